This is an optimization exercise on Yosys and OpenROAD, whose aim is small area, not a production implementation.
Where RTL was checked, it was by simulation tests only, not by an equivalence proof against the original.
Runs are listed by start time; runs that overlapped did not see each other's results, and the first one shown may already differ from the original design.
Not every run is shown, and edits may drop behaviour that the tests do not exercise.
The RTL of run 1 was laid out without a check of its function.
Power is estimated from default activity; no workload was simulated.

===== flow/run.sh =====
#!/bin/bash
# synth_recipe.tcl (not shown) runs the flow's synth.tcl, then flattens the netlist and writes it again
# the make line also repeats each setting of config.mk as NAME=value (left out here)
make -C /OpenROAD-flow-scripts/flow DESIGN_CONFIG=/design/flow/config.mk WORK_HOME=/design/flow/orfs CLKGATE_MAP_FILE= SYNTH_SCRIPT=/design/flow/synth_recipe.tcl finish

===== flow/config.mk =====
export PLATFORM = sky130hd
export DESIGN_NAME = wb_regfile
export DESIGN_NICKNAME = wb_regfile
export VERILOG_FILES = /design/flow/design.v
export SDC_FILE = /design/flow/constraint.sdc
export NUM_CORES = 4
export LEC_CHECK = 0
export CAP_MARGIN = 20
export CORE_MARGIN = 2
export CORE_UTILIZATION = 40
export PLACE_DENSITY = 0.6
export SLEW_MARGIN = 20

===== flow/constraint.sdc =====
create_clock -name core_clock -period 7.0 [get_ports {clk_i}]
set_input_delay 1.4000 -clock core_clock [delete_from_list [all_inputs] [get_ports {clk_i}]]
set_output_delay 1.4000 -clock core_clock [all_outputs]
set_load 0.01 [all_outputs]

===== flow/design.v =====
module wb_regfile #(
    parameter int unsigned XLEN = 32,
    parameter int unsigned NREG = 32,
    parameter int unsigned CNTW = 16
) (
    input  logic                    clk_i,
    input  logic                    rst_i,
    input  logic                    RegWrite_i,
    input  logic                    MemtoReg_i,
    input  logic [XLEN-1:0]         ALUResult_i,
    input  logic [XLEN-1:0]         RDdata_i,
    input  logic [$clog2(NREG)-1:0] RDaddr_i,
    input  logic [$clog2(NREG)-1:0] RS1addr_i,
    input  logic [$clog2(NREG)-1:0] RS2addr_i,
    output logic [XLEN-1:0]         RS1data_o,
    output logic [XLEN-1:0]         RS2data_o,
    output logic [XLEN-1:0]         WBdata_o,
    output logic                    WBvalid_o,
    output logic [CNTW-1:0]         WBcount_o
);
    localparam int unsigned AW = $clog2(NREG);
    logic [XLEN-1:0] regs_q [NREG];
    logic [CNTW-1:0] cnt_q;
    logic [XLEN-1:0] wb_data_c;
    logic            wb_valid_c;
    always_comb begin
        wb_data_c  = MemtoReg_i ? RDdata_i : ALUResult_i;
        wb_valid_c = RegWrite_i && (RDaddr_i != '0);
    end
    function automatic logic [XLEN-1:0] read_port(input logic [AW-1:0] addr);
        logic [XLEN-1:0] data;
        data = regs_q[addr];
        if (addr == '0)
            data = '0;
        else if (wb_valid_c && !rst_i && (addr == RDaddr_i))
            data = wb_data_c;
        read_port = data;
    endfunction
    always_comb begin
        WBdata_o  = wb_data_c;
        WBvalid_o = wb_valid_c;
        WBcount_o = cnt_q;
        RS1data_o = read_port(RS1addr_i);
        RS2data_o = read_port(RS2addr_i);
    end
    always_ff @(posedge clk_i) begin
        if (rst_i) begin
            for (int i = 0; i < int'(NREG); i++) regs_q[i] <= '0;
            cnt_q <= '0;
        end else if (wb_valid_c) begin
            regs_q[RDaddr_i] <= wb_data_c;
            cnt_q            <= cnt_q + CNTW'(1);
        end
    end
endmodule

==> results of run 1 <==
==> power breakdown <==
part / switching [µW] / internal [µW]
clock: 2550 / 3380
sequential: 166 / 7180
combinational: 1460 / 920
==> worst reg2reg max path: cells and delay by family, from the launching register on <==
kind / cells / cell delay, ns
AOI/OAI and AO/OA: 1 / 0.57
xor gates and xnor gates: 1 / 0.16
DFF: 1 / 0.41
and+or+nand+nor: 3 / 0.72
==> layout make-up <==
| class | count | area, µm² |
|---|---|---|
| clock buffers | 129 | 2824 |
| inverters | 36 | 135.1 |
| well taps | 1768 | 2212 |
| fillers | 11840 | 70950 |
| repair buffers | 447 | 4184 |
| clock inverters | 67 | 703.2 |
| multi-input cells | 2503 | 21380 |
| diodes | 2 | 5.005 |
| flip-flops and latches | 1040 | 31070 |
==> sequential cells by signal, summed over array words and instances (netlist names) <==
signal / cells
cnt_q: 16
regs_q: 1024
==> kinds of logic (layout without fill, tap and decap cells) <==
| family | Yosys count | in the layout | share of synthesized area |
|---|---|---|---|
| xor gates and xnor gates | 20 | 20 | 0.003257 |
| AOI/OAI and AO/OA | 474 | 474 | 0.06426 |
| buffers and inverters | 458 | 679 | 0.03876 |
| DFF | 1040 | 1040 | 0.5777 |
| and+or+nand+nor | 1290 | 1290 | 0.09718 |
| other | 1 | 34 | 0.00006973 |
| muxes | 686 | 686 | 0.2185 |
| adders and majority gates | 1 | 1 | 0.0002326 |
==> synthesized netlist by cell type, drive strengths merged, types with 34 or more instances <==
cell type	number	area, µm²
nor2	1076	4039
edfxtp	1024	30750
mux4	385	8671
clkbuf	284	1067
mux2i	246	2462
buf	138	882.1
o22ai	122	763.2
nor3	81	415.4
o21ai	58	294.0
mux2	55	619.3
nand2	47	176.4
a21oi	44	220.2
a211oi	42	455.4
o211ai	37	277.8
a221oi	36	315.3
a22oi	36	270.3
inv	36	135.1
nand2b	36	225.2
o21a	34	255.2
==> per-stage QoR <==
stage	hold WS (ns)	power, µW	instance area, µm²
floorplan	0.5036	8638	53900
global placement	0.4891	9744	58970
detailed placement	0.4942	9766	58970
CTS	0.5047	15590	62500
global route	0.5362	15970	62510
finish	0.5040	15660	62510
==> worst paths after layout <==
| kind | start | to | slack, ns | cells past startpoint |
|---|---|---|---|---|
| max | RS2addr_i[4] | RS2data_o[2] | 0.23 | 10 |
| min | cnt_q[8] | cnt_q[8] | 0.50 | 2 |
| max reg2reg | cnt_q[1] | cnt_q[15] | 5.00 | 5 |
| min reg2reg | cnt_q[8] | cnt_q[8] | 0.50 | 2 |
==> metal layers <==
| metal | track usage | routed length, µm | vias to the layer above |
|---|---|---|---|
| li1 | - | - | 15460 |
| met1 | 0.3876 | 75870 | 20010 |
| met2 | 0.4587 | 94000 | 3133 |
| met3 | 0.1025 | 29040 | 631 |
| met4 | 0.1798 | 13800 | 14 |
| met5 | 0.001399 | 70 | - |
==> reports/metrics.cfg, run 1 <==
[hold_path]
worstHoldPathType=reg2reg

[synth]
synthesis.area_um2=53780
yosys_warnings=1
synth-edff-count=1024
ys.flop_type=edfxtp_1
synth_cell_type_count=58
synth-seq-cells=1040
ys_seq_area_frac=0.5777
avgSynthCellArea_um2=13.55
syn_inst=3970
synthArstFlopShare=0

[sta]
tightest_slew_ns=1.152
fmax_ghz=0.1477
slew_violations=0
skew_ns=0.005617
setup_violations=0
tns_ns=0
fin_ws_ns=0.2290
finalCritPeriodShare=0.9673
min_period_ns=6.771
hold_viol=0
slew_headroom=0.2155
grt_setup_unrepaired=no

[clocking]
cts-resized-gates=0
cts.sinks=1040
cts_hold_buf=0
cts_tree=built
numCtsBuffers=110
clockBufferDepth=3
post_cts_buffers=0
cts-root-buf=clkbuf_16
h-tree-depth=3
clock_latency_ns=0.73
cts.reportedPaths.clkPinSlew_ns=0.06

[setup_path]
cpMaxStageDelayCell=clkdlybuf4s50_1
critPathArrivalTime_ns=5.37
crit_buf_inv=5
worst_path_largest_cell_delay_ns=0.77
critPathKind=in2out
worstSetupEndpointType=output port
cp_max_fo=28
path_delay_family=buffers and inverters
path_cells=clkdlybuf4s50_1, buf_4, buf_4, nor3b_4, buf_4, a221o_1, nor3_1, nor3_1, a211oi_2, clkdlybuf4s50_1
crit_path_frequent_cell=buf_4
start_kind=input port
worst-endpoint-required_ns=5.60

[drt]
dr_total_vias=39250
wl_per_cell_um=35.51
drc=0
viasPerCell=6.550
drtAntennaViolNets=0
drt_wl_total_um=212800
drt_iter0_drc=5726
dr.pass1.iters=6

[final_layout]
final_common_cell=nor2_1
fin_cells=5992
final_cell_mix=nor2_1, edfxtp_1, mux4_2
drive_gt1_frac=0.2359
syn_to_final_growth_pct=16.24
nNetsFinal=4222
fin_util=0.4684

[place]
dp_hpwl_um=134000
pre_cts_slack_ns=0.5089
routabilityCongestion=1.012
dp_cells=5794
io_buffers=195

[die]
die_h_um=370.7
die_x_um=370.7
die_area_um2=137400
io_pins=196
core_um2=133500
start_util=0.4030
placementRows=134

[global_routing]
overflow=0
grt.total_usage=0.3064
grt_max_degree=79
antenna_found_initial=10
grt_pass1_vias=38750
grt_pass1_wl_um=294100

[run]
maxCapViolCount=0

[power]
pwr_density_cell_nw_per_um2=250.5
vdd_drop_max_mv=0.2190
power_leakage_uw=0.02166

[outcome]
status=complete, no violations

==> run 2: changes to the inputs <==
==> flow/design.v (replaced) <==
module wb_regfile_rdsel #(
    parameter int unsigned NREG = 32,
    parameter int unsigned AW   = 5
) (
    input  logic [AW-1:0]   addr_i,
    input  logic [AW-1:0]   rd_i,
    input  logic            wbv_i,
    input  logic [NREG-1:1] rd_ok_i,
    output logic [NREG-1:0] sel_o
);
    always_comb begin
        sel_o[0] = wbv_i && (addr_i == rd_i);
        for (int i = 1; i < int'(NREG); i++)
            sel_o[i] = rd_ok_i[i] && (addr_i == AW'(i));
    end
endmodule
module wb_regfile_aoi3 (
    input  logic [2:0] sel_i,
    input  logic [2:0] d_i,
    output logic       y_n_o
);
    assign y_n_o = ~|(sel_i & d_i);
endmodule
module wb_regfile_aoi2 (
    input  logic [1:0] sel_i,
    input  logic [1:0] d_i,
    output logic       y_n_o
);
    assign y_n_o = ~|(sel_i & d_i);
endmodule
module wb_regfile_andor (
    input  logic [31:0] sel_i,
    input  logic [31:0] d_i,
    output logic        y_o
);
    logic [10:0] t_n;
    for (genvar g = 0; g < 10; g++) begin : g_grp
        wb_regfile_aoi3 u_aoi (.sel_i(sel_i[3*g+2:3*g]), .d_i(d_i[3*g+2:3*g]), .y_n_o(t_n[g]));
    end
    wb_regfile_aoi2 u_aoi2 (.sel_i(sel_i[31:30]), .d_i(d_i[31:30]), .y_n_o(t_n[10]));
    assign y_o = ~&t_n;
endmodule
module wb_regfile_hold (
    input  logic we_i,
    input  logic wen_i,
    input  logic wd_i,
    input  logic q_i,
    output logic d_o
);
    assign d_o = (we_i & wd_i) | (wen_i & q_i);
endmodule
module wb_regfile_strobe (
    input  logic a_i,
    input  logic b_i,
    output logic y_o
);
    assign y_o = a_i & b_i;
endmodule
module wb_regfile #(
    parameter int unsigned XLEN = 32,
    parameter int unsigned NREG = 32,
    parameter int unsigned CNTW = 16
) (
    input  logic                    clk_i,
    input  logic                    rst_i,
    input  logic                    RegWrite_i,
    input  logic                    MemtoReg_i,
    input  logic [XLEN-1:0]         ALUResult_i,
    input  logic [XLEN-1:0]         RDdata_i,
    input  logic [$clog2(NREG)-1:0] RDaddr_i,
    input  logic [$clog2(NREG)-1:0] RS1addr_i,
    input  logic [$clog2(NREG)-1:0] RS2addr_i,
    output logic [XLEN-1:0]         RS1data_o,
    output logic [XLEN-1:0]         RS2data_o,
    output logic [XLEN-1:0]         WBdata_o,
    output logic                    WBvalid_o,
    output logic [CNTW-1:0]         WBcount_o
);
    localparam int unsigned AW = $clog2(NREG);
    logic [XLEN-1:0] regs_q [1:NREG-1];
    logic [XLEN-1:0] regs_d [1:NREG-1];
    logic [CNTW-1:0] cnt_q;
    logic [XLEN-1:0] wb_data_c;
    logic            wb_valid_c;
    logic [NREG-1:1] wr_c, wrn_c, we_c, hold_c, rd_ok_c;
    logic            run_c;
    logic [NREG-1:0] sel1, sel2;
    always_comb begin
        wb_data_c  = MemtoReg_i ? RDdata_i : ALUResult_i;
        wb_valid_c = RegWrite_i && (RDaddr_i != '0);
        run_c      = !rst_i;
        for (int i = 1; i < int'(NREG); i++) begin
            wr_c[i]  = RegWrite_i && (RDaddr_i == AW'(i));
            wrn_c[i] = !wr_c[i];
            rd_ok_c[i] = wrn_c[i];
        end
    end
    for (genvar i = 1; i < int'(NREG); i++) begin : g_stb
        wb_regfile_strobe u_we   (.a_i(run_c), .b_i(wr_c[i]),  .y_o(we_c[i]));
        wb_regfile_strobe u_hold (.a_i(run_c), .b_i(wrn_c[i]), .y_o(hold_c[i]));
    end
    wb_regfile_rdsel #(.NREG(NREG), .AW(AW)) u_sel1 (
        .addr_i(RS1addr_i), .rd_i(RDaddr_i), .wbv_i(wb_valid_c), .rd_ok_i(rd_ok_c), .sel_o(sel1));
    wb_regfile_rdsel #(.NREG(NREG), .AW(AW)) u_sel2 (
        .addr_i(RS2addr_i), .rd_i(RDaddr_i), .wbv_i(wb_valid_c), .rd_ok_i(rd_ok_c), .sel_o(sel2));
    for (genvar b = 0; b < int'(XLEN); b++) begin : g_bit
        logic [NREG-1:0] col;
        always_comb begin
            col[0] = wb_data_c[b];
            for (int i = 1; i < int'(NREG); i++) col[i] = regs_q[i][b];
        end
        wb_regfile_andor u_rd1 (.sel_i(sel1), .d_i(col), .y_o(RS1data_o[b]));
        wb_regfile_andor u_rd2 (.sel_i(sel2), .d_i(col), .y_o(RS2data_o[b]));
    end
    for (genvar i = 1; i < int'(NREG); i++) begin : g_reg
        for (genvar b = 0; b < int'(XLEN); b++) begin : g_b
            wb_regfile_hold u_hold (
                .we_i(we_c[i]), .wen_i(hold_c[i]), .wd_i(wb_data_c[b]), .q_i(regs_q[i][b]),
                .d_o(regs_d[i][b]));
        end
    end
    always_comb begin
        WBdata_o  = wb_data_c;
        WBvalid_o = wb_valid_c;
        WBcount_o = cnt_q;
    end
    always_ff @(posedge clk_i) begin
        for (int i = 1; i < int'(NREG); i++) regs_q[i] <= regs_d[i];
    end
    always_ff @(posedge clk_i) begin
        if (rst_i)           cnt_q <= '0;
        else if (wb_valid_c) cnt_q <= cnt_q + CNTW'(1);
    end
endmodule
==> flow/flow/run.sh (new file) <==
#!/bin/bash
# Standard ORFS layout (standard.sh, unchanged synthesis) with a few layout-only choices
# set in env.sh: minimum-size port buffers, combinational cells reset to drive strength
# 1 before placement (the resizer's repair steps upsize where needed), and a clock tree
# of clkbuf_8 buffers in small clusters without dummy loads.
set -euo pipefail
source flow/env.sh
bash standard.sh > standard.log 2>&1
==> flow/flow/downsize.tcl (new file) <==
# Start placement from the smallest drive strength of every combinational cell that
# synthesis upsized; the resizer's repair steps upsize again where timing needs it.
set n 0
foreach inst [get_cells *] {
  set ref [get_property $inst ref_name]
  if {![regexp {^(sky130_fd_sc_hd__[a-z0-9]+)_([0-9]+)$} $ref -> base sz]} continue
  if {$sz <= 1} continue
  if {[regexp {df|dl|buf|inv|conb|tap|fill|decap|mux} $base]} continue
  set lc [get_lib_cells -quiet */${base}_1]
  if {$lc eq ""} continue
  replace_cell $inst [lindex $lc 0]
  incr n
}
puts "downsize.tcl: replaced $n cells with drive strength 1"
==> flow/flow/env.sh (new file) <==
export BUFFER_PORTS_ARGS="-buffer_cell sky130_fd_sc_hd__buf_1"
export POST_FLOORPLAN_TCL="$PWD/flow/downsize.tcl"
export CTS_ARGS="-sink_clustering_enable -repair_clock_nets -dont_use_dummy_load -buf_list {sky130_fd_sc_hd__clkbuf_8} -sink_clustering_size 14 -sink_clustering_max_diameter 100"
==> flow/standard.sh (new file) <==
#!/bin/bash
# synth_recipe.tcl (not shown) runs the flow's synth.tcl, then flattens the netlist and writes it again
# the make line also repeats each setting of config.mk as NAME=value (left out here)
make -C /OpenROAD-flow-scripts/flow DESIGN_CONFIG=/design/flow/config.mk WORK_HOME=/design/flow/orfs CLKGATE_MAP_FILE= SYNTH_SCRIPT=/design/flow/synth_recipe.tcl "${@:-finish}"
--- a/flow/config.mk
+++ b/flow/config.mk
@@ -6,7 +6,10 @@
 export NUM_CORES = 4
 export LEC_CHECK = 0
 export CAP_MARGIN = 20
+export CELL_PAD_IN_SITES_DETAIL_PLACEMENT = 1
+export CELL_PAD_IN_SITES_GLOBAL_PLACEMENT = 1
 export CORE_MARGIN = 2
-export CORE_UTILIZATION = 40
-export PLACE_DENSITY = 0.6
+export CORE_UTILIZATION = 55
+export PLACE_DENSITY = 0.65
 export SLEW_MARGIN = 20
+export SYNTH_HIERARCHICAL = 1
removed: flow/run.sh
==> run 2 against run 1 <==
Compared with the run above: first-iteration DRC count up 88%; sequential power down 21%; combinational power down 65%; critical path type unchanged; critical endpoint is now RS2data_o[24]; register-to-register slack better by 0.02 ns.
==> reports/metrics.cfg, run 2 <==
[global_routing]
overflow=0  ; unchanged
antenna_found_initial=23  ; +13
grt_pass1_vias=42810  ; +10%
grt.total_usage=0.5464  ; +0.2400
grt_pass1_wl_um=301500  ; +2.5%
grt_max_degree=37  ; -53%

[power]
netSwitchingFraction=0.2777  ; +0.01065
intPower_uw=6962  ; -39%
vdd_drop_max_mv=0.2427  ; +11%
p_sw_uw=2676  ; -36%
p_seq_frac=0.604  ; +0.135
clkPwrFrac=0.310  ; -0.069
combPwrFrac=0.086  ; -0.066
power_leakage_uw=0.01623  ; -25%
pwr_density_cell_nw_per_um2=219.6  ; -12%

[synth]
ys_top_cells_by_count=dfxtp_1, a22o_1, a222oi_1, nand4_1, nand3_1
synth_cell_type_count=44  ; -24%
syn_inst=3361  ; -15%
synth-seq-cells=1008  ; -3.1%
synthTopCellsByArea=dfxtp_1, a22o_1, a222oi_1
yosys_warnings=11  ; +10
avgSynthCellArea_um2=11.97  ; -12%
yosysMostFrequentCell=dfxtp_1
ys_seq_area_frac=0.5016  ; -0.07610
synthArstFlopShare=0  ; unchanged
synth_top_cell_by_area=dfxtp_1
synthesis.area_um2=40230  ; -25%
ys.flop_type=dfxtp_1
synth-edff-count=0  ; -100%
yosysTopAreaCellShare=0.5016  ; -0.07014

[place]
pre_cts_slack_ns=0.6670  ; +0.1581 ns
dp_hpwl_um=127900  ; -4.5%
io_buffers=195  ; unchanged
dpl-instance-area_um2=42720  ; -28%
routabilityCongestion=1.070  ; +5.7%

[drt]
wl_met1_um=68890  ; -9.2%
drtAntennaViolNets=0  ; unchanged
top_layer_used=met5
route.met2.wl_um=86630  ; -7.8%
viasPerCell=9.100  ; +39%
wl_per_cell_um=45.01  ; +27%
dr.pass1.iters=12  ; +6
drt_wl_total_um=212900  ; about the same
drc=0  ; unchanged
drt_iter0_drc=10770  ; +88%
dr_total_vias=43030  ; +9.6%
wl_met3_um=33150  ; +14%

[clocking]
cts.reportedPaths.clkPinSlew_ns=0.09  ; +0.03 ns
cts.sinks=1008  ; -3.1%
post_cts_buffers=0  ; unchanged
numCtsBuffers=81  ; -26%
clockBufferDepth=3  ; unchanged
clock_latency_ns=0.70  ; -0.03 ns
h-tree-depth=3  ; unchanged
cts-root-buf=clkbuf_8
cts_hold_buf=0  ; unchanged
cts-resized-gates=0  ; unchanged
cts_tree=built

[final_layout]
fill_cells=7474  ; -37%
multi_input_area_um2=19240  ; -10%
final_cell_mix=dfxtp_1, a22o_1, a222oi_1
final_common_cell=dfxtp_1
postLayoutCellArea_um2=43880  ; -30%
drive_gt1_frac=0.08167  ; -0.1542
nNetsFinal=3845  ; -8.9%
syn_to_final_growth_pct=9.072
top_regs=regs_q x992, cnt_q x16
ff_latch_area_um2=20180  ; -35%
regMostFlops=regs_q
largest_reg_flops=992  ; -3.1%

[run]
maxCapViolCount=0  ; unchanged

[sta]
setup_violations=0  ; unchanged
finalCritPeriodShare=0.9816  ; +0.01427
hold_viol=0  ; unchanged
skew_ns=0.01788  ; +0.01226 ns
min_period_ns=6.871  ; +0.09990 ns
fmax_ghz=0.1455  ; -1.5%
tightest_slew_ns=1.400  ; +0.2477 ns
slew_violations=0  ; unchanged
tns_ns=0  ; unchanged
fin_ws_ns=0.1291  ; -0.09990 ns
fin_hold_ws_ns=0.5095  ; +0.005504 ns
grt_setup_unrepaired=no
slew_headroom=0.06676  ; -0.1487

[die]
io_pins=196  ; unchanged
die_h_um=274.5  ; -26%
start_util=0.5533  ; +0.1503
core_um2=72710  ; -46%
die_x_um=274.5  ; -26%
die_area_um2=75320  ; -45%
placementRows=99  ; -26%

[setup_path]
cpMaxStageDelayCell=nand4_1
crit_path_frequent_cell=or3_1
worst-endpoint-required_ns=5.60  ; about the same
cp_max_fo=22  ; -21%
path_cells=buf_1, or3_1, or3_1, and3_2, a222oi_1, nand4_1, or3_1, buf_1
critPathKind=in2out
critPathArrivalTime_ns=5.47  ; +0.10 ns
reg2reg_slack_ns=5.02  ; +0.02 ns
worstSetupEndpointType=output port
worst_path_largest_cell_delay_ns=0.98  ; +0.21 ns
start_kind=input port

[hold_path]
worstHoldPathType=reg2reg

[outcome]
status=complete, no violations

## run 2: worst paths after layout
kind	cells past startpoint	endpoint	from
max	8	RS2data_o[24]	RDaddr_i[0]
min	1	regs_q[16][16]	regs_q[16][16]
max reg2reg	4	cnt_q[15]	cnt_q[3]
min reg2reg	1	regs_q[16][16]	regs_q[16][16]
## run 2: layout make-up
class / instances / area share
diodes: 11 / 0.0006273
clock buffers: 81 / 0.02541
inverters: 35 / 0.002994
multi-input cells: 2273 / 0.4385
flip-flops and latches: 1008 / 0.4599
well taps: 959 / 0.02735
repair buffers: 362 / 0.04528
## run 2: cell families (layout without fill, tap and decap cells)
group                      after synthesis  after routing  synth area share
DFF                                   1008           1008            0.5016
AOI/OAI and AO/OA                     1720           1720            0.3993
and+or+nand+nor                        503            503           0.07530
muxes                                   34             34          0.009486
other                                    0             11                 0
buffers and inverters                   80            478           0.01070
adders and majority gates                1              1         0.0003110
xor gates and xnor gates                15             15          0.003266
## run 2: metrics by stage
stage	utilization	power (µW)	instances
2_1_floorplan	-	6291	3361
3_3_place_gp	0.5875	6668	4636
3_5_place_dp	0.5875	6694	4636
4_1_cts	0.6028	9491	4717
5_1_grt	0.6032	9780	4721
6_report	0.6035	9638	4729
## run 2: Yosys stat by module, one instance, submodules excluded, excerpt
module	times used	flip-flops and latches	cells
wb_regfile_aoi2	64	0	1
wb_regfile	1	1008	1239
wb_regfile_strobe	62	0	1
wb_regfile_andor	64	0	4
wb_regfile_hold	992	0	1
wb_regfile_aoi3	640	0	1
## run 2: power by group through the flow
| stage | clock (µW) | combinational (µW) | sequential (µW) |
|---|---|---|---|
| finish | 2990 | 832 | 5820 |
| floorplan | 0 | 355 | 5940 |
| global placement | 0 | 725 | 5940 |
| CTS | 2930 | 748 | 5820 |
| global route | 3150 | 805 | 5820 |
| detailed placement | 0 | 745 | 5950 |
## run 2: layer usage
| layer | global-route usage | vias up |
|---|---|---|
| li1 | - | 16150 |
| met1 | 0.6378 | 20740 |
| met2 | 0.7823 | 4578 |
| met3 | 0.2058 | 1542 |
| met4 | 0.4804 | 22 |
| met5 | 0.006418 | - |
## run 2: worst max-delay path, delay by kind of cell
family,cells,cell delay (ns)
AOI/OAI and AO/OA,1,0.43
and+or+nand+nor,5,3.18
buffers and inverters,2,0.43
==> run 3: changes to the inputs <==
==> flow/flow/env.sh (replaced) <==
export BUFFER_PORTS_ARGS="-buffer_cell sky130_fd_sc_hd__buf_1"
export POST_FLOORPLAN_TCL="$PWD/flow/downsize.tcl"
export CTS_ARGS="-sink_clustering_enable -repair_clock_nets -dont_use_dummy_load -buf_list {sky130_fd_sc_hd__clkbuf_8} -sink_clustering_size 12 -sink_clustering_max_diameter 100"
--- a/flow/config.mk
+++ b/flow/config.mk
@@ -11,5 +11,6 @@
 export CORE_MARGIN = 2
 export CORE_UTILIZATION = 55
 export PLACE_DENSITY = 0.65
+export SETUP_SLACK_MARGIN = 0.1
 export SLEW_MARGIN = 20
 export SYNTH_HIERARCHICAL = 1
==> run 3 against run 2 <==
Compared with the run above: wire length is essentially flat; core utilization up 0.21 points; synthesized cell count unchanged; die area did not move; setup slack improved by 0.071 ns; count of clock-buffer cells in the layout grew 12; largest power group unchanged; highest routed layer unchanged.
==> reports/metrics.cfg, run 3 <==
[clocking]
clockBufferDepth=3  ; unchanged
cts.sinks=1008  ; unchanged
cts_hold_buf=0  ; unchanged
cts-resized-gates=0  ; unchanged
clock_latency_ns=0.71  ; about the same
post_cts_buffers=0  ; unchanged
cts_tree=built
cts.reportedPaths.clkPinSlew_ns=0.08  ; about the same
cts-root-buf=clkbuf_8
h-tree-depth=3  ; unchanged
numCtsBuffers=93  ; +15%

[synth]
synth_top_cell_by_area=dfxtp_1
synthesis.area_um2=40230  ; unchanged
ys_seq_area_frac=0.5016  ; unchanged
yosys_warnings=11  ; unchanged
ys.flop_type=dfxtp_1
synthTopCellsByArea=dfxtp_1, a22o_1, a222oi_1
synth_cell_type_count=44  ; unchanged
syn_inst=3361  ; unchanged
yosysMostFrequentCell=dfxtp_1
ys_top_cells_by_count=dfxtp_1, a22o_1, a222oi_1, nand4_1, nand3_1
avgSynthCellArea_um2=11.97  ; unchanged
synth-edff-count=0  ; unchanged
synth-seq-cells=1008  ; unchanged
yosysTopAreaCellShare=0.5016  ; unchanged
synthArstFlopShare=0  ; unchanged

[die]
core_um2=72710  ; unchanged
die_area_um2=75320  ; unchanged
start_util=0.5533  ; unchanged
placementRows=99  ; unchanged
die_h_um=274.5  ; unchanged
io_pins=196  ; unchanged
die_x_um=274.5  ; unchanged

[sta]
setup_violations=0  ; unchanged
grt_setup_unrepaired=no
tightest_slew_ns=1.347  ; -0.05262 ns
finalCritPeriodShare=0.9714  ; -0.01019
hold_viol=0  ; unchanged
min_period_ns=6.800  ; -0.07133 ns
slew_headroom=0.1018  ; +0.03508
slew_violations=0  ; unchanged
fmax_ghz=0.1471  ; +1.0%
skew_ns=0.01228  ; -0.005599 ns
tns_ns=0  ; unchanged

[drt]
drc=0  ; unchanged
wl_per_cell_um=44.90  ; -0.25%
dr_total_vias=43010  ; -0.042%
drt_wl_total_um=212700  ; about the same
drtAntennaViolNets=0  ; unchanged
viasPerCell=9.080  ; -0.21%
dr.pass1.iters=14  ; +2
drt_iter0_drc=10260  ; -4.8%

[power]
finalPower_uw=9822  ; +1.9%
power_leakage_uw=0.01632  ; +0.53%
pwr_density_cell_nw_per_um2=223.1  ; +1.6%
vdd_drop_max_mv=0.2172  ; -10%

[setup_path]
rr_worst_depth=4  ; unchanged
reg2reg_slack_ns=5.03  ; about the same
start_kind=input port
critPathKind=in2out
worst_path_largest_cell_delay_ns=0.75  ; -0.23 ns
critPathArrivalTime_ns=5.40  ; -0.07 ns
crit_path_frequent_cell=buf_1
worstReg2RegStart=cnt_q[3]
cpMaxStageDelayCell=nand4_1
worst-endpoint-required_ns=5.60  ; about the same
cp_max_fo=22  ; unchanged
path_cells=buf_1, nand2_1, nor2b_1, nand3_1, and3_1, a222oi_1, nand4_1, or3_1, buf_1
worstSetupEndpointType=output port
r2r_end=cnt_q[15]

[global_routing]
overflow=0  ; unchanged
grt_pass1_wl_um=301300  ; about the same
grt_pass1_vias=42800  ; -0.037%
grt.total_usage=0.5453  ; -0.001119
grt_max_degree=37  ; unchanged
antenna_found_initial=16  ; -30%

[final_layout]
final_cell_mix=dfxtp_1, a22o_1, a222oi_1
largest_reg_flops=992  ; unchanged
regMostFlops=regs_q
syn_to_final_growth_pct=9.449
nNetsFinal=3857  ; +0.31%
fin_util=0.6055  ; +0.002082
drive_gt1_frac=0.08433  ; +0.002657
postLayoutCellArea_um2=44030  ; +0.35%
top_regs=regs_q x992, cnt_q x16
final_common_cell=dfxtp_1

[hold_path]
hold_path_end=regs_q[1][25]
hp-start=regs_q[1][25]
worstHoldPathType=reg2reg
hold_depth=1  ; unchanged

[run]
maxCapViolCount=0  ; unchanged

[place]
dp_hpwl_um=127900  ; unchanged
dpl-instance-area_um2=42720  ; unchanged
routabilityCongestion=1.070  ; unchanged
io_buffers=195  ; unchanged

[outcome]
status=complete, no violations

-- run 3: logic make-up after synthesis --
| logic type | synth area share |
|---|---|
| compound gates | 0.3993 |
| xor+xnor | 0.003266 |
| fa+ha+maj | 0.0003110 |
| buf+inv | 0.01070 |
| flops | 0.5016 |
| mux | 0.009486 |
| simple gates | 0.07530 |
-- run 3: area by class of cell --
class | instances | area [µm²]
Fill cell | 7449 | 28680
Sequential cell | 1008 | 20180
Multi-Input combinational cell | 2273 | 19240
Timing Repair Buffer | 362 | 1984
Clock buffer | 93 | 1280
Tap cell | 959 | 1200
Inverter | 35 | 131.4
Antenna cell | 7 | 17.52
-- run 3: how the worst max path moves through the flow --
stage / start / end / slack, ns / cells after the start
finish: RDaddr_i[3] / RS1data_o[24] / 0.20 / 9
CTS: RDaddr_i[2] / RS1data_o[28] / 0.68 / 9
global route: RDaddr_i[1] / RS1data_o[28] / 0.17 / 10
global placement: RDaddr_i[1] / RS2data_o[28] / 0.76 / 10
floorplan: RDaddr_i[3] / RS1data_o[0] / 1.88 / 8
detailed placement: RDaddr_i[2] / RS1data_o[28] / 0.67 / 9
-- run 3: per-layer routing --
metal	share of wire	wire, µm	global-route usage
met1	0.32	68520	0.6310
met2	0.41	86950	0.7830
met3	0.16	33400	0.2092
met4	0.11	23780	0.4830
met5	0.00022	46	0.002567
-- run 3: worst max-delay path, delay by kind of cell --
kind / cells / cell delay [ns]
AND/OR/NAND/NOR: 6 / 2.80
AO/OA/AOI/OAI: 1 / 0.53
buffers and inverters: 2 / 0.64
-- run 3: through the flow --
stage / setup WS [ns] / hold slack (ns) / cells
4_1_cts: 0.6801 / 0.5039 / 4729
3_3_place_gp: 0.7578 / 0.4723 / 4636
2_1_floorplan: 1.876 / 0.4599 / 3361
5_1_grt: 0.1742 / 0.5191 / 4732
6_report: 0.2004 / 0.5062 / 4737
3_5_place_dp: 0.6670 / 0.4787 / 4636
-- run 3: Yosys stat by module (local to each module, per instance), a selection --
module             cells  area, µm²  flip-flops and latches  times used
wb_regfile_hold        1      8.758                       0         992
wb_regfile_strobe      1      6.256                       0          62
wb_regfile_aoi2        1      12.51                       0          64
wb_regfile          1239      21660                    1008           1
wb_regfile_andor       4      23.77                       0          64
wb_regfile_aoi3        1      10.01                       0         640
-- run 3: where the power goes --
| group | internal, µW | switching (µW) | leakage [µW] | total, µW |
|---|---|---|---|---|
| registers | 5770 | 43.7 | 0.00813 | 5820 |
| clock network | 1180 | 1990 | 0.000669 | 3170 |
| logic | 149 | 683 | 0.00753 | 831 |
| total | 7100 | 2720 | 0.0163 | 9820 |
==> run 4: changes to the inputs <==
==> flow/flow/run.sh (replaced) <==
#!/bin/bash
# Standard ORFS layout (standard.sh) with a few layout-only choices set in env.sh:
# minimum-size port buffers; synthesis buffers removed and combinational cells reset to
# drive strength 1 before placement (the resizer's repair steps upsize where needed);
# repair restricted to buffers no larger than buf_2; and a clock tree of clkbuf_8
# buffers in small clusters without dummy loads.
# Synthesis runs first on its own, exactly as standard.sh makes it; the layout steps
# then run with the extra don't-use cells.
set -euo pipefail
source flow/env.sh
bash standard.sh synth > synth.log 2>&1
bash standard.sh "DONT_USE_CELLS=$LAYOUT_DONT_USE" finish > standard.log 2>&1
--- a/flow/flow/downsize.tcl
+++ b/flow/flow/downsize.tcl
@@ -1,5 +1,7 @@
-# Start placement from the smallest drive strength of every combinational cell that
-# synthesis upsized; the resizer's repair steps upsize again where timing needs it.
+# Drop the buffers synthesis inserted and start placement from the smallest drive
+# strength of every combinational cell; the resizer's repair steps buffer and upsize
+# again where slew, capacitance or timing need it.
+remove_buffers
 set n 0
 foreach inst [get_cells *] {
   set ref [get_property $inst ref_name]
==> flow/flow/env.sh (replaced) <==
export BUFFER_PORTS_ARGS="-buffer_cell sky130_fd_sc_hd__buf_1"
export POST_FLOORPLAN_TCL="$PWD/flow/downsize.tcl"
export CTS_ARGS="-sink_clustering_enable -repair_clock_nets -dont_use_dummy_load -buf_list {sky130_fd_sc_hd__clkbuf_8} -sink_clustering_size 14 -sink_clustering_max_diameter 100"
# Cells kept out of the layout steps (not synthesis): the platform's own don't-use list
# plus buffers larger than buf_2 and delay cells, so repair buffers with small cells.
export LAYOUT_DONT_USE="sky130_fd_sc_hd__probe_p_8 sky130_fd_sc_hd__probec_p_8 sky130_fd_sc_hd__lpflow_bleeder_1 sky130_fd_sc_hd__lpflow_clkbufkapwr_1 sky130_fd_sc_hd__lpflow_clkbufkapwr_16 sky130_fd_sc_hd__lpflow_clkbufkapwr_2 sky130_fd_sc_hd__lpflow_clkbufkapwr_4 sky130_fd_sc_hd__lpflow_clkbufkapwr_8 sky130_fd_sc_hd__lpflow_clkinvkapwr_1 sky130_fd_sc_hd__lpflow_clkinvkapwr_16 sky130_fd_sc_hd__lpflow_clkinvkapwr_2 sky130_fd_sc_hd__lpflow_clkinvkapwr_4 sky130_fd_sc_hd__lpflow_clkinvkapwr_8 sky130_fd_sc_hd__lpflow_decapkapwr_12 sky130_fd_sc_hd__lpflow_decapkapwr_3 sky130_fd_sc_hd__lpflow_decapkapwr_4 sky130_fd_sc_hd__lpflow_decapkapwr_6 sky130_fd_sc_hd__lpflow_decapkapwr_8 sky130_fd_sc_hd__lpflow_inputiso0n_1 sky130_fd_sc_hd__lpflow_inputiso0p_1 sky130_fd_sc_hd__lpflow_inputiso1n_1 sky130_fd_sc_hd__lpflow_inputiso1p_1 sky130_fd_sc_hd__lpflow_inputisolatch_1 sky130_fd_sc_hd__lpflow_isobufsrc_1 sky130_fd_sc_hd__lpflow_isobufsrc_16 sky130_fd_sc_hd__lpflow_isobufsrc_2 sky130_fd_sc_hd__lpflow_isobufsrc_4 sky130_fd_sc_hd__lpflow_isobufsrc_8 sky130_fd_sc_hd__lpflow_isobufsrckapwr_16 sky130_fd_sc_hd__lpflow_lsbuf_lh_hl_isowell_tap_1 sky130_fd_sc_hd__lpflow_lsbuf_lh_hl_isowell_tap_2 sky130_fd_sc_hd__lpflow_lsbuf_lh_hl_isowell_tap_4 sky130_fd_sc_hd__lpflow_lsbuf_lh_isowell_4 sky130_fd_sc_hd__lpflow_lsbuf_lh_isowell_tap_1 sky130_fd_sc_hd__lpflow_lsbuf_lh_isowell_tap_2 sky130_fd_sc_hd__lpflow_lsbuf_lh_isowell_tap_4 sky130_fd_sc_hd__buf_4 sky130_fd_sc_hd__buf_6 sky130_fd_sc_hd__buf_8 sky130_fd_sc_hd__buf_12 sky130_fd_sc_hd__buf_16 sky130_fd_sc_hd__bufbuf_8 sky130_fd_sc_hd__bufbuf_16 sky130_fd_sc_hd__bufinv_8 sky130_fd_sc_hd__bufinv_16 sky130_fd_sc_hd__clkbuf_16 sky130_fd_sc_hd__clkbuf_4 sky130_fd_sc_hd__clkdlybuf4s15_1 sky130_fd_sc_hd__clkdlybuf4s15_2 sky130_fd_sc_hd__clkdlybuf4s18_1 sky130_fd_sc_hd__clkdlybuf4s18_2 sky130_fd_sc_hd__clkdlybuf4s25_1 sky130_fd_sc_hd__clkdlybuf4s25_2 sky130_fd_sc_hd__clkdlybuf4s50_1 sky130_fd_sc_hd__clkdlybuf4s50_2 sky130_fd_sc_hd__dlygate4sd1_1 sky130_fd_sc_hd__dlygate4sd2_1 sky130_fd_sc_hd__dlygate4sd3_1 sky130_fd_sc_hd__dlymetal6s2s_1 sky130_fd_sc_hd__dlymetal6s4s_1 sky130_fd_sc_hd__dlymetal6s6s_1"
--- a/flow/config.mk
+++ b/flow/config.mk
@@ -10,7 +10,8 @@
 export CELL_PAD_IN_SITES_GLOBAL_PLACEMENT = 1
 export CORE_MARGIN = 2
 export CORE_UTILIZATION = 55
+export GPL_TIMING_DRIVEN = 0
 export PLACE_DENSITY = 0.65
-export SETUP_SLACK_MARGIN = 0.1
+export SETUP_SLACK_MARGIN = 0.15
 export SLEW_MARGIN = 20
 export SYNTH_HIERARCHICAL = 1
==> run 4 against run 3 <==
Compared with the run above: still clean on timing, DRC and antenna; first-iteration DRC count is 2.4% lower; clock skew up 0.00095 ns; power decreased by 3.1%; flip-flop and latch count did not move; sequential power is essentially flat; sequential share of layout area is 0.69 points higher; critical endpoint is now RS1data_o[2]; largest cell class unchanged; highest routed layer unchanged.
==> reports/metrics.cfg, run 4 <==
[outcome]
status=complete, no violations

[global_routing]
antenna_found_initial=9  ; -7
grt.total_usage=0.5060  ; -0.03931
grt_max_degree=63  ; +70%
grt_pass1_wl_um=281600  ; -6.5%
overflow=0  ; unchanged
grt_pass1_vias=41470  ; -3.1%

[run]
maxCapViolCount=0  ; unchanged

[drt]
viasPerCell=8.919  ; -1.8%
dr_total_vias=41770  ; -2.9%
drtAntennaViolNets=0  ; unchanged
wl_per_cell_um=42.77  ; -4.7%
dr.pass1.iters=14  ; unchanged
drc=0  ; unchanged
drt_iter0_drc=10010  ; -2.4%
drt_wl_total_um=200300  ; -5.8%

[setup_path]
worstSetupEndpointType=output port
worstReg2RegStart=cnt_q[3]
cpMaxStageDelayCell=nand4_1
worst_path_largest_cell_delay_ns=0.77  ; +0.02 ns
crit_path_frequent_cell=or3_1
cp_max_fo=25  ; +14%
critPathKind=in2out
start_kind=input port
path_cells=buf_1, or3_1, or3_1, and3_2, buf_2, a222oi_1, nand4_1, or3_1, buf_1
critPathArrivalTime_ns=5.35  ; -0.05 ns
worst-endpoint-required_ns=5.60  ; about the same
crit_start=RDaddr_i[0]

[synth]
synthArstFlopShare=0  ; unchanged
synth_top_cell_by_area=dfxtp_1
ys.flop_type=dfxtp_1
ys_top_cells_by_count=dfxtp_1, a22o_1, a222oi_1, nand4_1, nand3_1
synth-edff-count=0  ; unchanged
yosysMostFrequentCell=dfxtp_1
synth-seq-cells=1008  ; unchanged
yosysTopAreaCellShare=0.5016  ; unchanged
yosys_warnings=11  ; unchanged
synthTopCellsByArea=dfxtp_1, a22o_1, a222oi_1
synth_cell_type_count=44  ; unchanged
ys_seq_area_frac=0.5016  ; unchanged
synthesis.area_um2=40230  ; unchanged
avgSynthCellArea_um2=11.97  ; unchanged
syn_inst=3361  ; unchanged

[clocking]
cts-root-buf=clkbuf_8
h-tree-depth=3  ; unchanged
cts_hold_buf=0  ; unchanged
cts.sinks=1008  ; unchanged
clock_latency_ns=0.67  ; -0.04 ns
cts.reportedPaths.clkPinSlew_ns=0.09  ; about the same
clockBufferDepth=3  ; unchanged
numCtsBuffers=81  ; -13%
cts_tree=built
post_cts_buffers=0  ; unchanged

[sta]
finalCritPeriodShare=0.9648  ; -0.006560
tightest_slew_ns=1.042  ; -0.3051 ns
hold_viol=0  ; unchanged
slew_headroom=0.3053  ; +0.2034
grt_setup_unrepaired=no
setup_violations=0  ; unchanged
min_period_ns=6.754  ; -0.04592 ns
slew_violations=0  ; unchanged
fmax_ghz=0.1481  ; +0.68%
fin_hold_ws_ns=0.5087  ; +0.002540 ns
tns_ns=0  ; unchanged
skew_ns=0.01323  ; +0.0009519 ns

[die]
core_um2=72710  ; unchanged
die_area_um2=75320  ; unchanged
die_x_um=274.5  ; unchanged
io_pins=196  ; unchanged
placementRows=99  ; unchanged
start_util=0.5533  ; unchanged
die_h_um=274.5  ; unchanged

[final_layout]
drive_gt1_frac=0.09925  ; +0.01492
multi_input_area_um2=19370  ; +0.70%
nNetsFinal=3804  ; -1.4%
regMostFlops=regs_q
final_cell_mix=dfxtp_1, a22o_1, a222oi_1
largest_reg_flops=992  ; unchanged
ff_latch_area_um2=20180  ; unchanged
fin_cells=4683  ; -1.1%
top_regs=regs_q x992, cnt_q x16
fill_cells=7635  ; +2.5%
final_common_cell=dfxtp_1
syn_to_final_growth_pct=7.825
postLayoutCellArea_um2=43380  ; -1.5%

[place]
dp_cells=4596  ; -0.86%
dpl-instance-area_um2=42240  ; -1.1%
io_buffers=195  ; unchanged
routabilityCongestion=0.9199  ; -14%
dp_hpwl_um=129800  ; +1.4%

[power]
power_leakage_uw=0.01604  ; -1.7%
vdd_drop_max_mv=0.1955  ; -10%
pwr_density_cell_nw_per_um2=219.5  ; -1.6%

[hold_path]
worstHoldPathType=reg2reg
hp-start=regs_q[14][18]

[run 4: cell types whose count changed in the layout (fill, tap and decap cells not counted), sizes merged]
| cell | before | now |
|---|---|---|
| buf | 360 | 320 |
| clkbuf | 95 | 82 |
| diode | 7 | 6 |
[run 4: kinds of logic (layout without fill, tap and decap cells)]
logic type,Yosys count,after routing,share of synthesized area
xor+xnor,15,15,0.003266
flops,1008,1008,0.5016
simple gates,503,503,0.07530
buf+inv,80,437,0.01070
fa+ha+maj,1,1,0.0003110
mux,34,34,0.009486
other cells,0,6,0
compound gates,1720,1720,0.3993
[run 4: final cells by class]
cell class                 instances  share of cell area
antenna                            6           0.0003461
multi-input combinational       2273              0.4466
tap                              959             0.02766
timing repair buffer             321             0.03147
inverter                          35            0.003029
sequential                      1008              0.4652
clock buffer                      81             0.02570
[run 4: repair_timing]
action                     4_1_cts  5_1_grt
resized for setup                0        3
hold endpoints to repair         0        0
setup endpoints to repair        0        2
[run 4: per-module statistics from Yosys, one instance, submodules excluded, a selection]
module / cells inside / times used / flip-flops and latches / area, µm²
wb_regfile_hold: 1 / 992 / 0 / 8.758
wb_regfile_strobe: 1 / 62 / 0 / 6.256
wb_regfile: 1239 / 1 / 1008 / 21660
wb_regfile_aoi3: 1 / 640 / 0 / 10.01
wb_regfile_aoi2: 1 / 64 / 0 / 12.51
wb_regfile_andor: 4 / 64 / 0 / 23.77
[run 4: worst paths after layout]
| check | end | slack [ns] | depth (start not counted) |
|---|---|---|---|
| max | RS1data_o[2] | 0.25 | 9 |
| min | regs_q[14][18] | 0.51 | 1 |
| max reg2reg | cnt_q[15] | 5.05 | 4 |
| min reg2reg | regs_q[14][18] | 0.51 | 1 |
[run 4: routing by layer]
metal	part of all wire	track usage
met5	0.0014	0.02375
met4	0.083	0.3451
met3	0.17	0.2130
met2	0.41	0.7167
met1	0.34	0.6201
[run 4: through the flow]
| step | setup WS, ns | utilization | power [µW] |
|---|---|---|---|
| floorplan | 1.876 | - | 6291 |
| global placement | 0.3367 | 0.5700 | 6576 |
| detailed placement | 0.5043 | 0.5809 | 6626 |
| CTS | 0.4923 | 0.5962 | 9430 |
| global route | 0.1839 | 0.5964 | 9703 |
| finish | 0.2463 | 0.5966 | 9520 |
[run 4: critical path: cells and delay by family]
kind                   cells  cell delay [ns]
buffers and inverters      3             0.86
AND/OR/NAND/NOR            5             2.60
AO/OA/AOI/OAI              1             0.46
[run 4: power breakdown]
part | internal [µW] | leakage (µW) | switching (µW) | total (µW)
Sequential | 5770 | 0.00813 | 39.3 | 5810
Clock | 1040 | 0.000582 | 1920 | 2960
Combinational | 124 | 0.00733 | 621 | 745
Total | 6940 | 0.0160 | 2580 | 9520
==> run 5: changes to the inputs <==
--- a/flow/config.mk
+++ b/flow/config.mk
@@ -5,7 +5,7 @@
 export SDC_FILE = /design/flow/constraint.sdc
 export NUM_CORES = 4
 export LEC_CHECK = 0
-export CAP_MARGIN = 20
+export CAP_MARGIN = 5
 export CELL_PAD_IN_SITES_DETAIL_PLACEMENT = 1
 export CELL_PAD_IN_SITES_GLOBAL_PLACEMENT = 1
 export CORE_MARGIN = 2
@@ -13,5 +13,5 @@
 export GPL_TIMING_DRIVEN = 0
 export PLACE_DENSITY = 0.65
 export SETUP_SLACK_MARGIN = 0.15
-export SLEW_MARGIN = 20
+export SLEW_MARGIN = 5
 export SYNTH_HIERARCHICAL = 1
==> run 5 against run 4 <==
Compared with the run above: combinational power barely moved; worst hold slack got worse by 0.0025 ns; largest power group unchanged; wire length is 0.12% lower; die area unchanged; non-clock buffer count fell by 26; critical path depth grew 1; final cell count decreased by 0.56%; power rose by 0.18%; first-iteration DRC count down 3.8%; synthesized area unchanged; global-route usage is 0.14 points higher; count of clock-buffer cells in the layout is the same.
==> reports/metrics.cfg, run 5 <==
[outcome]
status=complete, no violations

[sta]
tightest_slew_ns=1.130  ; +0.08816 ns
slew_violations=0  ; unchanged
fmax_ghz=0.1472  ; -0.61%
tns_ns=0  ; unchanged
skew_ns=0.01459  ; +0.001354 ns
min_period_ns=6.795  ; +0.04130 ns
finalCritPeriodShare=0.9707  ; +0.005900
hold_viol=0  ; unchanged
fin_hold_ws_ns=0.5062  ; -0.002462 ns
grt_setup_unrepaired=no
setup_violations=0  ; unchanged
slew_headroom=0.2465  ; -0.05877

[drt]
dr_total_vias=41630  ; -0.33%
drc=0  ; unchanged
wl_per_cell_um=42.96  ; +0.44%
dr.pass1.iters=14  ; unchanged
drt_iter0_drc=9636  ; -3.8%
viasPerCell=8.940  ; +0.23%
drtAntennaViolNets=0  ; unchanged
drt_wl_total_um=200000  ; -0.12%

[place]
dp_hpwl_um=126100  ; -2.8%
dp_cells=4570  ; -0.57%
routabilityCongestion=0.9199  ; unchanged
io_buffers=195  ; unchanged
dpl-instance-area_um2=42110  ; -0.31%

[die]
placementRows=99  ; unchanged
die_area_um2=75320  ; unchanged
die_x_um=274.5  ; unchanged
die_h_um=274.5  ; unchanged
core_um2=72710  ; unchanged
start_util=0.5533  ; unchanged
io_pins=196  ; unchanged

[synth]
synth-edff-count=0  ; unchanged
yosys_warnings=11  ; unchanged
synth_xor_xnor_area_share=0.003266  ; unchanged
synth-seq-cells=1008  ; unchanged
synth-adder-area-share=0.0003110  ; unchanged
avgSynthCellArea_um2=11.97  ; unchanged
ys_seq_area_frac=0.5016  ; unchanged
synth_cell_type_count=44  ; unchanged
synth_compound_area_frac=0.3993  ; unchanged
ys_top_cells_by_count=dfxtp_1, a22o_1, a222oi_1, nand4_1, nand3_1
synth_top_cell_by_area=dfxtp_1
yosysMostFrequentCell=dfxtp_1
synth.mux.area_fraction=0.009486  ; unchanged
synthesis.area_um2=40230  ; unchanged
yosysTopAreaCellShare=0.5016  ; unchanged
syn_inst=3361  ; unchanged
synthSimpleGateAreaFrac=0.07530  ; unchanged
ys.flop_type=dfxtp_1
synth_comb_area_leader=compound AO/OA/AOI/OAI gates
synthArstFlopShare=0  ; unchanged
synthTopCellsByArea=dfxtp_1, a22o_1, a222oi_1

[final_layout]
final_cell_mix=dfxtp_1, a22o_1, a222oi_1
fill_cells=7583  ; -0.68%
syn_to_final_growth_pct=7.492
fin_cells=4657  ; -0.56%
nNetsFinal=3778  ; -0.68%
final_common_cell=dfxtp_1
top_regs=regs_q x992, cnt_q x16
postLayoutCellArea_um2=43240  ; -0.31%
drive_gt1_frac=0.09290  ; -0.006343
largest_reg_flops=992  ; unchanged
regMostFlops=regs_q

[clocking]
cts_tree=built
cts_hold_buf=0  ; unchanged
clock_latency_ns=0.69  ; +0.02 ns
cts.sinks=1008  ; unchanged
cts.reportedPaths.clkPinSlew_ns=0.09  ; about the same
numCtsBuffers=81  ; unchanged
h-tree-depth=3  ; unchanged
clockBufferDepth=3  ; unchanged
cts-root-buf=clkbuf_8

[global_routing]
overflow=0  ; unchanged
grt_pass1_wl_um=282100  ; +0.18%
grt.total_usage=0.5074  ; +0.001431
grt_max_degree=63  ; unchanged
grt_pass1_vias=41410  ; -0.15%
antenna_found_initial=15  ; +6

[power]
power_leakage_uw=0.01591  ; -0.83%
pwr_density_cell_nw_per_um2=220.5  ; +0.49%
vdd_drop_max_mv=0.1994  ; +2.0%

[setup_path]
critPathKind=in2out
critPathArrivalTime_ns=5.39  ; +0.04 ns
cp_max_fo=24  ; -4.0%
worst-endpoint-required_ns=5.60  ; about the same
worstSetupEndpointType=output port
start_kind=input port

[run]
maxCapViolCount=0  ; unchanged

[hold_path]
worstHoldPathType=reg2reg

==> run 5: cell counts after synthesis <==
No cell type changed its count.
==> run 5: cell type report <==
type                            count  area [µm²]  share of cell area
Timing Repair Buffer              295        1235             0.02856
Tap cell                          959        1200             0.02775
Antenna cell                        6       15.01           0.0003472
Inverter                           35       131.4            0.003038
Clock buffer                       81        1115             0.02578
Sequential cell                  1008       20180              0.4667
Multi-Input combinational cell   2273       19370              0.4479
==> run 5: Yosys stat by module, one instance, submodules excluded, a selection <==
module | flops+latches | area, µm² | cells inside
wb_regfile | 1008 | 21660 | 1239
wb_regfile_strobe | 0 | 6.256 | 1
wb_regfile_hold | 0 | 8.758 | 1
wb_regfile_aoi2 | 0 | 12.51 | 1
wb_regfile_aoi3 | 0 | 10.01 | 1
wb_regfile_andor | 0 | 23.77 | 4
==> run 5: routing by layer <==
metal / vias to the layer above / track usage / routed length [µm]
met3: 1062 / 0.2138 / 33690
met1: 20440 / 0.6216 / 68440
li1: 16010 / - / -
met2: 4101 / 0.7151 / 81170
met5: - / 0.01861 / 230
met4: 12 / 0.3548 / 16510
==> run 5: repair_timing <==
action                     in CTS  in global routing
gates resized for setup         0                  2
setup buffers                   0                  0
setup endpoints to repair       0                  2
==> run 5: per-stage QoR <==
stage	power, µW	setup WS, ns	utilization
2_1_floorplan	6291	1.876	-
5_1_grt	9706	0.1442	0.5946
4_1_cts	9430	0.5263	0.5944
3_3_place_gp	6576	0.3367	0.5700
6_report	9537	0.2050	0.5947
3_5_place_dp	6624	0.5370	0.5791
==> run 5: logic make-up after synthesis <==
| group | after synthesis |
|---|---|
| compound gates | 1720 |
| flops | 1008 |
| simple gates | 503 |
| buf+inv | 80 |
| mux | 34 |
| xor+xnor | 15 |
| fa+ha+maj | 1 |
==> run 5: worst max-delay path, cell delays in order <==
cell and delay [ns]:
buf_1 0.49, nand2b_1 0.11, nor2_1 0.33, nand3_1 0.21
and3_2 0.36, buf_2 0.45, a222oi_1 0.44, nand4_1 0.76
or3_1 0.65, buf_1 0.14
==> run 5: worst paths after layout <==
check,from,endpoint,slack [ns],depth (start not counted)
max,RDaddr_i[1],RS1data_o[2],0.21,10
min,regs_q[1][29],regs_q[1][29],0.51,1
max reg2reg,cnt_q[3],cnt_q[15],5.05,4
min reg2reg,regs_q[1][29],regs_q[1][29],0.51,1
==> run 5: report_power, final <==
part	internal [µW]	switching, µW	total [µW]
sequential	5780	39.1	5810
clock	1040	1940	2980
combinational	122	620	742
total	6930	2600	9540
==> run 6: changes to the inputs <==
==> flow/flow/env.sh (replaced) <==
export BUFFER_PORTS_ARGS="-buffer_cell sky130_fd_sc_hd__buf_1"
export POST_FLOORPLAN_TCL="$PWD/flow/downsize.tcl"
export CTS_ARGS="-sink_clustering_enable -repair_clock_nets -dont_use_dummy_load -buf_list {sky130_fd_sc_hd__clkbuf_8} -sink_clustering_size 15 -sink_clustering_max_diameter 100"
# Cells kept out of the layout steps (not synthesis): the platform's own don't-use list
# plus buffers larger than buf_2 and delay cells, so repair buffers with small cells.
export LAYOUT_DONT_USE="sky130_fd_sc_hd__probe_p_8 sky130_fd_sc_hd__probec_p_8 sky130_fd_sc_hd__lpflow_bleeder_1 sky130_fd_sc_hd__lpflow_clkbufkapwr_1 sky130_fd_sc_hd__lpflow_clkbufkapwr_16 sky130_fd_sc_hd__lpflow_clkbufkapwr_2 sky130_fd_sc_hd__lpflow_clkbufkapwr_4 sky130_fd_sc_hd__lpflow_clkbufkapwr_8 sky130_fd_sc_hd__lpflow_clkinvkapwr_1 sky130_fd_sc_hd__lpflow_clkinvkapwr_16 sky130_fd_sc_hd__lpflow_clkinvkapwr_2 sky130_fd_sc_hd__lpflow_clkinvkapwr_4 sky130_fd_sc_hd__lpflow_clkinvkapwr_8 sky130_fd_sc_hd__lpflow_decapkapwr_12 sky130_fd_sc_hd__lpflow_decapkapwr_3 sky130_fd_sc_hd__lpflow_decapkapwr_4 sky130_fd_sc_hd__lpflow_decapkapwr_6 sky130_fd_sc_hd__lpflow_decapkapwr_8 sky130_fd_sc_hd__lpflow_inputiso0n_1 sky130_fd_sc_hd__lpflow_inputiso0p_1 sky130_fd_sc_hd__lpflow_inputiso1n_1 sky130_fd_sc_hd__lpflow_inputiso1p_1 sky130_fd_sc_hd__lpflow_inputisolatch_1 sky130_fd_sc_hd__lpflow_isobufsrc_1 sky130_fd_sc_hd__lpflow_isobufsrc_16 sky130_fd_sc_hd__lpflow_isobufsrc_2 sky130_fd_sc_hd__lpflow_isobufsrc_4 sky130_fd_sc_hd__lpflow_isobufsrc_8 sky130_fd_sc_hd__lpflow_isobufsrckapwr_16 sky130_fd_sc_hd__lpflow_lsbuf_lh_hl_isowell_tap_1 sky130_fd_sc_hd__lpflow_lsbuf_lh_hl_isowell_tap_2 sky130_fd_sc_hd__lpflow_lsbuf_lh_hl_isowell_tap_4 sky130_fd_sc_hd__lpflow_lsbuf_lh_isowell_4 sky130_fd_sc_hd__lpflow_lsbuf_lh_isowell_tap_1 sky130_fd_sc_hd__lpflow_lsbuf_lh_isowell_tap_2 sky130_fd_sc_hd__lpflow_lsbuf_lh_isowell_tap_4 sky130_fd_sc_hd__buf_4 sky130_fd_sc_hd__buf_6 sky130_fd_sc_hd__buf_8 sky130_fd_sc_hd__buf_12 sky130_fd_sc_hd__buf_16 sky130_fd_sc_hd__bufbuf_8 sky130_fd_sc_hd__bufbuf_16 sky130_fd_sc_hd__bufinv_8 sky130_fd_sc_hd__bufinv_16 sky130_fd_sc_hd__clkbuf_16 sky130_fd_sc_hd__clkbuf_4 sky130_fd_sc_hd__clkdlybuf4s15_1 sky130_fd_sc_hd__clkdlybuf4s15_2 sky130_fd_sc_hd__clkdlybuf4s18_1 sky130_fd_sc_hd__clkdlybuf4s18_2 sky130_fd_sc_hd__clkdlybuf4s25_1 sky130_fd_sc_hd__clkdlybuf4s25_2 sky130_fd_sc_hd__clkdlybuf4s50_1 sky130_fd_sc_hd__clkdlybuf4s50_2 sky130_fd_sc_hd__dlygate4sd1_1 sky130_fd_sc_hd__dlygate4sd2_1 sky130_fd_sc_hd__dlygate4sd3_1 sky130_fd_sc_hd__dlymetal6s2s_1 sky130_fd_sc_hd__dlymetal6s4s_1 sky130_fd_sc_hd__dlymetal6s6s_1"
==> run 6 against run 5 <==
Compared with the run above: via count rose by 0.64%; still clean; worst hold slack better by 0.0020 ns; core utilization is 0.067 points lower.
==> reports/metrics.cfg, run 6 <==
[global_routing]
overflow=0  ; unchanged
grt_max_degree=63  ; unchanged
grt.total_usage=0.5068  ; -0.0005561
antenna_found_initial=16  ; +1
grt_pass1_vias=41590  ; +0.42%
grt_pass1_wl_um=281800  ; -0.10%

[synth]
syn_inst=3361  ; unchanged
avgSynthCellArea_um2=11.97  ; unchanged
synth-edff-count=0  ; unchanged
synthTopCellsByArea=dfxtp_1, a22o_1, a222oi_1
yosysTopAreaCellShare=0.5016  ; unchanged
ys_top_cells_by_count=dfxtp_1, a22o_1, a222oi_1, nand4_1, nand3_1
ys_seq_area_frac=0.5016  ; unchanged
yosysMostFrequentCell=dfxtp_1
yosys_warnings=11  ; unchanged
synth_top_cell_by_area=dfxtp_1
synthArstFlopShare=0  ; unchanged
ys.flop_type=dfxtp_1
synth-seq-cells=1008  ; unchanged
synth_cell_type_count=44  ; unchanged
synthesis.area_um2=40230  ; unchanged

[sta]
tightest_slew_ns=1.186  ; +0.05589 ns
hold_viol=0  ; unchanged
fmax_ghz=0.1464  ; -0.50%
grt_setup_unrepaired=no
min_period_ns=6.829  ; +0.03445 ns
skew_ns=0.01448  ; -0.0001093 ns
fin_hold_ws_ns=0.5083  ; +0.002022 ns
slew_violations=0  ; unchanged
setup_violations=0  ; unchanged
tns_ns=0  ; unchanged
slew_headroom=0.2092  ; -0.03726
finalCritPeriodShare=0.9756  ; +0.004921

[die]
die_h_um=274.5  ; unchanged
core_um2=72710  ; unchanged
start_util=0.5533  ; unchanged
die_area_um2=75320  ; unchanged
io_pins=196  ; unchanged
placementRows=99  ; unchanged
die_x_um=274.5  ; unchanged

[power]
intPower_uw=6887  ; -0.68%
clkPwrFrac=0.307  ; -0.006
p_sw_uw=2568  ; -1.3%
power_leakage_uw=0.01588  ; -0.17%
netSwitchingFraction=0.2716  ; -0.001231
pwr_density_cell_nw_per_um2=218.9  ; -0.74%
p_seq_frac=0.615  ; +0.005
vdd_drop_max_mv=0.2079  ; +4.3%
combPwrFrac=0.078  ; about the same

[clocking]
cts.sinks=1008  ; unchanged
clockBufferDepth=3  ; unchanged
cts_tree=built
cts-root-buf=clkbuf_8
cts.reportedPaths.clkPinSlew_ns=0.10  ; about the same
post_cts_buffers=0  ; unchanged
clock_latency_ns=0.68  ; about the same
numCtsBuffers=77  ; -4.9%
cts_hold_buf=0  ; unchanged
h-tree-depth=3  ; unchanged

[setup_path]
critPathKind=in2out
worst_path_largest_cell_delay_ns=0.74  ; -0.02 ns
path_delay_family=simple AND/OR/NAND/NOR gates
critPathArrivalTime_ns=5.43  ; +0.04 ns
path_cells=buf_1, nor2b_1, nor2b_1, nand3_1, and3_2, buf_2, a222oi_1, nand4_1, or3_1, buf_1
endpoint=RS2data_o[2]
r2r_end=cnt_q[15]
worstSetupEndpointType=output port
cp_max_fo=18  ; -25%
crit_start=RDaddr_i[2]
reg2reg_slack_ns=5.04  ; about the same
crit_buf_inv=3  ; unchanged
start_kind=input port
cpMaxStageDelayCell=nand4_1
worst-endpoint-required_ns=5.60  ; about the same
worstReg2RegStart=cnt_q[3]
crit_cells=10  ; unchanged
rr_worst_depth=4  ; unchanged

[final_layout]
final_cell_mix=dfxtp_1, a22o_1, a222oi_1
largest_reg_flops=992  ; unchanged
top_regs=regs_q x992, cnt_q x16
final_common_cell=dfxtp_1
fin_cells=4657  ; unchanged
syn_to_final_growth_pct=7.371
fill_cells=7570  ; -0.17%
regMostFlops=regs_q
drive_gt1_frac=0.09192  ; -0.0009838
nNetsFinal=3774  ; -0.11%

[drt]
drt_iter0_drc=9692  ; +0.58%
drc=0  ; unchanged
drtAntennaViolNets=0  ; unchanged
dr.pass1.iters=17  ; +3
wl_per_cell_um=42.92  ; about the same
drt_wl_total_um=199900  ; about the same
dr_total_vias=41900  ; +0.64%
viasPerCell=8.997  ; +0.64%

[place]
routabilityCongestion=0.9199  ; unchanged
dp_cells=4570  ; unchanged
dp_hpwl_um=126100  ; unchanged
io_buffers=195  ; unchanged

[hold_path]
worstHoldPathType=reg2reg
hp-start=regs_q[10][14]

[outcome]
status=complete, no violations

[run]
maxCapViolCount=0  ; unchanged

[run 6: through the flow]
step                power (µW)  cell area [µm²]  setup WS (ns)  utilization
finish                    9456            43190         0.1706       0.5941
CTS                       9365            43170         0.5290       0.5937
detailed placement        6624            42110         0.5370       0.5791
global route              9636            43170         0.1685       0.5938
floorplan                 6291            40230          1.876            -
global placement          6576            41450         0.3367       0.5700
[run 6: layout make-up]
| cell class | count | area [µm²] | share of cell area |
|---|---|---|---|
| diodes | 10 | 25.02 | 0.0005793 |
| clock buffers | 77 | 1060 | 0.02454 |
| inverters | 35 | 131.4 | 0.003042 |
| multi-input cells | 2273 | 19360 | 0.4483 |
| flip-flops and latches | 1008 | 20180 | 0.4672 |
| well taps | 959 | 1200 | 0.02778 |
| repair buffers | 295 | 1235 | 0.02859 |
[run 6: repair_timing]
item / 4_1_cts / 5_1_grt
endpoints found under the setup margin: 0 / 1
resized for setup: 0 / 1
endpoints found under the hold margin: 0 / 0
[run 6: kinds of logic (layout without fill, tap and decap cells)]
kind of cell               after synthesis  count (layout)  synth area share
xor gates and xnor gates                15              15          0.003266
AOI/OAI and AO/OA                     1720            1720            0.3993
DFF                                   1008            1008            0.5016
buffers and inverters                   80             407           0.01070
and+or+nand+nor                        503             503           0.07530
muxes                                   34              34          0.009486
other                                    0              10                 0
adders and majority gates                1               1         0.0003110
[run 6: power by group through the flow]
stage / logic [µW] / registers [µW] / clock network, µW
final: 741 / 5820 / 2900
after global placement: 637 / 5940 / 0
after global routing: 726 / 5820 / 3090
after detailed placement: 678 / 5950 / 0
after CTS: 680 / 5810 / 2870
after floorplan: 355 / 5940 / 0
[run 6: worst min path at each step]
stage / endpoint / slack, ns / cells after the start
6_report: regs_q[10][14] / 0.51 / 1
5_1_grt: regs_q[23][13] / 0.52 / 1
4_1_cts: regs_q[9][1] / 0.50 / 1
3_5_place_dp: regs_q[27][3] / 0.48 / 1
3_3_place_gp: regs_q[9][9] / 0.47 / 1
2_1_floorplan: regs_q[12][0] / 0.46 / 1
[run 6: modules after synthesis (local to each module, per instance), a selection]
module             cells inside  cell area [µm²]
wb_regfile                 1239            21660
wb_regfile_andor              4            23.77
wb_regfile_aoi2               1            12.51
wb_regfile_aoi3               1            10.01
wb_regfile_hold               1            8.758
wb_regfile_strobe             1            6.256
[run 6: per-layer routing]
layer  vias to the layer above  GRT usage  wire length, µm
met5                         -    0.01605              201
met4                        14     0.3523            16220
met1                     20650     0.6226            69010
met2                      4162     0.7161            81330
li1                      15990          -                -
met3                      1081     0.2103            33120
==> run 7: changes to the inputs <==
--- a/flow/flow/run.sh
+++ b/flow/flow/run.sh
@@ -2,7 +2,7 @@
 # Standard ORFS layout (standard.sh) with a few layout-only choices set in env.sh:
 # minimum-size port buffers; synthesis buffers removed and combinational cells reset to
 # drive strength 1 before placement (the resizer's repair steps upsize where needed);
-# repair restricted to buffers no larger than buf_2; and a clock tree of clkbuf_8
+# repair restricted to buffers no larger than buf_2; and a clock tree of clkbuf_4
 # buffers in small clusters without dummy loads.
 # Synthesis runs first on its own, exactly as standard.sh makes it; the layout steps
 # then run with the extra don't-use cells.
==> flow/flow/env.sh (replaced) <==
export BUFFER_PORTS_ARGS="-buffer_cell sky130_fd_sc_hd__buf_1"
export POST_FLOORPLAN_TCL="$PWD/flow/downsize.tcl"
export CTS_ARGS="-sink_clustering_enable -repair_clock_nets -dont_use_dummy_load -buf_list {sky130_fd_sc_hd__clkbuf_4} -sink_clustering_size 9 -sink_clustering_max_diameter 100"
# Cells kept out of the layout steps (not synthesis): the platform's own don't-use list
# plus buffers larger than buf_2 and delay cells, so repair buffers with small cells.
export LAYOUT_DONT_USE="sky130_fd_sc_hd__probe_p_8 sky130_fd_sc_hd__probec_p_8 sky130_fd_sc_hd__lpflow_bleeder_1 sky130_fd_sc_hd__lpflow_clkbufkapwr_1 sky130_fd_sc_hd__lpflow_clkbufkapwr_16 sky130_fd_sc_hd__lpflow_clkbufkapwr_2 sky130_fd_sc_hd__lpflow_clkbufkapwr_4 sky130_fd_sc_hd__lpflow_clkbufkapwr_8 sky130_fd_sc_hd__lpflow_clkinvkapwr_1 sky130_fd_sc_hd__lpflow_clkinvkapwr_16 sky130_fd_sc_hd__lpflow_clkinvkapwr_2 sky130_fd_sc_hd__lpflow_clkinvkapwr_4 sky130_fd_sc_hd__lpflow_clkinvkapwr_8 sky130_fd_sc_hd__lpflow_decapkapwr_12 sky130_fd_sc_hd__lpflow_decapkapwr_3 sky130_fd_sc_hd__lpflow_decapkapwr_4 sky130_fd_sc_hd__lpflow_decapkapwr_6 sky130_fd_sc_hd__lpflow_decapkapwr_8 sky130_fd_sc_hd__lpflow_inputiso0n_1 sky130_fd_sc_hd__lpflow_inputiso0p_1 sky130_fd_sc_hd__lpflow_inputiso1n_1 sky130_fd_sc_hd__lpflow_inputiso1p_1 sky130_fd_sc_hd__lpflow_inputisolatch_1 sky130_fd_sc_hd__lpflow_isobufsrc_1 sky130_fd_sc_hd__lpflow_isobufsrc_16 sky130_fd_sc_hd__lpflow_isobufsrc_2 sky130_fd_sc_hd__lpflow_isobufsrc_4 sky130_fd_sc_hd__lpflow_isobufsrc_8 sky130_fd_sc_hd__lpflow_isobufsrckapwr_16 sky130_fd_sc_hd__lpflow_lsbuf_lh_hl_isowell_tap_1 sky130_fd_sc_hd__lpflow_lsbuf_lh_hl_isowell_tap_2 sky130_fd_sc_hd__lpflow_lsbuf_lh_hl_isowell_tap_4 sky130_fd_sc_hd__lpflow_lsbuf_lh_isowell_4 sky130_fd_sc_hd__lpflow_lsbuf_lh_isowell_tap_1 sky130_fd_sc_hd__lpflow_lsbuf_lh_isowell_tap_2 sky130_fd_sc_hd__lpflow_lsbuf_lh_isowell_tap_4 sky130_fd_sc_hd__buf_4 sky130_fd_sc_hd__buf_6 sky130_fd_sc_hd__buf_8 sky130_fd_sc_hd__buf_12 sky130_fd_sc_hd__buf_16 sky130_fd_sc_hd__bufbuf_8 sky130_fd_sc_hd__bufbuf_16 sky130_fd_sc_hd__bufinv_8 sky130_fd_sc_hd__bufinv_16 sky130_fd_sc_hd__clkbuf_16 sky130_fd_sc_hd__clkbuf_4 sky130_fd_sc_hd__clkdlybuf4s15_1 sky130_fd_sc_hd__clkdlybuf4s15_2 sky130_fd_sc_hd__clkdlybuf4s18_1 sky130_fd_sc_hd__clkdlybuf4s18_2 sky130_fd_sc_hd__clkdlybuf4s25_1 sky130_fd_sc_hd__clkdlybuf4s25_2 sky130_fd_sc_hd__clkdlybuf4s50_1 sky130_fd_sc_hd__clkdlybuf4s50_2 sky130_fd_sc_hd__dlygate4sd1_1 sky130_fd_sc_hd__dlygate4sd2_1 sky130_fd_sc_hd__dlygate4sd3_1 sky130_fd_sc_hd__dlymetal6s2s_1 sky130_fd_sc_hd__dlymetal6s4s_1 sky130_fd_sc_hd__dlymetal6s6s_1"
==> run 7 against run 6 <==
Compared with the run above: global-route usage rose by 0.32 points; worst hold slack got worse by 0.0094 ns; largest power group unchanged; highest routed layer unchanged; synthesized area did not move.
==> reports/metrics.cfg, run 7 <==
[outcome]
status=complete, no violations

[drt]
dr.pass1.iters=12  ; -5
drc=0  ; unchanged
wl_per_cell_um=42.56  ; -0.86%
drt_wl_total_um=200600  ; +0.38%
drt_iter0_drc=9383  ; -3.2%
drtAntennaViolNets=0  ; unchanged
dr_total_vias=41910  ; +0.038%
viasPerCell=8.890  ; -1.2%

[power]
pwr_density_cell_nw_per_um2=218.4  ; -0.25%
finalPower_uw=9417  ; -0.41%
power_leakage_uw=0.01593  ; +0.30%
vdd_drop_max_mv=0.1396  ; -33%

[die]
die_h_um=274.5  ; unchanged
die_area_um2=75320  ; unchanged
placementRows=99  ; unchanged
start_util=0.5533  ; unchanged
core_um2=72710  ; unchanged
io_pins=196  ; unchanged
die_x_um=274.5  ; unchanged

[global_routing]
grt_max_degree=63  ; unchanged
grt.total_usage=0.5100  ; +0.003169
grt_pass1_wl_um=283000  ; +0.40%
grt_pass1_vias=41820  ; +0.57%
overflow=0  ; unchanged
antenna_found_initial=13  ; -3

[clocking]
cts-root-buf=clkbuf_4
h-tree-depth=4  ; +1
numCtsBuffers=130  ; +69%
cts_tree=built
cts.reportedPaths.clkPinSlew_ns=0.04  ; -0.06 ns
clock_latency_ns=1.01  ; +0.33 ns
post_cts_buffers=0  ; unchanged
cts.sinks=1008  ; unchanged
clockBufferDepth=3  ; unchanged

[final_layout]
nNetsFinal=3827  ; +1.4%
top_regs=regs_q x992, cnt_q x16
fin_cells=4715  ; +1.2%
syn_to_final_growth_pct=7.203
fin_util=0.5931  ; -0.0009300
largest_reg_flops=992  ; unchanged
drive_gt1_frac=0.1053  ; +0.01340
final_cell_mix=dfxtp_1, a22o_1, a222oi_1
regMostFlops=regs_q
final_common_cell=dfxtp_1

[synth]
yosysTopAreaCellShare=0.5016  ; unchanged
yosys_warnings=11  ; unchanged
synthesis.area_um2=40230  ; unchanged
ys_seq_area_frac=0.5016  ; unchanged
synth_top_cell_by_area=dfxtp_1
syn_inst=3361  ; unchanged
yosysMostFrequentCell=dfxtp_1
synthTopCellsByArea=dfxtp_1, a22o_1, a222oi_1
synth-edff-count=0  ; unchanged
synth-seq-cells=1008  ; unchanged
synthArstFlopShare=0  ; unchanged
synth_cell_type_count=44  ; unchanged
ys.flop_type=dfxtp_1
ys_top_cells_by_count=dfxtp_1, a22o_1, a222oi_1, nand4_1, nand3_1
avgSynthCellArea_um2=11.97  ; unchanged

[setup_path]
rr_worst_depth=4  ; unchanged
critPathKind=in2out
cp_max_fo=18  ; unchanged
worstReg2RegStart=cnt_q[4]
crit_start=RDaddr_i[2]
r2r_end=cnt_q[15]
worst-endpoint-required_ns=5.60  ; about the same
worstSetupEndpointType=output port
start_kind=input port
critPathArrivalTime_ns=5.37  ; -0.06 ns
reg2reg_slack_ns=5.07  ; +0.03 ns

[run]
maxCapViolCount=0  ; unchanged

[sta]
setup_violations=0  ; unchanged
grt_setup_unrepaired=no
fmax_ghz=0.1477  ; +0.90%
min_period_ns=6.769  ; -0.06078 ns
finalCritPeriodShare=0.9670  ; -0.008683
tns_ns=0  ; unchanged
slew_headroom=0.2464  ; +0.03716
skew_ns=0.02190  ; +0.007423 ns
hold_viol=0  ; unchanged
tightest_slew_ns=1.130  ; -0.05573 ns
slew_violations=0  ; unchanged

[place]
dp_hpwl_um=126100  ; unchanged
routabilityCongestion=0.9199  ; unchanged
dp_cells=4570  ; unchanged
io_buffers=195  ; unchanged

[hold_path]
worstHoldPathType=reg2reg
hold_depth=1  ; unchanged
hold_path_end=regs_q[25][23]
hp-start=regs_q[25][23]

run 7: cell count changes in the layout (fill, tap and decap cells not counted), sizes merged:
cell    delta
buf        -1
clkbuf    +54
diode      +5
run 7: how the worst max path moves through the flow:
stage,endpoint,slack [ns]
floorplan,RS1data_o[0],1.88
global placement,RS1data_o[2],0.34
detailed placement,RS1data_o[2],0.54
CTS,RS1data_o[2],0.53
finish,RS1data_o[2],0.23
global route,RS2data_o[2],0.21
run 7: power by group:
part	switching (µW)	internal [µW]	total (µW)
registers	39.1	5780	5820
logic	620	122	742
clock network	2000	856	2860
total	2660	6760	9420
run 7: metrics by stage:
stage | worst slack (ns) | area (µm²) | hold slack, ns
final | 0.2313 | 43130 | 0.4988
after global routing | 0.2071 | 43100 | 0.5210
after CTS | 0.5263 | 43080 | 0.4961
after detailed placement | 0.5370 | 42110 | 0.4783
after global placement | 0.3367 | 41450 | 0.4724
after floorplan | 1.876 | 40230 | 0.4599
run 7: per-module statistics from Yosys (local to each module, per instance), excerpt:
module | area, µm² | cells inside | copies in the design | flip-flops and latches
wb_regfile | 21660 | 1239 | 1 | 1008
wb_regfile_andor | 23.77 | 4 | 64 | 0
wb_regfile_aoi2 | 12.51 | 1 | 64 | 0
wb_regfile_aoi3 | 10.01 | 1 | 640 | 0
wb_regfile_hold | 8.758 | 1 | 992 | 0
wb_regfile_strobe | 6.256 | 1 | 62 | 0
run 7: logic make-up after synthesis:
family                     after synthesis  share of synthesized area
AOI/OAI and AO/OA                     1720                     0.3993
and+or+nand+nor                        503                    0.07530
buffers and inverters                   80                    0.01070
xor gates and xnor gates                15                   0.003266
DFF                                   1008                     0.5016
muxes                                   34                   0.009486
adders and majority gates                1                  0.0003110
run 7: area by class of cell:
| class | count | area, µm² |
|---|---|---|
| sequential | 1008 | 20180 |
| fill | 7617 | 29580 |
| clock buffer | 130 | 975.9 |
| antenna | 15 | 37.54 |
| multi-input combinational | 2273 | 19370 |
| timing repair buffer | 295 | 1236 |
| tap | 959 | 1200 |
| inverter | 35 | 131.4 |
run 7: metal layers:
metal	GRT usage	routed length, µm	up-vias
li1	-	-	16140
met1	0.6214	68760	20440
met3	0.2219	33910	1117
met5	0.02182	318	-
met4	0.3648	17000	16
met2	0.7134	80660	4201
run 7: worst max-delay path, cell delays in order:
cell and delay, ns:
buf_1 0.30, nor2b_1 0.24, nor2b_2 0.29, nand3_1 0.17
and3_2 0.48, buf_2 0.42, a222oi_1 0.49, nand4_1 0.76
or3_1 0.64, buf_1 0.14
run 7: repair_timing:
action | CTS | global route
setup endpoints to repair | 0 | 2
hold endpoints to repair | 0 | 0
resized for setup | 0 | 3
hold buffers | 0 | 0
==> run 8: changes to the inputs <==
--- a/flow/flow/run.sh
+++ b/flow/flow/run.sh
@@ -2,7 +2,7 @@
 # Standard ORFS layout (standard.sh) with a few layout-only choices set in env.sh:
 # minimum-size port buffers; synthesis buffers removed and combinational cells reset to
 # drive strength 1 before placement (the resizer's repair steps upsize where needed);
-# repair restricted to buffers no larger than buf_2; and a clock tree of clkbuf_4
+# repair restricted to buffers no larger than buf_2; and a clock tree of clkbuf_8
 # buffers in small clusters without dummy loads.
 # Synthesis runs first on its own, exactly as standard.sh makes it; the layout steps
 # then run with the extra don't-use cells.
==> flow/flow/env.sh: back to that of run 6 <==
--- a/flow/config.mk
+++ b/flow/config.mk
@@ -5,7 +5,7 @@
 export SDC_FILE = /design/flow/constraint.sdc
 export NUM_CORES = 4
 export LEC_CHECK = 0
-export CAP_MARGIN = 5
+export CAP_MARGIN = 0
 export CELL_PAD_IN_SITES_DETAIL_PLACEMENT = 1
 export CELL_PAD_IN_SITES_GLOBAL_PLACEMENT = 1
 export CORE_MARGIN = 2
@@ -13,5 +13,5 @@
 export GPL_TIMING_DRIVEN = 0
 export PLACE_DENSITY = 0.65
 export SETUP_SLACK_MARGIN = 0.15
-export SLEW_MARGIN = 5
+export SLEW_MARGIN = 0
 export SYNTH_HIERARCHICAL = 1
==> run 8 against run 7 <==
Compared with the run above: flip-flop and latch count unchanged; count of clock-buffer cells in the layout down 53; die area unchanged; worst hold slack better by 0.0031 ns; combinational power down 0.7%; critical endpoint unchanged; largest power group unchanged; highest routed layer unchanged.
==> reports/metrics.cfg, run 8 <==
[power]
finalPower_uw=9437  ; +0.21%
power_leakage_uw=0.01575  ; -1.1%
pwr_density_cell_nw_per_um2=219.1  ; +0.35%
vdd_drop_max_mv=0.1891  ; +35%

[die]
core_um2=72710  ; unchanged
die_h_um=274.5  ; unchanged
placementRows=99  ; unchanged
start_util=0.5533  ; unchanged
io_pins=196  ; unchanged
die_x_um=274.5  ; unchanged
die_area_um2=75320  ; unchanged

[synth]
yosysMostFrequentCell=dfxtp_1
synth.mux.area_fraction=0.009486  ; unchanged
synthesis.area_um2=40230  ; unchanged
ys_seq_area_frac=0.5016  ; unchanged
synthSimpleGateAreaFrac=0.07530  ; unchanged
synth_comb_area_leader=compound AO/OA/AOI/OAI gates
synth_cell_type_count=44  ; unchanged
synth_compound_area_frac=0.3993  ; unchanged
synth_xor_xnor_area_share=0.003266  ; unchanged
ys_top_cells_by_count=dfxtp_1, a22o_1, a222oi_1, nand4_1, nand3_1
synth_top_cell_by_area=dfxtp_1
syn_inst=3361  ; unchanged
synthTopCellsByArea=dfxtp_1, a22o_1, a222oi_1
synth-seq-cells=1008  ; unchanged
synth-edff-count=0  ; unchanged
yosys_warnings=11  ; unchanged
ys.flop_type=dfxtp_1
yosysTopAreaCellShare=0.5016  ; unchanged
synthArstFlopShare=0  ; unchanged
avgSynthCellArea_um2=11.97  ; unchanged
synth-adder-area-share=0.0003110  ; unchanged

[global_routing]
grt_pass1_vias=41480  ; -0.83%
antenna_found_initial=10  ; -3
grt.total_usage=0.5022  ; -0.007837
grt_pass1_wl_um=279100  ; -1.4%
overflow=0  ; unchanged
grt_max_degree=63  ; unchanged

[place]
dp_hpwl_um=121600  ; -3.6%
io_buffers=195  ; unchanged
routabilityCongestion=0.9199  ; unchanged
dp_cells=4545  ; -0.55%

[setup_path]
start_kind=input port
worstReg2RegStart=cnt_q[3]
critPathArrivalTime_ns=5.35  ; -0.02 ns
cp_max_fo=18  ; unchanged
crit_start=RDaddr_i[3]
worstSetupEndpointType=output port
crit_path_frequent_cell=buf_1
worst-endpoint-required_ns=5.60  ; about the same
critPathKind=in2out
rr_worst_depth=4  ; unchanged
cpMaxStageDelayCell=nand4_1
path_cells=buf_1, nand2_1, nor2b_1, nand3_1, and3_2, buf_2, a222oi_1, nand4_1, or3_1, buf_1
worst_path_largest_cell_delay_ns=0.61  ; -0.15 ns
reg2reg_slack_ns=5.05  ; -0.02 ns
endpoint=RS1data_o[2]
r2r_end=cnt_q[15]

[run]
maxCapViolCount=0  ; unchanged

[drt]
wl_met3_um=32880  ; -3.0%
route.met2.wl_um=79890  ; -0.94%
drt_iter0_drc=9400  ; +0.18%
viasPerCell=8.918  ; +0.32%
drtAntennaViolNets=0  ; unchanged
drc=0  ; unchanged
top_layer_used=met5
drt_wl_total_um=198500  ; -1.1%
dr_total_vias=41260  ; -1.6%
dr.pass1.iters=14  ; +2
wl_per_cell_um=42.90  ; +0.82%
wl_met1_um=68040  ; -1.1%

[clocking]
cts-root-buf=clkbuf_8
clockBufferDepth=3  ; unchanged
cts_hold_buf=0  ; unchanged
post_cts_buffers=0  ; unchanged
cts-resized-gates=0  ; unchanged
clock_latency_ns=0.68  ; -0.33 ns
h-tree-depth=3  ; -1
cts_tree=built
numCtsBuffers=77  ; -41%
cts.reportedPaths.clkPinSlew_ns=0.04  ; about the same
cts.sinks=1008  ; unchanged

[sta]
grt_setup_unrepaired=no
tightest_slew_ns=1.288  ; +0.1574 ns
fin_hold_ws_ns=0.5019  ; +0.003099 ns
setup_violations=0  ; unchanged
finalCritPeriodShare=0.9642  ; -0.002715
min_period_ns=6.750  ; -0.01900 ns
skew_ns=0.009946  ; -0.01195 ns
slew_headroom=0.1415  ; -0.1049
fmax_ghz=0.1482  ; +0.28%
tns_ns=0  ; unchanged
hold_viol=0  ; unchanged
slew_violations=0  ; unchanged

[final_layout]
final_common_cell=dfxtp_1
regMostFlops=regs_q
syn_to_final_growth_pct=7.054
fin_cells=4627  ; -1.9%
drive_gt1_frac=0.08543  ; -0.01989
largest_reg_flops=992  ; unchanged
top_regs=regs_q x992, cnt_q x16
final_cell_mix=dfxtp_1, a22o_1, a222oi_1
nNetsFinal=3750  ; -2.0%
fill_cells=7561  ; -0.74%

[outcome]
status=complete, no violations

[hold_path]
worstHoldPathType=reg2reg

[run 8: per-module statistics from Yosys (local to each module, per instance), a selection]
| module | flip-flops and latches | copies in the design | cell area, µm² |
|---|---|---|---|
| wb_regfile_andor | 0 | 64 | 23.77 |
| wb_regfile_strobe | 0 | 62 | 6.256 |
| wb_regfile_hold | 0 | 992 | 8.758 |
| wb_regfile | 1008 | 1 | 21660 |
| wb_regfile_aoi3 | 0 | 640 | 10.01 |
| wb_regfile_aoi2 | 0 | 64 | 12.51 |
[run 8: logic make-up (layout without fill, tap and decap cells)]
logic type                 Yosys count  in the layout
xor gates and xnor gates            15             15
other                                0              4
adders and majority gates            1              1
AOI/OAI and AO/OA                 1720           1720
DFF                               1008           1008
and+or+nand+nor                    503            503
buffers and inverters               80            383
muxes                               34             34
[run 8: per-stage QoR]
stage | setup WS, ns | instance area (µm²) | utilization
after floorplan | 1.876 | 40230 | -
after global placement | 0.3367 | 41450 | 0.5700
after detailed placement | 0.5114 | 41980 | 0.5774
after CTS | 0.5013 | 43040 | 0.5920
after global routing | 0.2956 | 43060 | 0.5922
final | 0.2503 | 43070 | 0.5923
[run 8: where the power goes]
| part | internal, µW | total (µW) | switching (µW) |
|---|---|---|---|
| logic | 120 | 737 | 617 |
| registers | 5780 | 5810 | 39.1 |
| clock network | 989 | 2880 | 1900 |
[run 8: how the worst min path moves through the flow]
| stage | from | slack (ns) | endpoint | cells after the start |
|---|---|---|---|---|
| 2_1_floorplan | regs_q[12][0] | 0.46 | regs_q[12][0] | 1 |
| 3_3_place_gp | regs_q[9][9] | 0.47 | regs_q[9][9] | 1 |
| 3_5_place_dp | regs_q[27][3] | 0.48 | regs_q[27][3] | 1 |
| 4_1_cts | regs_q[9][1] | 0.50 | regs_q[9][1] | 1 |
| 5_1_grt | regs_q[7][30] | 0.52 | regs_q[7][30] | 1 |
| 6_report | regs_q[9][1] | 0.50 | regs_q[9][1] | 1 |
[run 8: final cells by class]
| class | instances | area, µm² | area share |
|---|---|---|---|
| antenna | 4 | 10.01 | 0.0002324 |
| multi-input combinational | 2273 | 19360 | 0.4496 |
| inverter | 35 | 131.4 | 0.003051 |
| sequential | 1008 | 20180 | 0.4686 |
| clock buffer | 77 | 1060 | 0.02461 |
| tap | 959 | 1200 | 0.02786 |
| timing repair buffer | 271 | 1122 | 0.02606 |
[run 8: critical path: cells and delay by family]
kind                   cells  cell delay [ns]
and+or+nand+nor            6             2.42
AOI/OAI and AO/OA          1             0.48
buffers and inverters      3             1.05
[run 8: routing by layer]
| metal | global-route usage | up-vias |
|---|---|---|
| met5 | 0.02696 | - |
| met1 | 0.6044 | 20230 |
| li1 | - | 15950 |
| met2 | 0.7050 | 3988 |
| met4 | 0.3747 | 16 |
| met3 | 0.2169 | 1077 |

-- static timing again, ports no longer ideal --
In the flow no input, the clock included, has a driving cell. The finished layouts below were timed again as built, in two steps. Step 1, drivers: a clkbuf_16 drives clk_i and a buf_2 each remaining input, both assumed. Step 2 times the ports against the registers' clock, not the clock port: input delays grow and output delays shrink by t, the midpoint of the rising clock arrivals with the driver on. a / b / c = ideal / step 1 / step 2; a / b = the first two.
| run | t (ns) | setup WS [ns] | worst setup path at the end | latest minus earliest clock arrival (ns) |
|---|---|---|---|---|
| run 1 | 0.802 | 0.229 / 0.199 / 0.199 | input to output | 0.039 / 0.038 |
| run 2 | 0.797 | 0.129 / 0.103 / 0.103 | input to output | 0.083 / 0.083 |
| run 3 | 0.799 | 0.200 / 0.172 / 0.172 | input to output | 0.071 / 0.072 |
| run 4 | 0.772 | 0.246 / 0.224 / 0.224 | input to output | 0.093 / 0.093 |
| run 5 | 0.795 | 0.205 / 0.181 / 0.181 | input to output | 0.085 / 0.085 |
| run 6 | 0.779 | 0.171 / 0.149 / 0.149 | input to output | 0.078 / 0.078 |
| run 7 | 1.113 | 0.231 / 0.209 / 0.209 | input to output | 0.096 / 0.096 |
| run 8 | 0.774 | 0.250 / 0.226 / 0.226 | input to output | 0.073 / 0.073 |
After both steps setup and hold are still met in every run listed. For run 1, which loses most, drivers alone change the setup slack by -0.030 ns; drivers and shift together by -0.030 ns.
